This is an optimization exercise on Yosys and OpenROAD, whose aim is small area and a short achievable clock period, not a production implementation.
At most, simulation tests tie the RTL to the original design; equivalence was not proved.
Order is by start time. A run may have started before the one above it ended, and the first run may already hold edits.
Some runs may be left out. An edit can pass the tests and still lose a function that they never use.
No functional check of the RTL was part of runs 2 to 5.
The clock port is modelled as an ideal driver; clocking choices that lean on that would not hold on a real chip.
Power and IR drop assume default switching activity.

**run.sh**
```bash
#!/bin/bash
# synth_recipe.tcl (not shown) runs the flow's synth.tcl, then flattens the netlist and writes it again
# the make line also repeats each setting of config.mk as NAME=value (left out here)
make -C /OpenROAD-flow-scripts/flow DESIGN_CONFIG=/design/flow/config.mk WORK_HOME=/design/flow/orfs CLKGATE_MAP_FILE= SYNTH_SCRIPT=/design/flow/synth_recipe.tcl finish
```
**config.mk**
```make
export PLATFORM = sky130hd
export DESIGN_NAME = gp_regs_mp
export DESIGN_NICKNAME = gp_regs_mp
export VERILOG_FILES = /design/flow/design.v
export SDC_FILE = /design/flow/constraint.sdc
export NUM_CORES = 4
export LEC_CHECK = 0
export CAP_MARGIN = 20
export CORE_MARGIN = 2
export CORE_UTILIZATION = 40
export SLEW_MARGIN = 20
```
**constraint.sdc**
```tcl
create_clock -name core_clock -period 4.0 [get_ports {clk}]
set_input_delay 0.8000 -clock core_clock [delete_from_list [all_inputs] [get_ports {clk}]]
set_output_delay 0.8000 -clock core_clock [all_outputs]
set_load 0.01 [all_outputs]
```
**design.v**
```verilog
package gp_regs_pkg;
  localparam int DEF_DATA_W = 32;
  localparam int DEF_IDX_W  = 4;
  localparam int DEF_LANE_W = 16;
endpackage
import gp_regs_pkg::*;
module gp_regs_wmerge
#(
  parameter int DATA_W = DEF_DATA_W,
  parameter int IDX_W  = DEF_IDX_W,
  parameter int NUM_WR = 2,
  parameter int LANE_W = DEF_LANE_W,
  localparam int NL    = DATA_W / LANE_W
) (
  input  logic [IDX_W-1:0]         idx,
  input  logic [DATA_W-1:0]        old_val,
  input  logic [NUM_WR-1:0]        wr_en,
  input  logic [NUM_WR*IDX_W-1:0]  wr_idx,
  input  logic [NUM_WR*DATA_W-1:0] wr_data,
  input  logic [NUM_WR*NL-1:0]     wr_lane,
  output logic [DATA_W-1:0]        new_val
);
  always_comb begin
    logic [IDX_W-1:0]  widx;
    logic [DATA_W-1:0] wdat;
    logic [DATA_W-1:0] mask;
    new_val = old_val;
    widx    = '0;
    wdat    = '0;
    mask    = '0;
    for (int p = 0; p < NUM_WR; p++) begin
      widx = wr_idx[p*IDX_W +: IDX_W];
      wdat = wr_data[p*DATA_W +: DATA_W];
      for (int i = 0; i < DATA_W; i++) mask[i] = wr_lane[p*NL + i/LANE_W];
      if (wr_en[p] && (widx == idx)) begin
        new_val = (new_val & ~mask) | (wdat & mask);
      end
    end
  end
endmodule
import gp_regs_pkg::*;
module gp_regs_mp
#(
  parameter int DATA_W  = DEF_DATA_W,
  parameter int REG_NUM = 16,
  parameter int IDX_W   = DEF_IDX_W,
  parameter int NUM_RD  = 2,
  parameter int NUM_WR  = 2,
  parameter int LANE_W  = DEF_LANE_W,
  parameter int ZERO_R0 = 0,
  localparam int NL     = DATA_W / LANE_W
) (
  input  logic                     clk,
  input  logic                     rst_n,
  input  logic [NUM_WR-1:0]        wr_en_i,
  input  logic [NUM_WR*IDX_W-1:0]  wr_idx_i,
  input  logic [NUM_WR*DATA_W-1:0] wr_data_i,
  input  logic [NUM_WR*NL-1:0]     wr_lane_i,
  input  logic [NUM_WR-1:0]        wr_rel_i,
  input  logic [NUM_RD-1:0]        rd_en_i,
  input  logic [NUM_RD*IDX_W-1:0]  rd_idx_i,
  output logic [NUM_RD*DATA_W-1:0] rd_data_o,
  output logic [NUM_RD-1:0]        rd_busy_o,
  input  logic                     rsv_en_i,
  input  logic [IDX_W-1:0]         rsv_idx_i,
  output logic [REG_NUM-1:0]       busy_o
);
  logic [DATA_W-1:0]  regs   [REG_NUM];
  logic [DATA_W-1:0]  merged [REG_NUM];
  logic [DATA_W-1:0]  nxt    [REG_NUM];
  logic [REG_NUM-1:0] busy_nxt;
  logic [DATA_W-1:0]  rd_val [NUM_RD];
  logic [NUM_RD-1:0]  rd_bsy;
  for (genvar r = 0; r < REG_NUM; r++) begin : g_reg
    gp_regs_wmerge #(
      .DATA_W(DATA_W), .IDX_W(IDX_W), .NUM_WR(NUM_WR), .LANE_W(LANE_W)
    ) u_merge (
      .idx    (IDX_W'(r)),
      .old_val(regs[r]),
      .wr_en  (wr_en_i),
      .wr_idx (wr_idx_i),
      .wr_data(wr_data_i),
      .wr_lane(wr_lane_i),
      .new_val(merged[r])
    );
    assign nxt[r] = (ZERO_R0 != 0 && r == 0) ? '0 : merged[r];
  end
  always_comb begin
    logic [IDX_W-1:0] widx;
    busy_nxt = busy_o;
    widx     = '0;
    for (int p = 0; p < NUM_WR; p++) begin
      widx = wr_idx_i[p*IDX_W +: IDX_W];
      if (wr_en_i[p] && wr_rel_i[p] && int'(widx) < REG_NUM) busy_nxt[widx] = 1'b0;
    end
    if (rsv_en_i && int'(rsv_idx_i) < REG_NUM) busy_nxt[rsv_idx_i] = 1'b1;
    if (ZERO_R0 != 0) busy_nxt[0] = 1'b0;
  end
  always_comb begin
    logic [IDX_W-1:0] ridx;
    ridx = '0;
    for (int q = 0; q < NUM_RD; q++) begin
      rd_val[q] = '0;
      rd_bsy[q] = 1'b0;
      ridx      = rd_idx_i[q*IDX_W +: IDX_W];
      if (int'(ridx) < REG_NUM) begin
        rd_val[q] = nxt[ridx];
        rd_bsy[q] = busy_nxt[ridx];
      end
    end
  end
  always_ff @(posedge clk or negedge rst_n) begin
    if (!rst_n) begin
      for (int r = 0; r < REG_NUM; r++) regs[r] <= '0;
    end else begin
      for (int r = 0; r < REG_NUM; r++) regs[r] <= nxt[r];
    end
  end
  always_ff @(posedge clk or negedge rst_n) begin
    if (!rst_n) begin
      busy_o    <= '0;
      rd_data_o <= '0;
      rd_busy_o <= '0;
    end else begin
      busy_o <= busy_nxt;
      for (int q = 0; q < NUM_RD; q++) begin
        if (rd_en_i[q]) begin
          rd_data_o[q*DATA_W +: DATA_W] <= rd_val[q];
          rd_busy_o[q]                  <= rd_bsy[q];
        end
      end
    end
  end
endmodule
```
==> summary.txt, run 1 <==
* Status: finished clean
* Number of buffers inserted by port buffering at 178
* Die Wd at 306 um
* Ports at 179
* Launching element type of the critical path: input pin
* Leading register cell type out of synthesis: dfrtp_1
* DRC viols at 0
* Hold buffer count at cts at 0
* Top library cells by usage in the layout, fill and taps aside: 594 x dfrtp_1, 522 x nand3_1, 519 x nor3_1
* Transition time at the pin with the least slew margin at 1.21 ns
* Buffer type at the clock tree root: clkbuf_16
* Worst setup path class: input pin to flip-flop
* Non-filler cells in the finished layout at 5728
* Kind of end point of the critical path: flip-flop
* CTS tree: built
* Layout area overhead at 20.2%
* Vias per Instance at 7.69
* Std-Cell Rows at 110
* Relative slew slack at 0.193
* Clock transition at the registers of the reported paths at 0.06 ns
* Area of the mapped netlist at 0.0365 sq mm
* Mean instance size in the synthesized netlist at 8.15 sq um
* Commonest non-fill, non-tap cell in the layout: dfrtp_1
* Number of flops mapped to enable cells by yosys at 0
* Worst Path Max Fanout at 47
* Max-cap violations at 0
* Total of flip-flops plus latches after synthesis at 594
* Leakage power total at 15.7 nW
* Number of buffers added by the clock tree synthesis step at 73
* Worst-Skew Late Latency at 0.67 ns
* Total setup violations reported at the end of the flow at 0
* Number of routed nets with antenna violations at 0
* Effective utilization at floorplan at 0.405
* Number of cells in the design after placement at 5557
* Die Y-Extent at 306 um
* Required time of the critical path at 4.50 ns
* Portion of the clock cycle consumed by the worst path in the final layout at 0.963
* Total via count after detailed routing at 44100
* Reg2reg setup slack at 2.00 ns
* Critical register-to-register path endpoint: rd_data_o[51]
* DRT iter0 DRCs at 8819
* Setup repair after global routing missed its margin: no
* Global Route Usage Sum at 0.465
* Number of antenna violations at the first check in global routing at 47
* Gate count of the mapped netlist at 4473
* HPWL after detailed placement at 135000 um
* Max Buffers Root-to-Sink at 3
* Arrival time reported for the critical path endpoint at 4.36 ns
* First-pass GRT wire length at 316000 um
* Area of the die at 0.0936 sq mm
* Final-stage net count at 4568
* Slew Limit Fails at 0
* Max H-tree Level at 3
* Post CTS Setup Buffer Count at 0
* Sequential-to-total area share from yosys stat at 0.408
* Clock skew after layout at 0.0274 ns
* Hold violation total from the final report at 0
* Core area at 0.0901 sq mm
* Last weighted congestion value of the routability-driven placer at 1.01
* Number of warning messages in the yosys log at 9
* Power per cell area at 490 mW/mm^2
* Clock tree sinks at 594
* WL per Instance at 38.9 um
* Post-layout power at 21.5 mW
* Worst hold-check path type: input pin to asynchronous set/reset pin
* # resized after CTS at 0
* Worst-case vdd ir drop at 0.000368 V
* Final min period at 3.85 ns
* Count of distinct cell types in the synthesized netlist at 73
* Worst r2r path cells at 4
* Fraction of final layout cells with drive strength greater than 1 at 0.136
* Vias in the first global route at 41800
* Overflow after GRT at 0
* Async SR Flop Fraction at 1.00
* Reg-to-Reg Start: regs[0][19]
* Total Wirelength at 223000 um
* Number of iterations in the first detailed-routing pass at 11
* Maximum number of pins on one net before global-route repair at 100
* Max Clock Freq at 0.260 GHz
flip-flops by register name, summed over array words and instances, names as in the netlist:
name / flops
rd_busy_o: 2
busy_o: 16
rd_data_o: 64
regs: 512
cell usage after synthesis, types with 3 or more instances:
master     number  area, sq um
nor2_1         75          282
dfrtp_1       594        14900
or3_1           4         25.0
nor3_1        528         2640
a21o_1          4         30.0
o21ai_0       467         2340
and3_1          9         56.3
buf_2         108          541
inv_1          51          191
a31oi_2         5         62.6
o211ai_1        5         37.5
ha_1           13          163
and2_1         12         75.1
or2_2          28          175
or2_1           9         56.3
a22oi_1       444         3330
and3b_1         5         43.8
buf_4          27          203
o22ai_1         6         37.5
a2bb2oi_1       3         26.3
nand3b_1        6         45.0
a211oi_1        6         45.0
buf_1          59          221
o2bb2ai_1      32          280
o221ai_1       35          307
a21boi_0       30          225
clkbuf_2        3         15.0
o21ai_1        98          490
buf_6          15          169
a21oi_2         6         52.6
mux2i_1        34          340
nor2b_1         8         50.1
nand2b_1       15         93.8
nand3b_2        3         33.8
nand2_1       107          402
nand4_1        94          588
a31oi_1       483         3020
o21a_1          4         30.0
clkbuf_1      433         1630
nand3_1       528         2640
nor4_1          3         18.8
a21oi_1        35          175
through the flow:
step	setup slack, ns	utilization	area (sq um)	hold WS, ns	setup TNS, ns
2_1_floorplan	1.33	-	36500	0.504	0
3_3_place_gp	-0.233	0.457	41200	0.476	-0.233
3_5_place_dp	-0.267	0.457	41200	0.477	-0.267
4_1_cts	0.431	0.485	43700	0.188	0
5_1_grt	0.233	0.486	43800	0.183	0
6_report	0.147	0.486	43800	0.143	0
kinds of logic after synthesis:
family	synth area share
simple gates	0.203
flops	0.408
mux	0.00964
fa+ha+maj	0.00446
compound gates	0.294
buf+inv	0.0815
cell type report:
type	count	area (sq um)
clock buffer	111	2220
sequential	594	14900
antenna	41	103
inverter	53	199
multi-input combinational	3181	19000
timing repair buffer	555	5710
clock inverter	17	255
fill	8526	46300
tap	1176	1470
worst max-delay path, stage by stage:
cell	delay [ns]
clkdlybuf4s50_1	0.66
or3b_4	0.45
buf_12	0.23
nor2_8	0.49
mux2i_1	0.25
a21oi_1	0.28
o21ai_0	0.95
o22ai_1	0.13
where the power goes:
| group | switching, mW | internal (mW) |
|---|---|---|
| clock network | 2.96 | 4.16 |
| registers | 0.583 | 7.58 |
| logic | 3.96 | 2.22 |
per-layer routing:
metal  GRT usage  part of all wire
met1       0.545              0.33
met3       0.200              0.16
met2       0.644              0.40
met4       0.407              0.11
met5     0.00413           0.00030
worst max path at each step:
stage,start,end,slack (ns),depth (start not counted)
after floorplan,wr_idx_i[4],rd_busy_o[1],1.33,10
after global placement,wr_idx_i[1],rd_data_o[51],-0.23,10
after detailed placement,wr_en_i[0],rd_data_o[51],-0.27,8
after CTS,wr_en_i[0],rd_data_o[51],0.43,8
after global routing,wr_en_i[0],rd_data_o[51],0.23,8
final,wr_en_i[0],rd_data_o[51],0.15,8
==> inputs of run 2 (changes only) <==
==> design.v (replaced) <==
package gp_regs_pkg;
  localparam int DEF_DATA_W = 32;
  localparam int DEF_IDX_W  = 4;
  localparam int DEF_LANE_W = 16;
endpackage
import gp_regs_pkg::*;
module gp_regs_wmerge (
  input  logic sel1,
  input  logic d1,
  input  logic sel0,
  input  logic d0,
  input  logic hold,
  input  logic q,
  output logic y
);
  assign y = (sel1 & d1) | (sel0 & d0) | (hold & q);
endmodule
module gp_regs_aoi222 (
  input  logic [2:0] s,
  input  logic [2:0] v,
  output logic       yn
);
  assign yn = ~|(s & v);
endmodule
module gp_regs_rdbit
#(
  parameter int N = 19
) (
  input  logic [N-1:0] sel,
  input  logic [N-1:0] val,
  output logic         y
);
  localparam int G = (N + 2) / 3;
  logic [3*G-1:0] s, v;
  logic [G-1:0]   yn;
  assign s = (3*G)'(sel);
  assign v = (3*G)'(val);
  for (genvar g = 0; g < G; g++) begin : g_aoi
    gp_regs_aoi222 u_aoi (.s(s[3*g +: 3]), .v(v[3*g +: 3]), .yn(yn[g]));
  end
  assign y = ~&yn;
endmodule
import gp_regs_pkg::*;
module gp_regs_mp
#(
  parameter int DATA_W  = DEF_DATA_W,
  parameter int REG_NUM = 16,
  parameter int IDX_W   = DEF_IDX_W,
  parameter int NUM_RD  = 2,
  parameter int NUM_WR  = 2,
  parameter int LANE_W  = DEF_LANE_W,
  parameter int ZERO_R0 = 0,
  localparam int NL     = DATA_W / LANE_W
) (
  input  logic                     clk,
  input  logic                     rst_n,
  input  logic [NUM_WR-1:0]        wr_en_i,
  input  logic [NUM_WR*IDX_W-1:0]  wr_idx_i,
  input  logic [NUM_WR*DATA_W-1:0] wr_data_i,
  input  logic [NUM_WR*NL-1:0]     wr_lane_i,
  input  logic [NUM_WR-1:0]        wr_rel_i,
  input  logic [NUM_RD-1:0]        rd_en_i,
  input  logic [NUM_RD*IDX_W-1:0]  rd_idx_i,
  output logic [NUM_RD*DATA_W-1:0] rd_data_o,
  output logic [NUM_RD-1:0]        rd_busy_o,
  input  logic                     rsv_en_i,
  input  logic [IDX_W-1:0]         rsv_idx_i,
  output logic [REG_NUM-1:0]       busy_o
);
  logic [DATA_W-1:0]    regs    [REG_NUM];
  logic [DATA_W-1:0]    nxt     [REG_NUM];
  logic [NL-1:0]        vld     [REG_NUM];
  logic [NL-1:0]        hit     [NUM_WR][REG_NUM];
  logic [REG_NUM-1:0]   busy_nxt;
  always_comb begin
    for (int p = 0; p < NUM_WR; p++)
      for (int r = 0; r < REG_NUM; r++)
        for (int l = 0; l < NL; l++)
          hit[p][r][l] = wr_en_i[p] && (wr_idx_i[p*IDX_W +: IDX_W] == IDX_W'(r))
                         && wr_lane_i[p*NL + l];
  end
  for (genvar r = 0; r < REG_NUM; r++) begin : g_reg
    for (genvar l = 0; l < NL; l++) begin : g_lane
      logic sel1, sel0, hold;
      assign sel1 = hit[1][r][l];
      assign sel0 = hit[0][r][l] & ~hit[1][r][l];
      assign hold = ~(hit[0][r][l] | hit[1][r][l]);
      for (genvar b = l*LANE_W; b < (l+1)*LANE_W; b++) begin : g_bit
        gp_regs_wmerge u_wm (
          .sel1(sel1), .d1(wr_data_i[1*DATA_W + b]),
          .sel0(sel0), .d0(wr_data_i[0*DATA_W + b]),
          .hold(hold), .q (regs[r][b]),
          .y   (nxt[r][b])
        );
      end
    end
  end
  always_comb begin
    for (int r = 0; r < REG_NUM; r++) begin
      busy_nxt[r] = busy_o[r];
      for (int p = 0; p < NUM_WR; p++)
        if (wr_en_i[p] && wr_rel_i[p] && wr_idx_i[p*IDX_W +: IDX_W] == IDX_W'(r))
          busy_nxt[r] = 1'b0;
      if (rsv_en_i && rsv_idx_i == IDX_W'(r)) busy_nxt[r] = 1'b1;
    end
  end
  localparam int NT = REG_NUM + NUM_WR + 1;
  logic [DATA_W-1:0] rd_nxt [NUM_RD];
  logic [NUM_RD-1:0] rb_nxt;
  for (genvar q = 0; q < NUM_RD; q++) begin : g_rd
    logic [IDX_W-1:0]   ridx;
    logic [REG_NUM-1:0] rsel;
    logic [NUM_WR-1:0]  wmatch;
    assign ridx = rd_idx_i[q*IDX_W +: IDX_W];
    for (genvar r = 0; r < REG_NUM; r++) begin : g_sel
      assign rsel[r] = rd_en_i[q] && ridx == IDX_W'(r);
    end
    for (genvar p = 0; p < NUM_WR; p++) begin : g_match
      assign wmatch[p] = rd_en_i[q] && wr_en_i[p] && wr_idx_i[p*IDX_W +: IDX_W] == ridx;
    end
    assign rb_nxt[q] = rd_en_i[q] ? |(rsel & busy_nxt) : rd_busy_o[q];
    for (genvar l = 0; l < NL; l++) begin : g_lane
      logic [NT-1:0] tsel;
      logic byp1, byp0;
      assign byp1 = wmatch[1] & wr_lane_i[1*NL + l];
      assign byp0 = wmatch[0] & wr_lane_i[0*NL + l] & ~byp1;
      for (genvar r = 0; r < REG_NUM; r++) begin : g_tsel
        assign tsel[r] = rsel[r] & vld[r][l] & ~(hit[0][r][l] | hit[1][r][l]);
      end
      assign tsel[REG_NUM]   = byp1;
      assign tsel[REG_NUM+1] = byp0;
      assign tsel[REG_NUM+2] = ~rd_en_i[q];
      for (genvar b = l*LANE_W; b < (l+1)*LANE_W; b++) begin : g_bit
        logic [NT-1:0] tval;
        for (genvar r = 0; r < REG_NUM; r++) begin : g_tval
          assign tval[r] = regs[r][b];
        end
        assign tval[REG_NUM]   = wr_data_i[1*DATA_W + b];
        assign tval[REG_NUM+1] = wr_data_i[0*DATA_W + b];
        assign tval[REG_NUM+2] = rd_data_o[q*DATA_W + b];
        gp_regs_rdbit #(.N(NT)) u_rb (.sel(tsel), .val(tval), .y(rd_nxt[q][b]));
      end
    end
  end
  always_ff @(posedge clk) begin
    for (int r = 0; r < REG_NUM; r++) regs[r] <= nxt[r];
  end
  always_ff @(posedge clk or negedge rst_n) begin
    if (!rst_n) begin
      for (int r = 0; r < REG_NUM; r++) vld[r] <= '0;
      busy_o    <= '0;
      rd_data_o <= '0;
      rd_busy_o <= '0;
    end else begin
      for (int r = 0; r < REG_NUM; r++)
        for (int l = 0; l < NL; l++)
          vld[r][l] <= vld[r][l] | hit[0][r][l] | hit[1][r][l];
      busy_o <= busy_nxt;
      for (int q = 0; q < NUM_RD; q++) begin
        rd_data_o[q*DATA_W +: DATA_W] <= rd_nxt[q];
        rd_busy_o[q]                  <= rb_nxt[q];
      end
    end
  end
endmodule
--- a/config.mk
+++ b/config.mk
@@ -10,2 +10,3 @@
 export CORE_UTILIZATION = 40
 export SLEW_MARGIN = 20
+export SYNTH_HIERARCHICAL = 1
==> run 2 against run 1 <==
Clock skew shrank 0.010 ns; first-iteration DRC count grew 9.7%; setup slack gained 0.38 ns; clock power shrank 6.9%; sequential power grew 9.9%; fmax grew 11%; critical path type unchanged; critical endpoint is now rd_data_o[6]; largest power group unchanged.
==> summary.txt, run 2 <==
* Commonest non-fill, non-tap cell in the layout: a222oi_1
* CTS tree: built
* Status: finished clean
* Maximum number of pins on one net before global-route repair at 84
* Post CTS Setup Buffer Count at 0
* Cell with the most instances after synthesis: a222oi_1
* Worst Path Max Fanout at 16
* Cell-internal power at 13.2 mW
* Regs by FF count: regs (512), rd_data_o (64), vld (32)
* Count of distinct cell types in the synthesized netlist at 52
* Layout area overhead at 27.7%
* Vias per Instance at 7.51
* Clock tree sinks at 626
* Non-filler cells in the finished layout at 4498
* DRT iter0 DRCs at 9676
* Hold buffer count at cts at 0
* Cell mode on critical path: buf_4
* HPWL after detailed placement at 102000 um
* Fin util at 0.516
* Area share of the largest cell type after synthesis at 0.355
* Core area at 0.0715 sq mm
* Area of the die at 0.0744 sq mm
* Final min period at 3.47 ns
* Max H-tree Level at 3
* Largest register FFs at 512
* Number of antenna violations at the first check in global routing at 4
* Number of warning messages in the yosys log at 15
* Arrival time reported for the critical path endpoint at 3.95 ns
* Clk network pwr share at 0.350
* Overflow after GRT at 0
* Ports at 179
* Number of routed nets with antenna violations at 0
* Clock transition at the registers of the reported paths at 0.06 ns
* Register containing the most flip-flops in the final layout: regs
* Leakage power total at 16.2 nW
* Transition time at the pin with the least slew margin at 1.17 ns
* Kind of end point of the critical path: flip-flop
* Mean instance size in the synthesized netlist at 10.1 sq um
* Worst hold-check path type: input pin to asynchronous set/reset pin
* Required time of the critical path at 4.47 ns
* Number of cells in the design after placement at 4365
* Largest cells by area after synthesis: dfxtp_1 35%, a222oi_1 33%, dfrtp_1 9.9%
* Number of buffers inserted by port buffering at 178
* Sequential-to-total area share from yosys stat at 0.453
* DRC viols at 0
* Number of buffers added by the clock tree synthesis step at 71
* Area of the mapped netlist at 0.0289 sq mm
* Setup repair after global routing missed its margin: no
* Cell with the largest stage delay on the worst path: a222oi_1
* Total setup violations reported at the end of the flow at 0
* Power per cell area at 513 mW/mm^2
* Effective utilization at floorplan at 0.404
* Clock skew after layout at 0.0171 ns
* Buffer type at the clock tree root: clkbuf_16
* Multi-input gate area at 0.0144 sq mm
* Top library cells by usage in the layout, fill and taps aside: 961 x a222oi_1, 520 x inv_1, 512 x dfxtp_1
* Relative slew slack at 0.215
* Gate count of the mapped netlist at 2853
* Last weighted congestion value of the routability-driven placer at 0.997
* Worst-Skew Late Latency at 0.63 ns
* Hold violation total from the final report at 0
* Max Buffers Root-to-Sink at 3
* Switching power as a share of total power at 0.301
* First-pass GRT wire length at 223000 um
* Register Area at 0.0131 sq mm
* Worst hold-check slack at 0.281 ns
* Highest cell delay on the worst timing path at 0.83 ns
* Combinational share of power at 0.176
* Global Route Usage Sum at 0.404
* Post-route cell area at 0.0369 sq mm
* Number of iterations in the first detailed-routing pass at 20
* Placed cell area at 0.0346 sq mm
* Fraction of final layout cells with drive strength greater than 1 at 0.120
* Worst setup path class: input pin to flip-flop
* Number of flops mapped to enable cells by yosys at 0
* Top cell types by occurrence after synthesis: 961 x a222oi_1, 520 x inv_1, 512 x dfxtp_1, 121 x nor2_1, 114 x dfrtp_1
* Number of filler instances in the final layout at 6449
* Leading register cell type out of synthesis: dfxtp_1
* Cell type with the largest total area after synthesis: dfxtp_1
* Worst path cell trace: clkdlybuf4s50_1 -> buf_4 -> nor2b_1 -> a21oi_1 -> nand2_1 -> nor2_1 -> buf_4 -> a222oi_1 -> and4_1 -> nand4_1
* Part of the power in registers at 0.474
* Total Wirelength at 157000 um
* Total of flip-flops plus latches after synthesis at 626
* Slew Limit Fails at 0
* Async SR Flop Fraction at 0.182
* Sw power at 5.71 mW
* Vias in the first global route at 32500
* WL per Instance at 34.9 um
* Die Y-Extent at 273 um
* Max-cap violations at 0
* Max Clock Freq at 0.288 GHz
* Final-stage net count at 3585
* Worst-case vdd ir drop at 0.000341 V
* Total via count after detailed routing at 33800
* Std-Cell Rows at 98
* Portion of the clock cycle consumed by the worst path in the final layout at 0.868
* Die Wd at 273 um
* Launching element type of the critical path: input pin
* # resized after CTS at 0
==> run 2: cell count changes after synthesis, moves of 97 or more <==
cell,before,now
o21ai_0,467,17
nand3_1,528,16
buf_2,108,11
dfxtp_1,0,512
nor3_1,528,21
a222oi_1,0,961
a31oi_1,483,4
clkbuf_1,433,22
o21ai_1,98,0
dfrtp_1,594,114
a22oi_1,444,0
inv_1,51,520
==> run 2: path summary, 6_finish.rpt <==
path | from | end | slack, ns | cells past startpoint
worst max-delay path | wr_idx_i[2] | rd_data_o[6] | 0.53 | 10
max in group asynchronous | rst_n | rd_data_o[13] | 2.78 | 2
worst max register to register | vld[8][0] | rd_data_o[6] | 1.87 | 6
min in group core_clock | vld[1][0] | vld[1][0] | 0.47 | 1
worst min register to register | vld[1][0] | vld[1][0] | 0.47 | 1
worst min-delay path | rst_n | rd_data_o[25] | 0.28 | 1
==> run 2: routing by layer <==
layer  vias up  global-route usage  wire (um)  share of wire
met1     16200               0.494      53100           0.34
li1      13500                   -          -              -
met5         -                   0         29        0.00018
met3       846               0.116      24100           0.15
met4         4               0.285      12800          0.082
met2      3292               0.611      66800           0.43
==> run 2: critical path, delay by kind of cell <==
family | cells | cell delay, ns
buf+inv | 3 | 1.14
simple gates | 5 | 0.96
compound gates | 2 | 1.03
==> run 2: kinds of logic (layout without fill, tap and decap cells) <==
kind of cell,count (synthesis),after routing,share of synthesized area
compound gates,1057,1057,0.355
buf+inv,592,1092,0.0827
flops,626,626,0.453
simple gates,495,495,0.0952
other cells,64,259,0.00831
mux,2,2,0.000693
xor+xnor,17,17,0.00515
==> run 2: power by group through the flow <==
stage / clock network [mW] / logic (mW) / registers, mW
after floorplan: 0 / 2.05 / 8.67
after global placement: 0 / 3.11 / 8.91
after detailed placement: 0 / 3.24 / 9.01
after CTS: 6.64 / 3.25 / 8.90
after global routing: 6.92 / 3.61 / 9.10
final: 6.63 / 3.33 / 8.98
==> run 2: stage by stage <==
stage,setup TNS (ns),worst slack (ns),power [mW]
after floorplan,0,0.201,10.7
after global placement,-0.121,-0.0525,12.0
after detailed placement,0,0.0717,12.3
after CTS,0,0.715,18.8
after global routing,0,0.531,19.6
final,0,0.527,18.9
==> run 2: per-module statistics from Yosys (local to each module, per instance), a selection <==
module / copies in the design / cells inside / flip-flops and latches
gp_regs_mp: 1 / 1189 / 626
gp_regs_wmerge: 512 / 2 / 0
gp_regs_aoi222: 448 / 1 / 0
==> run 2: layout make-up <==
cell class	count	share of cell area
multi-input combinational	1827	0.391
sequential	626	0.355
inverter	520	0.0529
antenna	3	0.000203
timing repair buffer	442	0.106
clock buffer	118	0.0604
clock inverter	12	0.00291
tap	950	0.0322
==> inputs of run 3 (changes only) <==
--- a/design.v
+++ b/design.v
@@ -31,13 +31,15 @@
   output logic         y
 );
-  localparam int G = (N + 2) / 3;
-  logic [3*G-1:0] s, v;
-  logic [G-1:0]   yn;
-  assign s = (3*G)'(sel);
-  assign v = (3*G)'(val);
+  localparam int G = N / 3;
+  localparam int R = N - 3*G;
+  logic [G-1:0] yn;
   for (genvar g = 0; g < G; g++) begin : g_aoi
-    gp_regs_aoi222 u_aoi (.s(s[3*g +: 3]), .v(v[3*g +: 3]), .yn(yn[g]));
+    gp_regs_aoi222 u_aoi (.s(sel[3*g +: 3]), .v(val[3*g +: 3]), .yn(yn[g]));
   end
-  assign y = ~&yn;
+  if (R > 0) begin : g_rest
+    assign y = ~&yn | |(sel[N-1 -: R] & val[N-1 -: R]);
+  end else begin : g_norest
+    assign y = ~&yn;
+  end
 endmodule
 import gp_regs_pkg::*;
==> flow/run.sh (new file) <==
#!/bin/bash
# Standard ORFS layout with smaller port buffers, no CTS dummy loads and
# free cell-footprint choice in timing repair.
set -euo pipefail
export BUFFER_PORTS_ARGS="-buffer_cell sky130_fd_sc_hd__buf_2"
export CTS_ARGS="-sink_clustering_enable -repair_clock_nets -dont_use_dummy_load"
bash standard.sh MATCH_CELL_FOOTPRINT=0 finish > standard.log 2>&1
==> standard.sh (new file) <==
#!/bin/bash
# synth_recipe.tcl (not shown) runs the flow's synth.tcl, then flattens the netlist and writes it again
# the make line also repeats each setting of config.mk as NAME=value (left out here)
make -C /OpenROAD-flow-scripts/flow DESIGN_CONFIG=/design/flow/config.mk WORK_HOME=/design/flow/orfs CLKGATE_MAP_FILE= SYNTH_SCRIPT=/design/flow/synth_recipe.tcl "${@:-finish}"
--- a/config.mk
+++ b/config.mk
@@ -9,4 +9,5 @@
 export CORE_MARGIN = 2
 export CORE_UTILIZATION = 40
+export SETUP_SLACK_MARGIN = 1.6
 export SLEW_MARGIN = 20
 export SYNTH_HIERARCHICAL = 1
removed: run.sh
==> run 3 against run 2 <==
Combinational power up 7.2%; still clean on timing, DRC and antenna; largest power group unchanged; largest cell class unchanged; clock-buffer cell count down 46; clock skew up 0.047 ns; critical path type unchanged.
==> summary.txt, run 3 <==
* Status: finished clean
* Area of the mapped netlist at 0.0283 sq mm
* Effective utilization at floorplan at 0.404
* Number of flops mapped to enable cells by yosys at 0
* Fraction of final layout cells with drive strength greater than 1 at 0.234
* Kind of end point of the critical path: flip-flop
* Transition time at the pin with the least slew margin at 1.20 ns
* Largest register FFs at 512
* Buffer type at the clock tree root: clkbuf_16
* Gate count of the mapped netlist at 2789
* Setup repair after global routing missed its margin: yes
* Launching element type of the critical path: input pin
* Die Y-Extent at 270 um
* Arrival time reported for the critical path endpoint at 3.18 ns
* Hold buffer count at cts at 0
* Register containing the most flip-flops in the final layout: regs
* Dpl ws at 0.462 ns
* Number of warning messages in the yosys log at 15
* Slew Limit Fails at 0
* CTS tree: built
* Core area at 0.0700 sq mm
* Number of iterations in the first detailed-routing pass at 21
* Maximum number of pins on one net before global-route repair at 61
* Total Wirelength at 152000 um
* Mean instance size in the synthesized netlist at 10.1 sq um
* Overflow after GRT at 0
* Number of buffers added by the clock tree synthesis step at 72
* Async SR Flop Fraction at 0.182
* Top library cells by usage in the layout, fill and taps aside: 897 x a222oi_1, 517 x inv_1, 512 x dfxtp_1
* Last weighted congestion value of the routability-driven placer at 1.00
* Sequential-to-total area share from yosys stat at 0.464
* Vias in the first global route at 30300
* Worst hold-check slack at 0.241 ns
* Total setup violations reported at the end of the flow at 0
* Leakage power total at 15.5 nW
* Global Route Usage Sum at 0.388
* Std-Cell Rows at 97
* Area share of the largest cell type after synthesis at 0.363
* Layout area overhead at 27.1%
* Worst-Skew Late Latency at 0.63 ns
* Worst Path Max Fanout at 16
* Leading register cell type out of synthesis: dfxtp_1
* Cell type with the largest total area after synthesis: dfxtp_1
* Clk network pwr share at 0.304
* Final-stage net count at 3316
* Post-route cell area at 0.0359 sq mm
* Number of buffers inserted by port buffering at 178
* Number of antenna violations at the first check in global routing at 11
* Power per cell area at 516 mW/mm^2
* Clock transition at the registers of the reported paths at 0.06 ns
* Max H-tree Level at 3
* Number of routed nets with antenna violations at 0
* Max Clock Freq at 0.381 GHz
* Part of the power in registers at 0.504
* Total via count after detailed routing at 32900
* Placed cell area at 0.0322 sq mm
* Combinational share of power at 0.192
* DRT iter0 DRCs at 10900
* Largest cells by area after synthesis: dfxtp_1 36%, a222oi_1 32%, dfrtp_1 10%
* Total of flip-flops plus latches after synthesis at 626
* Cell-internal power at 12.6 mW
* Max Buffers Root-to-Sink at 3
* Clock skew after layout at 0.0645 ns
* Max-cap violations at 0
* Relative slew slack at 0.198
* Required time of the critical path at 4.55 ns
* Count of distinct cell types in the synthesized netlist at 51
* Worst-case vdd ir drop at 0.000342 V
* Top cell types by occurrence after synthesis: 897 x a222oi_1, 520 x inv_1, 512 x dfxtp_1, 149 x nand2_1, 121 x nor2_1
* Setup slack after layout at 1.37 ns
* Portion of the clock cycle consumed by the worst path in the final layout at 0.657
* Worst hold-check path type: input pin to asynchronous set/reset pin
* Setup TNS at 0 ns
* Sw power at 5.94 mW
* Vias per Instance at 7.89
* DRC viols at 0
* HPWL after detailed placement at 94600 um
* Reg2reg setup slack at 1.92 ns
* Final min period at 2.63 ns
* Cell with the most instances after synthesis: a222oi_1
* Area of the die at 0.0728 sq mm
* First-pass GRT wire length at 212000 um
* Hold violation total from the final report at 0
* WL per Instance at 36.5 um
* Ports at 179
* Commonest non-fill, non-tap cell in the layout: a222oi_1
* Die Wd at 270 um
* Switching power as a share of total power at 0.320
* Worst setup path class: input pin to flip-flop
* Clock tree sinks at 626
* Regs by FF count: regs (512), rd_data_o (64), vld (32)
==> run 3: changes by cell type in the layout (fill, tap and decap cells not counted), moves of 28 or more <==
cell	delta
a222oi_1	-64
buf_2	+163
buf_4	-55
clkdlybuf4s50_1	-177
conb_1	-256
nand2_1	+28
nand2_2	+29
nor2_1	-100
nor2_4	+87
==> run 3: what timing repair did <==
item / CTS / global route
endpoints found under the hold margin: 0 / 0
setup buffers: 46 / 48
setup endpoints to repair: 96 / 116
pin swaps: 61 / 79
cloned: 0 / 7
resized for setup: 90 / 99
==> run 3: kinds of logic after synthesis <==
| group | count (synthesis) | share of synthesized area |
|---|---|---|
| AOI/OAI and AO/OA | 993 | 0.340 |
| DFF | 626 | 0.464 |
| buffers and inverters | 592 | 0.0846 |
| and+or+nand+nor | 559 | 0.106 |
| xor gates and xnor gates | 17 | 0.00527 |
| muxes | 2 | 0.000708 |
==> run 3: power by group through the flow <==
| stage | registers (mW) | logic (mW) | clock network, mW |
|---|---|---|---|
| 2_1_floorplan | 8.86 | 2.27 | 0 |
| 3_3_place_gp | 9.25 | 3.15 | 0 |
| 3_5_place_dp | 9.32 | 3.30 | 0 |
| 4_1_cts | 9.21 | 3.38 | 5.65 |
| 5_1_grt | 9.45 | 3.85 | 5.90 |
| 6_report | 9.35 | 3.57 | 5.64 |
==> run 3: path summary, 6_finish.rpt <==
check,start,end,cells after the start
worst min-delay path,rst_n,rd_data_o[8],1
worst max-delay path,rd_idx_i[5],rd_data_o[63],7
min in group core_clock,vld[7][1],vld[7][1],1
max in group asynchronous,rst_n,rd_busy_o[1],2
worst max register to register,vld[0][0],rd_data_o[47],6
worst min register to register,vld[7][1],vld[7][1],1
==> run 3: critical path, stage by stage <==
cell and delay (ns):
buf_2 0.17, buf_4 0.21, nor2b_1 0.39, nand2_1 0.37, nor2_4 0.77, a222oi_1 0.30
nand4_1 0.14
==> run 3: through the flow <==
stage	total power [mW]	cells	utilization
final	18.6	4167	0.513
after global routing	19.2	4164	0.513
after CTS	18.2	4102	0.499
after detailed placement	12.6	3984	0.460
after global placement	12.4	3984	0.460
after floorplan	11.1	2789	-
==> run 3: final cells by class <==
type / count / area (sq um)
diodes: 10 / 25.0
clock buffers: 72 / 1800
fillers: 6225 / 34100
inverters: 520 / 1960
multi-input cells: 1575 / 14500
flip-flops and latches: 626 / 13100
well taps: 940 / 1180
repair buffers: 424 / 3360
==> run 3: layer usage <==
layer | wire length [um] | track usage
met5 | 40 | 0.0112
met1 | 54400 | 0.521
met4 | 8150 | 0.166
met3 | 28200 | 0.157
met2 | 61200 | 0.547
==> run 3: per-module statistics from Yosys (local to each module, per instance), a selection <==
module	flops+latches	cells	copies in the design
gp_regs_aoi222	0	1	384
gp_regs_mp	626	1189	1
gp_regs_wmerge	0	2	512
==> inputs of run 4 (changes only) <==
--- a/design.v
+++ b/design.v
@@ -25,5 +25,5 @@
 module gp_regs_rdbit
 #(
-  parameter int N = 19
+  parameter int N = 17
 ) (
   input  logic [N-1:0] sel,
@@ -73,4 +73,5 @@
   logic [DATA_W-1:0]    nxt     [REG_NUM];
   logic [NL-1:0]        vld     [REG_NUM];
+  logic [NL-1:0]        vld_nxt [REG_NUM];
   logic [NL-1:0]        hit     [NUM_WR][REG_NUM];
   logic [REG_NUM-1:0]   busy_nxt;
@@ -88,4 +89,5 @@
       assign sel0 = hit[0][r][l] & ~hit[1][r][l];
       assign hold = ~(hit[0][r][l] | hit[1][r][l]);
+      assign vld_nxt[r][l] = vld[r][l] | ~hold;
       for (genvar b = l*LANE_W; b < (l+1)*LANE_W; b++) begin : g_bit
         gp_regs_wmerge u_wm (
@@ -107,5 +109,5 @@
     end
   end
-  localparam int NT = REG_NUM + NUM_WR + 1;
+  localparam int NT = REG_NUM + 1;
   logic [DATA_W-1:0] rd_nxt [NUM_RD];
   logic [NUM_RD-1:0] rb_nxt;
@@ -113,32 +115,21 @@
     logic [IDX_W-1:0]   ridx;
     logic [REG_NUM-1:0] rsel;
-    logic [NUM_WR-1:0]  wmatch;
     assign ridx = rd_idx_i[q*IDX_W +: IDX_W];
     for (genvar r = 0; r < REG_NUM; r++) begin : g_sel
       assign rsel[r] = rd_en_i[q] && ridx == IDX_W'(r);
     end
-    for (genvar p = 0; p < NUM_WR; p++) begin : g_match
-      assign wmatch[p] = rd_en_i[q] && wr_en_i[p] && wr_idx_i[p*IDX_W +: IDX_W] == ridx;
-    end
     assign rb_nxt[q] = rd_en_i[q] ? |(rsel & busy_nxt) : rd_busy_o[q];
     for (genvar l = 0; l < NL; l++) begin : g_lane
       logic [NT-1:0] tsel;
-      logic byp1, byp0;
-      assign byp1 = wmatch[1] & wr_lane_i[1*NL + l];
-      assign byp0 = wmatch[0] & wr_lane_i[0*NL + l] & ~byp1;
       for (genvar r = 0; r < REG_NUM; r++) begin : g_tsel
-        assign tsel[r] = rsel[r] & vld[r][l] & ~(hit[0][r][l] | hit[1][r][l]);
+        assign tsel[r] = rsel[r] & vld_nxt[r][l];
       end
-      assign tsel[REG_NUM]   = byp1;
-      assign tsel[REG_NUM+1] = byp0;
-      assign tsel[REG_NUM+2] = ~rd_en_i[q];
+      assign tsel[REG_NUM] = ~rd_en_i[q];
       for (genvar b = l*LANE_W; b < (l+1)*LANE_W; b++) begin : g_bit
         logic [NT-1:0] tval;
         for (genvar r = 0; r < REG_NUM; r++) begin : g_tval
-          assign tval[r] = regs[r][b];
+          assign tval[r] = nxt[r][b];
         end
-        assign tval[REG_NUM]   = wr_data_i[1*DATA_W + b];
-        assign tval[REG_NUM+1] = wr_data_i[0*DATA_W + b];
-        assign tval[REG_NUM+2] = rd_data_o[q*DATA_W + b];
+        assign tval[REG_NUM] = rd_data_o[q*DATA_W + b];
         gp_regs_rdbit #(.N(NT)) u_rb (.sel(tsel), .val(tval), .y(rd_nxt[q][b]));
       end
@@ -155,7 +146,5 @@
       rd_busy_o <= '0;
     end else begin
-      for (int r = 0; r < REG_NUM; r++)
-        for (int l = 0; l < NL; l++)
-          vld[r][l] <= vld[r][l] | hit[0][r][l] | hit[1][r][l];
+      for (int r = 0; r < REG_NUM; r++) vld[r] <= vld_nxt[r];
       busy_o <= busy_nxt;
       for (int q = 0; q < NUM_RD; q++) begin
--- a/config.mk
+++ b/config.mk
@@ -8,6 +8,6 @@
 export CAP_MARGIN = 20
 export CORE_MARGIN = 2
-export CORE_UTILIZATION = 40
-export SETUP_SLACK_MARGIN = 1.6
+export CORE_UTILIZATION = 35
+export SETUP_SLACK_MARGIN = 1.8
 export SLEW_MARGIN = 20
 export SYNTH_HIERARCHICAL = 1
==> run 4 against run 3 <==
Sequential share of layout area is 0.42 points higher; worst hold slack worse by 0.043 ns; combinational power is about 20% higher; clock power is 0.7% higher; flip-flop and latch count stayed put; non-clock buffer count is 38 higher; clock skew is 0.0077 ns higher; global-route usage is 6.8 points lower; wire length is 7.7% lower; sequential power is 9.8% lower; via count is 6.5% lower; critical path type unchanged; largest cell class unchanged.
==> summary.txt, run 4 <==
* Worst-Skew Late Latency at 0.65 ns
* Area of the die at 0.0812 sq mm
* Largest cells by area after synthesis: dfxtp_1 37%, a222oi_1 30%, dfrtp_1 10%
* Std-Cell Rows at 103
* HPWL after detailed placement at 84800 um
* DRC viols at 0
* Last weighted congestion value of the routability-driven placer at 0.978
* Status: finished clean
* Regs by FF count: regs (512), rd_data_o (64), vld (32)
* Worst r2r path cells at 6
* Clock transition at the registers of the reported paths at 0.06 ns
* Register containing the most flip-flops in the final layout: regs
* Number of routed nets with antenna violations at 0
* Async SR Flop Fraction at 0.182
* Slew Limit Fails at 0
* Commonest non-fill, non-tap cell in the layout: a222oi_1
* Relative slew slack at 0.215
* Overflow after GRT at 0
* Number of warning messages in the yosys log at 17
* Leading register cell type out of synthesis: dfxtp_1
* Required time of the critical path at 4.44 ns
* Clock skew after layout at 0.0722 ns
* Worst setup path class: input pin to flip-flop
* Maximum number of pins on one net before global-route repair at 67
* Total via count after detailed routing at 30700
* Met2 WL post-DR at 59500 um
* Reg2reg setup slack at 1.68 ns
* Met3 wirelength from detailed routing at 20300 um
* Global Route Usage Sum at 0.321
* Buffer type at the clock tree root: clkbuf_16
* Total Wirelength at 140000 um
* Total setup violations reported at the end of the flow at 0
* Worst Path Max Fanout at 6
* Largest register FFs at 512
* Top cell types by occurrence after synthesis: 832 x a222oi_1, 548 x inv_1, 512 x dfxtp_1, 170 x nor2_1, 114 x dfrtp_1
* Power per cell area at 517 mW/mm^2
* Clock tree sinks at 626
* WL per Instance at 32.6 um
* Layout area overhead at 28.5%
* Launching element type of the critical path: input pin
* Setup TNS at 0 ns
* Count of distinct cell types in the synthesized netlist at 58
* Hold violation total from the final report at 0
* Transition time at the pin with the least slew margin at 1.17 ns
* Arrival time reported for the critical path endpoint at 3.34 ns
* Final-stage net count at 3338
* Sequential-to-total area share from yosys stat at 0.474
* Vias in the first global route at 28700
* Reg-to-Reg Start: vld[11][1]
* Register Area at 0.0131 sq mm
* DRT iter0 DRCs at 8480
* Setup repair after global routing missed its margin: yes
* Worst-case vdd ir drop at 0.000388 V
* Hold buffer count at cts at 0
* Final min period at 2.90 ns
* Highest routed metal layer: met4
* Number of buffers added by the clock tree synthesis step at 72
* Worst hold-check path type: input pin to asynchronous set/reset pin
* Mean instance size in the synthesized netlist at 10.0 sq um
* Kind of end point of the critical path: flip-flop
* Critical register-to-register path endpoint: rd_data_o[48]
* Total of flip-flops plus latches after synthesis at 626
* Wl on met1 at 49800 um
* Placed cell area at 0.0314 sq mm
* Leakage power total at 16.6 nW
* Max H-tree Level at 3
* Number of iterations in the first detailed-routing pass at 17
* Effective utilization at floorplan at 0.352
* Multi-input gate area at 0.0135 sq mm
* Max-cap violations at 0
* Portion of the clock cycle consumed by the worst path in the final layout at 0.724
* Max Clock Freq at 0.345 GHz
* Gate count of the mapped netlist at 2759
* Area share of the largest cell type after synthesis at 0.371
* Die Y-Extent at 285 um
* Number of buffers inserted by port buffering at 178
* Die Wd at 285 um
* Vias per Instance at 7.16
* Number of flops mapped to enable cells by yosys at 0
* Number of antenna violations at the first check in global routing at 6
* Cell with the most instances after synthesis: a222oi_1
* Number of filler instances in the final layout at 7488
* Fraction of final layout cells with drive strength greater than 1 at 0.224
* Area of the mapped netlist at 0.0276 sq mm
* First-pass GRT wire length at 196000 um
* Cell type with the largest total area after synthesis: dfxtp_1
* Ports at 179
* Core area at 0.0786 sq mm
* Top library cells by usage in the layout, fill and taps aside: 832 x a222oi_1, 548 x inv_1, 512 x dfxtp_1
* Post-route cell area at 0.0355 sq mm
* CTS tree: built
* Max Buffers Root-to-Sink at 3
[run 4: per-module statistics from Yosys (local to each module, per instance), excerpt]
module / cells inside / area, sq um
gp_regs_aoi222: 1 / 10.0
gp_regs_mp: 1159 / 15900
gp_regs_wmerge: 2 / 13.8
[run 4: power breakdown]
part	switching, mW	leakage (nW)	internal, mW	total, mW
registers	0.596	5.67	7.84	8.43
clock network	2.53	0.887	3.15	5.68
logic	2.54	10.0	1.72	4.27
total	5.67	16.6	12.7	18.4
[run 4: worst max path at each step]
stage	start	end	slack [ns]	depth (start not counted)
6_report	wr_idx_i[0]	rd_data_o[50]	1.10	13
3_5_place_dp	wr_idx_i[0]	rd_data_o[48]	0.30	10
3_3_place_gp	wr_idx_i[0]	rd_data_o[48]	0.31	10
2_1_floorplan	wr_idx_i[4]	rd_data_o[0]	0.98	9
4_1_cts	wr_idx_i[0]	rd_data_o[48]	1.28	12
5_1_grt	wr_idx_i[0]	rd_data_o[50]	1.04	13
[run 4: timing repair]
item                       4_1_cts  5_1_grt
setup buffers                   82       58
pin swaps                       84      103
cloned                           4        7
setup endpoints to repair      364      165
gates resized for setup        117       65
[run 4: cells by family (layout without fill, tap and decap cells)]
logic type,count (synthesis),in the layout,synth area share
DFF,626,626,0.474
buffers and inverters,612,1082,0.0890
xor gates and xnor gates,6,6,0.00190
AOI/OAI and AO/OA,954,954,0.337
and+or+nand+nor,557,567,0.0961
muxes,4,4,0.00149
other,0,6,0
[run 4: area by class of cell]
cell class | instances | area share
Multi-Input combinational cell | 1531 | 0.380
Sequential cell | 626 | 0.369
Timing Repair Buffer | 462 | 0.105
Inverter | 548 | 0.0579
Clock buffer | 72 | 0.0507
Tap cell | 1050 | 0.0370
Antenna cell | 6 | 0.000423
[run 4: layer usage]
| layer | vias up | track usage |
|---|---|---|
| li1 | 12600 | - |
| met2 | 2834 | 0.493 |
| met4 | 0 | 0.190 |
| met1 | 14700 | 0.410 |
| met5 | - | 0 |
| met3 | 636 | 0.0758 |
[run 4: through the flow]
| stage | utilization | total power, mW | std cells | hold slack, ns | worst slack, ns |
|---|---|---|---|---|---|
| after floorplan | - | 11.1 | 2759 | 0.438 | 0.976 |
| after global placement | 0.400 | 12.3 | 4066 | 0.446 | 0.315 |
| after detailed placement | 0.400 | 12.4 | 4066 | 0.455 | 0.298 |
| after CTS | 0.440 | 18.1 | 4224 | 0.219 | 1.28 |
| after global routing | 0.452 | 19.1 | 4293 | 0.241 | 1.04 |
| final | 0.452 | 18.4 | 4295 | 0.198 | 1.10 |
[run 4: critical path: stages]
cell      delay, ns
buf_12         0.11
and2b_2        0.27
nand3_4        0.14
buf_6          0.17
buf_6          0.11
nor2_4         0.14
nor2_4         0.10
buf_6          0.15
a222oi_1       0.30
inv_1          0.13
a222oi_1       0.37
nand3_1        0.19
or3_1          0.35
==> inputs of run 5 (changes only) <==
==> design.v: back to that of run 3 <==
--- a/config.mk
+++ b/config.mk
@@ -7,7 +7,10 @@
 export LEC_CHECK = 0
 export CAP_MARGIN = 20
+export CELL_PAD_IN_SITES_DETAIL_PLACEMENT = 1
+export CELL_PAD_IN_SITES_GLOBAL_PLACEMENT = 1
 export CORE_MARGIN = 2
 export CORE_UTILIZATION = 35
-export SETUP_SLACK_MARGIN = 1.8
+export PLACE_DENSITY = 0.5
+export SETUP_SLACK_MARGIN = 1.6
 export SLEW_MARGIN = 20
 export SYNTH_HIERARCHICAL = 1
==> run 5 against run 4 <==
Combinational power decreased by 13%; clock-buffer cell count rose by 5; clock skew fell by 0.0068 ns; register-to-register slack improved by 0.27 ns; flip-flop and latch count unchanged; cell count is 1.9% higher; global-route usage rose by 7.1 points; critical endpoint is now rd_busy_o[0]; highest routed layer is now met5.
==> summary.txt, run 5 <==
* Area of the mapped netlist at 0.0283 sq mm
* Worst setup path class: input pin to flip-flop
* Maximum number of pins on one net before global-route repair at 64
* Slew Limit Fails at 0
* Largest cells by area after synthesis: dfxtp_1 36%, a222oi_1 32%, dfrtp_1 10%
* Area of the die at 0.0830 sq mm
* Fraction of final layout cells with drive strength greater than 1 at 0.265
* Total of flip-flops plus latches after synthesis at 626
* Sequential-to-total area share from yosys stat at 0.464
* Setup repair after global routing missed its margin: yes
* Placed cell area at 0.0328 sq mm
* Count of distinct cell types in the synthesized netlist at 51
* Gate count of the mapped netlist at 2789
* Number of buffers added by the clock tree synthesis step at 77
* Worst-case vdd ir drop at 0.000289 V
* Status: finished clean
* Cell type with the largest total area after synthesis: dfxtp_1
* Largest register FFs at 512
* Core area at 0.0803 sq mm
* Effective utilization at floorplan at 0.352
* Worst-Skew Late Latency at 0.65 ns
* Buffer type at the clock tree root: clkbuf_16
* Top cell types by occurrence after synthesis: 897 x a222oi_1, 520 x inv_1, 512 x dfxtp_1, 149 x nand2_1, 121 x nor2_1
* Total Wirelength at 171000 um
* Met3 wirelength from detailed routing at 17800 um
* Final-stage net count at 3413
* Top library cells by usage in the layout, fill and taps aside: 897 x a222oi_1, 518 x inv_1, 512 x dfxtp_1
* Reg2reg setup slack at 1.95 ns
* Power per cell area at 511 mW/mm^2
* Global Route Usage Sum at 0.392
* Total via count after detailed routing at 32900
* Post-layout power at 19.0 mW
* WL per Instance at 39.1 um
* Register containing the most flip-flops in the final layout: regs
* Transition time at the pin with the least slew margin at 1.11 ns
* Regs by FF count: regs (512), rd_data_o (64), vld (32)
* Final min period at 2.52 ns
* Total setup violations reported at the end of the flow at 0
* Number of antenna violations at the first check in global routing at 6
* Number of buffers inserted by port buffering at 178
* Max Clock Freq at 0.397 GHz
* Leakage power total at 16.1 nW
* Clock transition at the registers of the reported paths at 0.05 ns
* Mean instance size in the synthesized netlist at 10.1 sq um
* Setup slack after layout at 1.48 ns
* First-pass GRT wire length at 237000 um
* Required time of the critical path at 4.43 ns
* Post-route cell area at 0.0371 sq mm
* Clock tree sinks at 626
* HPWL after detailed placement at 110000 um
* Worst hold-check path type: input pin to asynchronous set/reset pin
* Arrival time reported for the critical path endpoint at 2.95 ns
* Die Wd at 288 um
* Layout area overhead at 31.3%
* Commonest non-fill, non-tap cell in the layout: a222oi_1
* Number of routed nets with antenna violations at 0
* Leading register cell type out of synthesis: dfxtp_1
* Met2 WL post-DR at 79400 um
* Worst Path Max Fanout at 7
* Setup TNS at 0 ns
* Launching element type of the critical path: input pin
* Max H-tree Level at 3
* Critical register-to-register path endpoint: rd_data_o[51]
* Max Buffers Root-to-Sink at 3
* Highest routed metal layer: met5
* Kind of end point of the critical path: flip-flop
* DRT iter0 DRCs at 7560
* Overflow after GRT at 0
* Hold violation total from the final report at 0
* Area share of the largest cell type after synthesis at 0.363
* Die Y-Extent at 288 um
* Relative slew slack at 0.260
* Hold buffer count at cts at 0
* Vias in the first global route at 32700
* Async SR Flop Fraction at 0.182
* Number of warning messages in the yosys log at 15
* Max-cap violations at 0
* Reg-to-Reg Start: vld[14][1]
* Number of flops mapped to enable cells by yosys at 0
* CTS tree: built
* Std-Cell Rows at 104
* Ports at 179
* Number of iterations in the first detailed-routing pass at 13
* Vias per Instance at 7.51
* Number of filler instances in the final layout at 8774
* Cell with the most instances after synthesis: a222oi_1
* Last weighted congestion value of the routability-driven placer at 0.956
* Wl on met1 at 59300 um
* DRC viols at 0
* Dpl ws at 0.325 ns
* Clock skew after layout at 0.0655 ns
* Portion of the clock cycle consumed by the worst path in the final layout at 0.630
* Worst r2r path cells at 5
[run 5: changes by cell type after synthesis, sizes merged, moves of 49 or more]
cell,previous run,this run
nand4,8,76
nor2,170,121
a222oi,832,897
or3,65,5
nand3,89,16
a22o,64,0
and4,0,64
[run 5: power by group]
| part | switching, mW | internal [mW] | total (mW) |
|---|---|---|---|
| combinational | 2.03 | 1.67 | 3.70 |
| sequential | 1.39 | 7.87 | 9.26 |
| clock | 2.66 | 3.36 | 6.02 |
[run 5: per-module statistics from Yosys (local to each module, per instance), excerpt]
| module | times used | area (sq um) | flip-flops and latches | cells inside |
|---|---|---|---|---|
| gp_regs_aoi222 | 384 | 10.0 | 0 | 1 |
| gp_regs_mp | 1 | 16200 | 626 | 1189 |
| gp_regs_wmerge | 512 | 13.8 | 0 | 2 |
[run 5: kinds of logic after synthesis]
family,Yosys count,synth area share
multiplexers,2,0.000708
buffers and inverters,592,0.0846
AND/OR/NAND/NOR,559,0.106
AO/OA/AOI/OAI,993,0.340
XOR/XNOR,17,0.00527
flip-flops,626,0.464
[run 5: final cells by class]
| class | instances | area, sq um | area share |
|---|---|---|---|
| flip-flops and latches | 626 | 13100 | 0.353 |
| diodes | 2 | 5.00 | 0.000135 |
| inverters | 520 | 1960 | 0.0527 |
| repair buffers | 513 | 4070 | 0.110 |
| multi-input cells | 1578 | 14700 | 0.397 |
| well taps | 1060 | 1330 | 0.0357 |
| clock buffers | 77 | 1930 | 0.0519 |
[run 5: per-layer routing]
| layer | vias to the layer above | GRT usage |
|---|---|---|
| met5 | - | 0 |
| met3 | 676 | 0.0751 |
| met1 | 16600 | 0.456 |
| li1 | 13100 | - |
| met4 | 8 | 0.278 |
| met2 | 2429 | 0.648 |
[run 5: timing repair]
item                       in CTS  in global routing
hold endpoints to repair        0                  0
setup endpoints to repair     241                 81
setup buffers                  59                 69
pin swaps                      73                105
gates resized for setup       148                127
cloned                          3                  5
[run 5: worst max path at each step]
stage                start             to  depth (start not counted)
3_5_place_dp   rd_idx_i[5]  rd_data_o[35]                         10
3_3_place_gp   rd_idx_i[5]  rd_data_o[61]                         10
6_report       wr_idx_i[1]   rd_busy_o[0]                          8
2_1_floorplan  wr_idx_i[5]   rd_data_o[0]                          9
4_1_cts        rd_idx_i[0]  rd_data_o[19]                          7
5_1_grt        wr_idx_i[1]   rd_busy_o[0]                          8
[run 5: worst max-delay path, stage by stage]
cell	delay, ns
buf_12	0.12
buf_8	0.13
nand4b_1	0.33
o221ai_2	0.33
o22ai_2	0.10
or4_4	0.56
nor4_4	0.42
a41oi_2	0.15
[run 5: metrics by stage]
step	hold slack, ns	cells	utilization
finish	0.199	4376	0.462
global route	0.257	4375	0.462
CTS	0.226	4300	0.447
detailed placement	0.452	4161	0.409
global placement	0.450	4158	0.408
floorplan	0.435	2789	-
==> inputs of run 6 (changes only) <==
--- a/design.v
+++ b/design.v
@@ -98,4 +98,13 @@
     end
   end
+  logic [REG_NUM-1:0] relhit;
+  always_comb begin
+    for (int r = 0; r < REG_NUM; r++) begin
+      relhit[r] = 1'b0;
+      for (int p = 0; p < NUM_WR; p++)
+        if (wr_en_i[p] && wr_rel_i[p] && wr_idx_i[p*IDX_W +: IDX_W] == IDX_W'(r))
+          relhit[r] = 1'b1;
+    end
+  end
   always_comb begin
     for (int r = 0; r < REG_NUM; r++) begin
@@ -121,5 +130,14 @@
       assign wmatch[p] = rd_en_i[q] && wr_en_i[p] && wr_idx_i[p*IDX_W +: IDX_W] == ridx;
     end
-    assign rb_nxt[q] = rd_en_i[q] ? |(rsel & busy_nxt) : rd_busy_o[q];
+    logic [REG_NUM+1:0] bsel, bval;
+    for (genvar r = 0; r < REG_NUM; r++) begin : g_bsel
+      assign bsel[r] = rsel[r] & ~relhit[r];
+      assign bval[r] = busy_o[r];
+    end
+    assign bsel[REG_NUM]   = rd_en_i[q] && rsv_en_i && rsv_idx_i == ridx;
+    assign bval[REG_NUM]   = 1'b1;
+    assign bsel[REG_NUM+1] = ~rd_en_i[q];
+    assign bval[REG_NUM+1] = rd_busy_o[q];
+    gp_regs_rdbit #(.N(REG_NUM+2)) u_rbusy (.sel(bsel), .val(bval), .y(rb_nxt[q]));
     for (genvar l = 0; l < NL; l++) begin : g_lane
       logic [NT-1:0] tsel;
==> flow/run.sh (replaced) <==
#!/bin/bash
# Standard ORFS layout with smaller port buffers, a clock tree of clkbuf_8
# without dummy loads, and free cell-footprint choice in timing repair.
set -euo pipefail
export BUFFER_PORTS_ARGS="-buffer_cell sky130_fd_sc_hd__buf_2"
export CTS_ARGS="-sink_clustering_enable -repair_clock_nets -dont_use_dummy_load -buf_list {sky130_fd_sc_hd__clkbuf_8}"
bash standard.sh MATCH_CELL_FOOTPRINT=0 finish > standard.log 2>&1
==> config.mk (replaced) <==
export PLATFORM = sky130hd
export DESIGN_NAME = gp_regs_mp
export DESIGN_NICKNAME = gp_regs_mp
export VERILOG_FILES = /design/flow/design.v
export SDC_FILE = /design/flow/constraint.sdc
export NUM_CORES = 4
export LEC_CHECK = 0
export CAP_MARGIN = 20
export CORE_MARGIN = 2
export CORE_UTILIZATION = 35
export SETUP_SLACK_MARGIN = 1.8
export SLEW_MARGIN = 20
export SYNTH_HIERARCHICAL = 1
==> run 6 against run 5 <==
Global-route usage is 7.2 points lower; power shrank 8.0%; via count shrank 2.9%; first-iteration DRC count rose by 31%; core utilization fell by 1.8 points.
==> summary.txt, run 6 <==
* Status: finished clean
* Register Area at 0.0131 sq mm
* Top cell types by occurrence after synthesis: 909 x a222oi_1, 532 x inv_1, 512 x dfxtp_1, 114 x dfrtp_1, 108 x nand2_1
* Number of routed nets with antenna violations at 0
* Area of the die at 0.0833 sq mm
* Global Route Usage Sum at 0.319
* Worst Path Max Fanout at 7
* Gate count of the mapped netlist at 2777
* Commonest non-fill, non-tap cell in the layout: a222oi_1
* DRC viols at 0
* Total via count after detailed routing at 31900
* Wl on met1 at 52600 um
* Async SR Flop Fraction at 0.182
* Number of warning messages in the yosys log at 15
* Hold violation total from the final report at 0
* Cell with the most instances after synthesis: a222oi_1
* Std-Cell Rows at 104
* Setup TNS at 0 ns
* Mean instance size in the synthesized netlist at 10.2 sq um
* Arrival time reported for the critical path endpoint at 2.92 ns
* Top library cells by usage in the layout, fill and taps aside: 909 x a222oi_1, 529 x inv_1, 512 x dfxtp_1
* Dpl ws at 0.292 ns
* Portion of the clock cycle consumed by the worst path in the final layout at 0.593
* Met3 wirelength from detailed routing at 24300 um
* Number of iterations in the first detailed-routing pass at 19
* Overflow after GRT at 0
* DRT iter0 DRCs at 9941
* Total Wirelength at 142000 um
* Regs by FF count: regs (512), rd_data_o (64), vld (32)
* Slew Limit Fails at 0
* Worst path cell trace: buf_12 -> xor2_2 -> nor3_2 -> nand3_4 -> o2111a_2 -> a222oi_1 -> and4_1 -> nand4_1
* Setup repair after global routing missed its margin: yes
* Fraction of final layout cells with drive strength greater than 1 at 0.246
* Register containing the most flip-flops in the final layout: regs
* Power per cell area at 488 mW/mm^2
* Number of antenna violations at the first check in global routing at 11
* Worst r2r path cells at 5
* Reg-to-Reg Start: vld[14][0]
* Hold buffer count at cts at 0
* WL per Instance at 32.7 um
* Multi-input gate area at 0.0143 sq mm
* Clock tree sinks at 626
* Number of buffers inserted by port buffering at 178
* Buffers and inverters on the worst path at 1
* Worst-Skew Late Latency at 0.81 ns
* Critical Path Source: rd_idx_i[3]
* Post-layout power at 17.5 mW
* Highest cell delay on the worst timing path at 0.47 ns
* CTS tree: built
* Number of buffers added by the clock tree synthesis step at 107
* Kind of end point of the critical path: flip-flop
* Critical path depth in cells at 8
* Buffer type at the clock tree root: clkbuf_8
* HPWL after detailed placement at 87200 um
* First-pass GRT wire length at 199000 um
* Total of flip-flops plus latches after synthesis at 626
* Max Clock Freq at 0.422 GHz
* Ports at 179
* Leading register cell type out of synthesis: dfxtp_1
* Final min period at 2.37 ns
* Core area at 0.0804 sq mm
* Vias in the first global route at 28800
* Layout area overhead at 26.2%
* Cell type with the largest total area after synthesis: dfxtp_1
* Leakage power total at 15.6 nW
* Total setup violations reported at the end of the flow at 0
* Die Y-Extent at 289 um
* Top cell family by delay on the critical path: simple AND/OR/NAND/NOR gates
* Final-stage net count at 3367
* Required time of the critical path at 4.55 ns
* Worst hold-check path type: input pin to asynchronous set/reset pin
* Critical register-to-register path endpoint: rd_data_o[8]
* Sequential-to-total area share from yosys stat at 0.462
* Largest cells by area after synthesis: dfxtp_1 36%, a222oi_1 32%, dfrtp_1 10%
* Max H-tree Level at 3
* Number of flops mapped to enable cells by yosys at 0
* Last weighted congestion value of the routability-driven placer at 0.953
* Area share of the largest cell type after synthesis at 0.362
* Number of filler instances in the final layout at 7747
* Effective utilization at floorplan at 0.353
* Worst setup path class: input pin to flip-flop
* Met2 WL post-DR at 57800 um
* Worst-case vdd ir drop at 0.000268 V
* Max Buffers Root-to-Sink at 3
* Clock skew after layout at 0.127 ns
* Launching element type of the critical path: input pin
* Area of the mapped netlist at 0.0283 sq mm
* Maximum number of pins on one net before global-route repair at 74
* Largest register FFs at 512
* Max-cap violations at 0
* Setup slack after layout at 1.63 ns
* Vias per Instance at 7.37
* Count of distinct cell types in the synthesized netlist at 46
* Relative slew slack at 0.230
* Setup crit end: rd_data_o[11]
* Transition time at the pin with the least slew margin at 1.15 ns
* Die Wd at 289 um
* Reg2reg setup slack at 1.87 ns
* Clock transition at the registers of the reported paths at 0.06 ns
* Highest routed metal layer: met5
* Cell with the largest stage delay on the worst path: a222oi_1
run 6: worst min path at each step:
stage,startpoint,end,slack (ns),depth (start not counted)
2_1_floorplan,vld[11][1],vld[11][1],0.43,1
3_3_place_gp,vld[13][1],vld[13][1],0.45,1
3_5_place_dp,vld[11][1],vld[11][1],0.45,1
4_1_cts,rst_n,rd_data_o[57],0.13,1
5_1_grt,rst_n,rd_data_o[57],0.18,1
6_report,rst_n,rd_data_o[60],0.15,1
run 6: cells by family (layout without fill, tap and decap cells):
group                     count (synthesis)  after routing  synth area share
AOI/OAI and AO/OA                       975            977             0.337
DFF                                     626            626             0.462
buffers and inverters                   607           1086            0.0864
and+or+nand+nor                         547            556             0.108
xor gates and xnor gates                 21             21           0.00649
other                                     1              8          0.000132
run 6: modules after synthesis (local to each module, per instance), a selection:
module | cells | cell area (sq um)
gp_regs_aoi222 | 1 | 10.0
gp_regs_mp | 1161 | 16100
gp_regs_wmerge | 2 | 13.8
run 6: final cells by class:
class / count / area share
Multi-Input combinational cell: 1556 / 0.400
Sequential cell: 626 / 0.366
Timing Repair Buffer: 446 / 0.0985
Inverter: 533 / 0.0562
Clock buffer: 107 / 0.0412
Tap cell: 1060 / 0.0371
Antenna cell: 6 / 0.000420
run 6: per-stage QoR:
step	util	cell area (sq um)	hold slack, ns	cells
final	0.445	35800	0.145	4334
after global placement	0.401	32200	0.455	4075
after CTS	0.434	34900	0.133	4252
after detailed placement	0.401	32200	0.454	4076
after floorplan	-	29500	0.435	2778
after global routing	0.445	35800	0.175	4334
run 6: repair_timing:
item,4_1_cts,5_1_grt
endpoints found under the setup margin,157,68
gates cloned,6,7
hold endpoints to repair,0,0
resized for setup,167,69
setup buffers,63,69
pin swaps,78,87
run 6: layer usage:
layer / vias to the layer above / global-route usage
met5: - / 0
met4: 2 / 0.140
met3: 470 / 0.111
met2: 2997 / 0.452
met1: 15400 / 0.436
li1: 13000 / -
run 6: power breakdown:
group          switching, mW  internal [mW]
Combinational           1.74           1.64
Sequential              1.39           7.87
Clock                   2.49           2.34
Total                   5.62           11.8
==> inputs of run 7 (changes only) <==
--- a/design.v
+++ b/design.v
@@ -42,4 +42,25 @@
     assign y = ~&yn;
   end
+endmodule
+module gp_regs_rdsel
+#(
+  parameter int NREG = 16
+) (
+  input  logic [NREG-1:0] rsel,
+  input  logic [NREG-1:0] vld,
+  input  logic [NREG-1:0] hold,
+  input  logic            wm1,
+  input  logic            ln1,
+  input  logic            wm0,
+  input  logic            ln0,
+  input  logic            en,
+  output logic [NREG+2:0] tsel
+);
+  logic byp1;
+  assign byp1 = wm1 & ln1;
+  assign tsel[NREG-1:0] = rsel & vld & hold;
+  assign tsel[NREG]     = byp1;
+  assign tsel[NREG+1]   = wm0 & ln0 & ~byp1;
+  assign tsel[NREG+2]   = ~en;
 endmodule
 import gp_regs_pkg::*;
@@ -141,23 +162,27 @@
     gp_regs_rdbit #(.N(REG_NUM+2)) u_rbusy (.sel(bsel), .val(bval), .y(rb_nxt[q]));
     for (genvar l = 0; l < NL; l++) begin : g_lane
-      logic [NT-1:0] tsel;
-      logic byp1, byp0;
-      assign byp1 = wmatch[1] & wr_lane_i[1*NL + l];
-      assign byp0 = wmatch[0] & wr_lane_i[0*NL + l] & ~byp1;
-      for (genvar r = 0; r < REG_NUM; r++) begin : g_tsel
-        assign tsel[r] = rsel[r] & vld[r][l] & ~(hit[0][r][l] | hit[1][r][l]);
-      end
-      assign tsel[REG_NUM]   = byp1;
-      assign tsel[REG_NUM+1] = byp0;
-      assign tsel[REG_NUM+2] = ~rd_en_i[q];
-      for (genvar b = l*LANE_W; b < (l+1)*LANE_W; b++) begin : g_bit
-        logic [NT-1:0] tval;
-        for (genvar r = 0; r < REG_NUM; r++) begin : g_tval
-          assign tval[r] = regs[r][b];
+      logic [REG_NUM-1:0] vld_l, hold_l;
+      for (genvar r = 0; r < REG_NUM; r++) begin : g_vh
+        assign vld_l[r]  = vld[r][l];
+        assign hold_l[r] = ~(hit[0][r][l] | hit[1][r][l]);
+      end
+      for (genvar h = 0; h < 2; h++) begin : g_half
+        logic [NT-1:0] tsel;
+        gp_regs_rdsel #(.NREG(REG_NUM)) u_sel (
+          .rsel(rsel), .vld(vld_l), .hold(hold_l),
+          .wm1(wmatch[1]), .ln1(wr_lane_i[1*NL + l]),
+          .wm0(wmatch[0]), .ln0(wr_lane_i[0*NL + l]),
+          .en(rd_en_i[q]), .tsel(tsel)
+        );
+        for (genvar b = l*LANE_W + h*LANE_W/2; b < l*LANE_W + (h+1)*LANE_W/2; b++) begin : g_bit
+          logic [NT-1:0] tval;
+          for (genvar r = 0; r < REG_NUM; r++) begin : g_tval
+            assign tval[r] = regs[r][b];
+          end
+          assign tval[REG_NUM]   = wr_data_i[1*DATA_W + b];
+          assign tval[REG_NUM+1] = wr_data_i[0*DATA_W + b];
+          assign tval[REG_NUM+2] = rd_data_o[q*DATA_W + b];
+          gp_regs_rdbit #(.N(NT)) u_rb (.sel(tsel), .val(tval), .y(rd_nxt[q][b]));
         end
-        assign tval[REG_NUM]   = wr_data_i[1*DATA_W + b];
-        assign tval[REG_NUM+1] = wr_data_i[0*DATA_W + b];
-        assign tval[REG_NUM+2] = rd_data_o[q*DATA_W + b];
-        gp_regs_rdbit #(.N(NT)) u_rb (.sel(tsel), .val(tval), .y(rd_nxt[q][b]));
       end
     end
--- a/config.mk
+++ b/config.mk
@@ -7,6 +7,9 @@
 export LEC_CHECK = 0
 export CAP_MARGIN = 20
+export CELL_PAD_IN_SITES_DETAIL_PLACEMENT = 1
+export CELL_PAD_IN_SITES_GLOBAL_PLACEMENT = 1
 export CORE_MARGIN = 2
 export CORE_UTILIZATION = 35
+export PLACE_DENSITY = 0.5
 export SETUP_SLACK_MARGIN = 1.8
 export SLEW_MARGIN = 20
==> run 7 against run 6 <==
Still clean on timing, DRC and antenna; sequential power is 2.9% higher; die area is 1.9% higher; clock skew is 0.049 ns lower; critical path depth is 2 higher; non-clock buffer count is 19 higher; critical endpoint is now rd_data_o[7].
==> summary.txt, run 7 <==
* Status: finished clean
* Largest register FFs at 512
* Total of flip-flops plus latches after synthesis at 626
* Number of routed nets with antenna violations at 0
* Std-Cell Rows at 105
* Vias in the first global route at 32500
* Die Y-Extent at 291 um
* DRC viols at 0
* HPWL after detailed placement at 117000 um
* Buffer type at the clock tree root: clkbuf_8
* Transition time at the pin with the least slew margin at 1.04 ns
* Vias per Instance at 7.60
* Max Buffers Root-to-Sink at 3
* Post-layout power at 18.3 mW
* Worst hold-check path type: input pin to asynchronous set/reset pin
* Required time of the critical path at 4.59 ns
* Regs by FF count: regs (512), rd_data_o (64), vld (32)
* Arrival time reported for the critical path endpoint at 3.19 ns
* Effective utilization at floorplan at 0.353
* Max Clock Freq at 0.385 GHz
* Setup repair after global routing missed its margin: yes
* Max H-tree Level at 3
* Non-filler cells in the finished layout at 4456
* Mean instance size in the synthesized netlist at 10.1 sq um
* Area of the die at 0.0848 sq mm
* Cell with the most instances after synthesis: a222oi_1
* Worst setup path class: input pin to flip-flop
* Cell type with the largest total area after synthesis: dfxtp_1
* Clock skew after layout at 0.0775 ns
* Overflow after GRT at 0
* Worst Path Max Fanout at 20
* Async SR Flop Fraction at 0.182
* Ports at 179
* Number of iterations in the first detailed-routing pass at 13
* Clock transition at the registers of the reported paths at 0.06 ns
* WL per Instance at 39.2 um
* Die Wd at 291 um
* Top library cells by usage in the layout, fill and taps aside: 908 x a222oi_1, 544 x inv_1, 512 x dfxtp_1
* CTS tree: built
* Sequential-to-total area share from yosys stat at 0.454
* Power per cell area at 497 mW/mm^2
* Fin util at 0.451
* Hold violation total from the final report at 0
* Layout area overhead at 27.8%
* Total via count after detailed routing at 33900
* Portion of the clock cycle consumed by the worst path in the final layout at 0.650
* Count of distinct cell types in the synthesized netlist at 41
* Hold buffer count at cts at 0
* Gate count of the mapped netlist at 2862
* Max-cap violations at 0
* Number of antenna violations at the first check in global routing at 5
* Register containing the most flip-flops in the final layout: regs
* Top cell types by occurrence after synthesis: 908 x a222oi_1, 545 x inv_1, 512 x dfxtp_1, 128 x and3_1, 114 x dfrtp_1
* Area share of the largest cell type after synthesis at 0.355
* Largest cells by area after synthesis: dfxtp_1 35%, a222oi_1 31%, dfrtp_1 9.9%
* Kind of end point of the critical path: flip-flop
* DRT iter0 DRCs at 8857
* First-pass GRT wire length at 244000 um
* Maximum number of pins on one net before global-route repair at 81
* Slew Limit Fails at 0
* Total setup violations reported at the end of the flow at 0
* Worst-Skew Late Latency at 0.78 ns
* Final-stage net count at 3481
* Leakage power total at 16.2 nW
* Core area at 0.0818 sq mm
* Setup TNS at 0 ns
* Fraction of final layout cells with drive strength greater than 1 at 0.288
* Total Wirelength at 175000 um
* Final min period at 2.60 ns
* Number of buffers added by the clock tree synthesis step at 116
* Last weighted congestion value of the routability-driven placer at 0.977
* Area of the mapped netlist at 0.0289 sq mm
* Number of buffers inserted by port buffering at 178
* Clock tree sinks at 626
* Global Route Usage Sum at 0.393
* Commonest non-fill, non-tap cell in the layout: a222oi_1
* Relative slew slack at 0.302
* Number of flops mapped to enable cells by yosys at 0
* Worst-case vdd ir drop at 0.000262 V
* Launching element type of the critical path: input pin
* Worst hold-check slack at 0.158 ns
* Number of warning messages in the yosys log at 15
* Leading register cell type out of synthesis: dfxtp_1
* Number of cells in the design after placement at 4182
run 7: cell types whose count changed in the layout (fill, tap and decap cells not counted), sizes merged, moves of 5 or more:
cell    before  now
nand2b      38   14
and2         1    8
nor2b        5    0
nor3        49   70
inv        531  545
buf        443  460
clkbuf     110  121
a21oi       24    0
nand2      108   83
nand4b       4   11
and3        66  128
nor2        97  140
or3          7   35
run 7: per-module statistics from Yosys, one instance, submodules excluded, excerpt:
module,times used,cells inside,flip-flops and latches,area [sq um]
gp_regs_aoi222,396,1,0,10.0
gp_regs_mp,1,1078,626,15600
gp_regs_wmerge,512,2,0,13.8
run 7: where the power goes:
| group | total [mW] | leakage, nW | switching, mW | internal [mW] |
|---|---|---|---|---|
| clock network | 5.14 | 0.834 | 2.62 | 2.52 |
| logic | 3.66 | 9.74 | 1.96 | 1.70 |
| registers | 9.54 | 5.64 | 1.66 | 7.88 |
| total | 18.3 | 16.2 | 6.23 | 12.1 |
run 7: final timing paths:
check	cells past startpoint	from	end	slack (ns)
setup / recovery	10	wr_idx_i[4]	rd_data_o[7]	1.40
hold / removal	1	rst_n	rd_data_o[26]	0.16
setup reg to reg	4	vld[0][1]	rd_data_o[53]	1.97
hold reg to reg	2	regs[12][26]	regs[12][26]	0.51
max in group asynchronous	2	rst_n	vld[14][1]	3.03
min in group core_clock	3	rsv_idx_i[0]	busy_o[9]	0.45
run 7: final cells by class:
class,instances,area [sq um]
fillers,9043,44900
multi-input cells,1630,15200
flip-flops and latches,626,13100
repair buffers,465,3550
inverters,545,2050
clock buffers,116,1600
well taps,1070,1340
diodes,4,10.0
run 7: kinds of logic after synthesis:
logic type / Yosys count / share of synthesized area
buf+inv: 622 / 0.0873
other cells: 1 / 0.000130
flops: 626 / 0.454
xor+xnor: 18 / 0.00546
simple gates: 649 / 0.130
compound gates: 946 / 0.324
run 7: timing repair:
item                       4_1_cts  5_1_grt
pin swaps                      247      156
cloned                          15        0
setup buffers                   91       47
gates resized for setup        387       73
setup endpoints to repair      280      263
run 7: metal layers:
metal	vias to the layer above	track usage	wire length, um
met5	-	0	13
met3	419	0.113	24900
li1	13400	-	-
met2	2701	0.569	72200
met1	17300	0.553	70400
met4	2	0.138	7260
run 7: worst max-delay path, cell delays in order:
cell and delay (ns):
buf_12 0.10, buf_4 0.11, buf_4 0.10, nand4_1 0.09, buf_4 0.21, nor3_4 0.34, nor2_4 0.24, and3_4 0.29
a222oi_1 0.72, nand4_1 0.16
run 7: metrics by stage:
stage | instance area [sq um] | setup WS [ns]
2_1_floorplan | 29900 | 1.15
3_3_place_gp | 32800 | -0.0970
3_5_place_dp | 32800 | 0.0109
4_1_cts | 36200 | 1.57
5_1_grt | 36900 | 1.45
6_report | 36900 | 1.40
==> inputs of run 8 (changes only) <==
--- a/design.v
+++ b/design.v
@@ -93,5 +93,5 @@
   logic [DATA_W-1:0]    regs    [REG_NUM];
   logic [DATA_W-1:0]    nxt     [REG_NUM];
-  logic [NL-1:0]        vld     [REG_NUM];
+  logic [REG_NUM-1:0]   vld;
   logic [NL-1:0]        hit     [NUM_WR][REG_NUM];
   logic [REG_NUM-1:0]   busy_nxt;
@@ -108,5 +108,5 @@
       assign sel1 = hit[1][r][l];
       assign sel0 = hit[0][r][l] & ~hit[1][r][l];
-      assign hold = ~(hit[0][r][l] | hit[1][r][l]);
+      assign hold = ~(hit[0][r][l] | hit[1][r][l]) & vld[r];
       for (genvar b = l*LANE_W; b < (l+1)*LANE_W; b++) begin : g_bit
         gp_regs_wmerge u_wm (
@@ -164,5 +164,5 @@
       logic [REG_NUM-1:0] vld_l, hold_l;
       for (genvar r = 0; r < REG_NUM; r++) begin : g_vh
-        assign vld_l[r]  = vld[r][l];
+        assign vld_l[r]  = vld[r];
         assign hold_l[r] = ~(hit[0][r][l] | hit[1][r][l]);
       end
@@ -193,5 +193,5 @@
   always_ff @(posedge clk or negedge rst_n) begin
     if (!rst_n) begin
-      for (int r = 0; r < REG_NUM; r++) vld[r] <= '0;
+      vld       <= '0;
       busy_o    <= '0;
       rd_data_o <= '0;
@@ -200,5 +200,5 @@
       for (int r = 0; r < REG_NUM; r++)
         for (int l = 0; l < NL; l++)
-          vld[r][l] <= vld[r][l] | hit[0][r][l] | hit[1][r][l];
+          if (hit[0][r][l] | hit[1][r][l]) vld[r] <= 1'b1;
       busy_o <= busy_nxt;
       for (int q = 0; q < NUM_RD; q++) begin
--- a/config.mk
+++ b/config.mk
@@ -6,5 +6,5 @@
 export NUM_CORES = 4
 export LEC_CHECK = 0
-export CAP_MARGIN = 20
+export CAP_MARGIN = 10
 export CELL_PAD_IN_SITES_DETAIL_PLACEMENT = 1
 export CELL_PAD_IN_SITES_GLOBAL_PLACEMENT = 1
@@ -13,4 +13,4 @@
 export PLACE_DENSITY = 0.5
 export SETUP_SLACK_MARGIN = 1.8
-export SLEW_MARGIN = 20
+export SLEW_MARGIN = 10
 export SYNTH_HIERARCHICAL = 1
==> run 8 against run 7 <==
Clock power fell by 3%; combinational power decreased by 14%; flip-flop and latch count is 16 lower; via count decreased by 0.75%; sequential power fell by 12%; wire length decreased by 1.6%; global-route usage fell by 0.66 points; first-iteration DRC count decreased by 13%; setup slack gained 0.29 ns; register-to-register slack worse by 0.09 ns.
==> summary.txt, run 8 <==
* Max-cap violations at 0
* Arrival time reported for the critical path endpoint at 2.93 ns
* Slew Limit Fails at 0
* Top library cells by usage in the layout, fill and taps aside: 909 x a222oi_1, 542 x inv_1, 512 x dfxtp_1
* Kind of end point of the critical path: flip-flop
* Number of iterations in the first detailed-routing pass at 12
* Max H-tree Level at 3
* Required time of the critical path at 4.61 ns
* Number of filler instances in the final layout at 9072
* Die Wd at 291 um
* Overflow after GRT at 0
* Worst path cell trace: buf_12 -> nand3b_1 -> buf_4 -> nor2_4 -> a21oi_2 -> and3_4 -> a222oi_1 -> and4_1 -> nand4_1
* Number of buffers added by the clock tree synthesis step at 112
* Number of flops mapped to enable cells by yosys at 0
* Cell with the largest stage delay on the worst path: a222oi_1
* Number of antenna violations at the first check in global routing at 9
* Effective utilization at floorplan at 0.352
* HPWL after detailed placement at 120000 um
* Multi-input gate area at 0.0150 sq mm
* DRT iter0 DRCs at 7737
* Area share of and/or/nand/nor cells after synthesis at 0.138
* Die Y-Extent at 291 um
* Total via count after detailed routing at 33600
* Number of routed nets with antenna violations at 0
* Worst Path Max Fanout at 8
* Max Clock Freq at 0.432 GHz
* CTS tree: built
* Clock skew after layout at 0.0949 ns
* Vias in the first global route at 32900
* Std-Cell Rows at 105
* Leading register cell type out of synthesis: dfxtp_1
* Setup repair after global routing missed its margin: yes
* First-pass GRT wire length at 241000 um
* Hold violation total from the final report at 0
* Gate count of the mapped netlist at 2894
* Cell with the most instances after synthesis: a222oi_1
* Clock tree sinks at 610
* Regs by FF count: regs (512), rd_data_o (64)
* Mean instance size in the synthesized netlist at 9.96 sq um
* Relative slew slack at 0.190
* Ports at 179
* Portion of the clock cycle consumed by the worst path in the final layout at 0.579
* Register containing the most flip-flops in the final layout: regs
* Final min period at 2.31 ns
* Top cell family by delay on the critical path: simple AND/OR/NAND/NOR gates
* Worst setup path class: input pin to flip-flop
* Proportion of synthesized area in mux cells at 0
* Setup TNS at 0 ns
* Buffer type at the clock tree root: clkbuf_8
* Clock transition at the registers of the reported paths at 0.06 ns
* Power per cell area at 468 mW/mm^2
* Max Buffers Root-to-Sink at 3
* Core area at 0.0818 sq mm
* Commonest non-fill, non-tap cell in the layout: a222oi_1
* Register Area at 0.0127 sq mm
* Worst hold-check path type: input pin to asynchronous set/reset pin
* Count of distinct cell types in the synthesized netlist at 42
* Setup slack after layout at 1.69 ns
* Adder-cell share of the synthesized area at 0
* Leakage power total at 16.1 nW
* Fraction of final layout cells with drive strength greater than 1 at 0.242
* Area share of the largest cell type after synthesis at 0.356
* Number of buffers inserted by port buffering at 178
* Final-stage net count at 3399
* Cell type with the largest total area after synthesis: dfxtp_1
* Area of the die at 0.0847 sq mm
* Reg2reg setup slack at 1.88 ns
* Sequential-to-total area share from yosys stat at 0.441
* Dpl ws at 0.411 ns
* Vias per Instance at 7.69
* Largest register FFs at 512
* Layout area overhead at 22.5%
* Fraction of the mapped netlist area in compound gates at 0.329
* Area of the mapped netlist at 0.0288 sq mm
* Largest cells by area after synthesis: dfxtp_1 36%, a222oi_1 32%, dfrtp_1 8.5%
* Worst-case vdd ir drop at 0.000266 V
* Top cell types by occurrence after synthesis: 909 x a222oi_1, 543 x inv_1, 512 x dfxtp_1, 129 x and3_1, 99 x nor2_1
* Transition time at the pin with the least slew margin at 1.21 ns
* Global Route Usage Sum at 0.386
* DRC viols at 0
* Last weighted congestion value of the routability-driven placer at 0.986
* WL per Instance at 39.4 um
* Status: finished clean
* Total of flip-flops plus latches after synthesis at 610
* Async SR Flop Fraction at 0.161
* Number of warning messages in the yosys log at 13
* Total setup violations reported at the end of the flow at 0
* Maximum number of pins on one net before global-route repair at 66
* Highest cell delay on the worst timing path at 0.53 ns
* Launching element type of the critical path: input pin
* Combinational family with the most area after synthesis: compound AO/OA/AOI/OAI gates
* Worst-Skew Late Latency at 0.78 ns
* Buffers and inverters on the worst path at 2
* Total Wirelength at 172000 um
* Xor and xnor fraction of the mapped netlist area at 0.00456
==> run 8: kinds of logic after synthesis <==
group / count (synthesis)
AO/OA/AOI/OAI: 969
AND/OR/NAND/NOR: 671
buffers and inverters: 628
flip-flops: 610
XOR/XNOR: 15
other: 1
==> run 8: where the power goes <==
part           switching, mW  leakage, nW  internal [mW]
Clock                   2.54        0.805           2.44
Combinational           1.85         9.90           1.29
Sequential              1.18         5.41           7.25
==> run 8: cell type report <==
| cell class | instances | share of cell area |
|---|---|---|
| clock buffers | 112 | 0.0437 |
| diodes | 1 | 0.0000709 |
| flip-flops and latches | 610 | 0.360 |
| multi-input cells | 1657 | 0.424 |
| well taps | 1070 | 0.0379 |
| repair buffers | 375 | 0.0765 |
| inverters | 546 | 0.0580 |
==> run 8: final timing paths <==
path                                     from            end  depth (start not counted)
worst max-delay path              wr_idx_i[0]   rd_data_o[1]                          9
worst min-delay path                    rst_n  rd_data_o[28]                          1
min in group core_clock          rsv_idx_i[3]      busy_o[2]                          2
worst max register to register        vld[13]   rd_data_o[1]                          4
worst min register to register  rd_data_o[57]  rd_data_o[57]                          2
max in group asynchronous               rst_n     busy_o[15]                          2
==> run 8: per-module statistics from Yosys (local to each module, per instance), a selection <==
| module | copies in the design | cells | area [sq um] |
|---|---|---|---|
| gp_regs_mp | 1 | 1110 | 15500 |
| gp_regs_wmerge | 512 | 2 | 13.8 |
| gp_regs_aoi222 | 396 | 1 | 10.0 |
==> run 8: timing repair <==
item | in CTS | in global routing
setup endpoints to repair | 463 | 321
pin swaps | 80 | 94
setup buffers | 41 | 31
gates cloned | 0 | 2
resized for setup | 167 | 138
hold buffers | 0 | 0
==> run 8: metrics by stage <==
| stage | cells | hold slack (ns) | utilization | area, sq um | power (mW) |
|---|---|---|---|---|---|
| 2_1_floorplan | 2895 | 0.470 | - | 29600 | 9.85 |
| 3_3_place_gp | 4183 | 0.482 | 0.393 | 32200 | 11.2 |
| 3_5_place_dp | 4184 | 0.487 | 0.393 | 32200 | 11.4 |
| 4_1_cts | 4337 | 0.226 | 0.422 | 34500 | 16.4 |
| 5_1_grt | 4371 | 0.231 | 0.431 | 35300 | 17.2 |
| 6_report | 4371 | 0.183 | 0.431 | 35300 | 16.5 |
==> run 8: routing by layer <==
layer,share of wire,track usage,wire length [um],up-vias
met5,0.00052,0,90,-
met4,0.044,0.166,7600,10
met3,0.14,0.117,23200,489
met2,0.43,0.580,73900,2692
met1,0.39,0.511,67200,17100
li1,-,-,-,13300
==> inputs of run 9 (changes only) <==
--- a/config.mk
+++ b/config.mk
@@ -8,8 +8,7 @@
 export CAP_MARGIN = 10
 export CELL_PAD_IN_SITES_DETAIL_PLACEMENT = 1
-export CELL_PAD_IN_SITES_GLOBAL_PLACEMENT = 1
 export CORE_MARGIN = 2
-export CORE_UTILIZATION = 35
-export PLACE_DENSITY = 0.5
+export CORE_UTILIZATION = 45
+export PLACE_DENSITY = 0.6
 export SETUP_SLACK_MARGIN = 1.8
 export SLEW_MARGIN = 10
==> run 9 against run 8 <==
Setup slack worse by 0.18 ns; die area down 22%; synthesized area unchanged; sequential power about the same; flip-flop and latch count unchanged; clock power down 5.6%; power down 1.6%; via count up 2.6%; register-to-register slack worse by 0.29 ns; clock skew down 0.017 ns; critical endpoint is now rd_data_o[9].
==> summary.txt, run 9 <==
* Leading register cell type out of synthesis: dfxtp_1
* Met3 wirelength from detailed routing at 27400 um
* Vias per Instance at 8.28
* Reg2reg setup slack at 1.59 ns
* Area share of the largest cell type after synthesis at 0.356
* Layout area overhead at 21.6%
* Number of antenna violations at the first check in global routing at 8
* Final-stage net count at 3407
* Setup TNS at 0 ns
* Largest register FFs at 512
* Power per cell area at 464 mW/mm^2
* Worst setup path class: input pin to flip-flop
* Clock transition at the registers of the reported paths at 0.06 ns
* Largest cells by area after synthesis: dfxtp_1 36%, a222oi_1 32%, dfrtp_1 8.5%
* Total Wirelength at 163000 um
* WL per Instance at 39.2 um
* Relative slew slack at 0.289
* DRT iter0 DRCs at 10200
* Wl on met1 at 58500 um
* HPWL after detailed placement at 110000 um
* Register containing the most flip-flops in the final layout: regs
* Cell type with the largest total area after synthesis: dfxtp_1
* Core area at 0.0632 sq mm
* Met2 WL post-DR at 67000 um
* Die Y-Extent at 257 um
* Commonest non-fill, non-tap cell in the layout: a222oi_1
* Setup repair after global routing missed its margin: yes
* Std-Cell Rows at 92
* Global Route Usage Sum at 0.467
* Overflow after GRT at 0
* Number of routed nets with antenna violations at 0
* Regs by FF count: regs (512), rd_data_o (64)
* First-pass GRT wire length at 230000 um
* Hold buffer count at cts at 0
* Total setup violations reported at the end of the flow at 0
* Async SR Flop Fraction at 0.161
* Hold violation total from the final report at 0
* Sequential-to-total area share from yosys stat at 0.441
* Register Area at 0.0127 sq mm
* Highest routed metal layer: met5
* Worst-Skew Late Latency at 0.75 ns
* Reg-to-Reg Start: vld[10]
* Launching element type of the critical path: input pin
* Number of buffers added by the clock tree synthesis step at 104
* Number of iterations in the first detailed-routing pass at 15
* Worst-case vdd ir drop at 0.000308 V
* Count of distinct cell types in the synthesized netlist at 42
* Ports at 179
* Worst hold-check path type: input pin to asynchronous set/reset pin
* Buffer type at the clock tree root: clkbuf_8
* Mean instance size in the synthesized netlist at 9.96 sq um
* Area of the mapped netlist at 0.0288 sq mm
* Dpl ws at 0.374 ns
* Max H-tree Level at 3
* Number of flops mapped to enable cells by yosys at 0
* Die Wd at 257 um
* Setup slack after layout at 1.51 ns
* Total of flip-flops plus latches after synthesis at 610
* Max Clock Freq at 0.401 GHz
* CTS tree: built
* Top cell types by occurrence after synthesis: 909 x a222oi_1, 543 x inv_1, 512 x dfxtp_1, 129 x and3_1, 99 x nor2_1
* Worst r2r path cells at 5
* Vias in the first global route at 33300
* Number of warning messages in the yosys log at 13
* Clock tree sinks at 610
* Area of the die at 0.0661 sq mm
* Arrival time reported for the critical path endpoint at 3.01 ns
* Gate count of the mapped netlist at 2894
* Clock skew after layout at 0.0776 ns
* Worst Path Max Fanout at 6
* Status: finished clean
* Effective utilization at floorplan at 0.456
* Maximum number of pins on one net before global-route repair at 57
* Slew Limit Fails at 0
* Leakage power total at 16.2 nW
* Max Buffers Root-to-Sink at 3
* Critical register-to-register path endpoint: rd_data_o[9]
* Number of filler instances in the final layout at 6960
* Number of buffers inserted by port buffering at 178
* Required time of the critical path at 4.51 ns
* Final min period at 2.49 ns
* Fraction of final layout cells with drive strength greater than 1 at 0.240
* Max-cap violations at 0
* Multi-input gate area at 0.0149 sq mm
* Cell with the most instances after synthesis: a222oi_1
* Total via count after detailed routing at 34500
* Top library cells by usage in the layout, fill and taps aside: 909 x a222oi_1, 542 x inv_1, 512 x dfxtp_1
* DRC viols at 0
* Portion of the clock cycle consumed by the worst path in the final layout at 0.623
* Kind of end point of the critical path: flip-flop
* Last weighted congestion value of the routability-driven placer at 1.06
* Transition time at the pin with the least slew margin at 1.07 ns
run 9: cell counts after synthesis:
Identical to the previous run, type by type.
run 9: worst max-delay path by stage:
stage                     slack, ns  cells past startpoint         from       endpoint
final                          1.51                     10  wr_idx_i[6]   rd_data_o[9]
after global routing           1.54                      9  rd_idx_i[2]   rd_data_o[9]
after CTS                      1.73                      7   rd_en_i[0]  rd_data_o[15]
after detailed placement       0.37                      7  wr_idx_i[2]  rd_data_o[15]
after global placement         0.43                      7  wr_idx_i[2]  rd_data_o[15]
after floorplan                1.36                      8   wr_en_i[1]  rd_data_o[16]
run 9: critical path, cell delays in order:
cell and delay, ns:
buf_12 0.12, nand4b_1 0.23, buf_6 0.19, nor2_4 0.15, a21oi_4 0.07, and3_4 0.20
a222oi_1 0.68, buf_4 0.22, and4_4 0.22, nand4_1 0.11
run 9: per-stage QoR:
stage                util  power [mW]  cells  instance area [sq um]  hold slack (ns)
floorplan               -        9.85   2895                  29600            0.470
global placement    0.504        11.1   3952                  31800            0.482
detailed placement  0.504        11.3   3952                  31900            0.494
CTS                 0.542        16.0   4108                  34200           0.0970
global route        0.555        16.8   4157                  35000            0.129
finish              0.555        16.3   4161                  35100           0.0950
run 9: Yosys stat by module, one instance, submodules excluded, a selection:
module          times used  flip-flops and latches  cells  cell area (sq um)
gp_regs_aoi222         396                       0      1               10.0
gp_regs_wmerge         512                       0      2               13.8
gp_regs_mp               1                     610   1110              15500
run 9: cell type report:
| type | instances | area share |
|---|---|---|
| multi-input cells | 1657 | 0.426 |
| clock buffers | 104 | 0.0408 |
| flip-flops and latches | 610 | 0.362 |
| diodes | 7 | 0.000500 |
| inverters | 546 | 0.0585 |
| well taps | 846 | 0.0302 |
| repair buffers | 391 | 0.0812 |
run 9: layer usage:
layer  track usage  up-vias
li1              -    13400
met1         0.602    17000
met2         0.671     3401
met3         0.183      723
met4         0.243        8
met5       0.00731        -
run 9: repair_timing:
action	CTS	global route
resized for setup	177	137
hold endpoints to repair	0	0
setup buffers	51	45
pin swaps	81	148
gates cloned	1	1
endpoints found under the setup margin	478	215
run 9: power breakdown:
group / leakage (nW) / internal (mW) / switching, mW
Combinational: 10.0 / 1.29 / 1.84
Sequential: 5.42 / 7.24 / 1.22
Clock: 0.748 / 2.27 / 2.41
run 9: cell families after synthesis:
group	count (synthesis)	synth area share
xor gates and xnor gates	15	0.00456
DFF	610	0.441
and+or+nand+nor	671	0.138
AOI/OAI and AO/OA	969	0.329
other	1	0.000130
buffers and inverters	628	0.0880
==> inputs of run 10 (changes only) <==
==> flow/run.sh (replaced) <==
#!/bin/bash
# Standard ORFS layout with smaller port buffers, a clock tree of clkbuf_8
# without dummy loads, free cell-footprint choice in timing repair, and an
# extra gate-sizing pass after CTS (flow/post_cts.tcl).
set -euo pipefail
export BUFFER_PORTS_ARGS="-buffer_cell sky130_fd_sc_hd__buf_2"
export CTS_ARGS="-sink_clustering_enable -repair_clock_nets -dont_use_dummy_load -buf_list {sky130_fd_sc_hd__clkbuf_8}"
export POST_CTS_TCL="$(pwd)/flow/post_cts.tcl"
bash standard.sh MATCH_CELL_FOOTPRINT=0 finish > standard.log 2>&1
==> flow/post_cts.tcl (new file) <==
log_cmd estimate_parasitics -placement
log_cmd repair_timing -setup -setup_margin 2.0 -sequence "sizeup,swap" -verbose
log_cmd detailed_placement
log_cmd estimate_parasitics -placement
--- a/config.mk
+++ b/config.mk
@@ -8,7 +8,8 @@
 export CAP_MARGIN = 10
 export CELL_PAD_IN_SITES_DETAIL_PLACEMENT = 1
+export CELL_PAD_IN_SITES_GLOBAL_PLACEMENT = 1
 export CORE_MARGIN = 2
-export CORE_UTILIZATION = 45
-export PLACE_DENSITY = 0.6
+export CORE_UTILIZATION = 35
+export PLACE_DENSITY = 0.5
 export SETUP_SLACK_MARGIN = 1.8
 export SLEW_MARGIN = 10
==> run 10 against run 9 <==
Clock-buffer cell count is 8 higher; cell area is 0.77% higher; clock power increased by 6.4%; sequential share of layout area decreased by 0.26 points; synthesized cell count unchanged; via count down 2.7%; clock skew up 0.0084 ns; non-clock buffer count shrank 36; combinational power is 2% higher; setup slack improved by 0.22 ns; critical endpoint is now rd_data_o[16].
==> summary.txt, run 10 <==
* Effective utilization at floorplan at 0.352
* Commonest non-fill, non-tap cell in the layout: a222oi_1
* Met2 global-route usage at 0.586
* Worst Path Max Fanout at 8
* First-pass GRT wire length at 242000 um
* Clock tree sinks at 610
* Regs by FF count: regs (512), rd_data_o (64)
* Leading register cell type out of synthesis: dfxtp_1
* Number of cells in the design after placement at 4184
* Setup crit end: rd_data_o[16]
* M1 GR Usage at 0.514
* Reg2reg setup slack at 1.86 ns
* Post-layout power at 16.6 mW
* Area of the die at 0.0847 sq mm
* Placed cell area at 0.0322 sq mm
* Setup TNS at 0 ns
* Cell type with the largest total area after synthesis: dfxtp_1
* Transition time at the pin with the least slew margin at 1.23 ns
* Worst-Skew Late Latency at 0.78 ns
* Critical Path Source: wr_idx_i[0]
* Number of warning messages in the yosys log at 13
* Vias per Instance at 7.70
* Number of buffers inserted by port buffering at 178
* Kind of end point of the critical path: flip-flop
* Async SR Flop Fraction at 0.161
* Std-Cell Rows at 105
* Arrival time reported for the critical path endpoint at 2.81 ns
* Layout area overhead at 22.6%
* Ports at 179
* Final-stage net count at 3379
* Global Route Usage Sum at 0.388
* Reg-to-Reg Start: vld[9]
* Total Wirelength at 172000 um
* Total setup violations reported at the end of the flow at 0
* Launching element type of the critical path: input pin
* Cell with the most instances after synthesis: a222oi_1
* HPWL after detailed placement at 120000 um
* Worst r2r path cells at 5
* Portion of the clock cycle consumed by the worst path in the final layout at 0.569
* Worst hold-check slack at 0.185 ns
* Number of filler instances in the final layout at 9048
* Sequential-to-total area share from yosys stat at 0.441
* Hold violation total from the final report at 0
* Count of distinct cell types in the synthesized netlist at 42
* Max Clock Freq at 0.440 GHz
* Clock skew after layout at 0.0861 ns
* Required time of the critical path at 4.54 ns
* Status: finished clean
* Fraction of final layout cells with drive strength greater than 1 at 0.238
* Met3 GRT Util at 0.112
* Critical register-to-register path endpoint: rd_data_o[41]
* WL per Instance at 39.4 um
* Total of flip-flops plus latches after synthesis at 610
* Setup repair after global routing missed its margin: yes
* Largest cells by area after synthesis: dfxtp_1 36%, a222oi_1 32%, dfrtp_1 8.5%
* Overflow after GRT at 0
* DRT iter0 DRCs at 7827
* CTS tree: built
* Mean instance size in the synthesized netlist at 9.96 sq um
* Clock transition at the registers of the reported paths at 0.06 ns
* Gate count of the mapped netlist at 2894
* Top cell types by occurrence after synthesis: 909 x a222oi_1, 543 x inv_1, 512 x dfxtp_1, 129 x and3_1, 99 x nor2_1
* Number of routed nets with antenna violations at 0
* Area of the mapped netlist at 0.0288 sq mm
* DRC viols at 0
* Relative slew slack at 0.179
* Core area at 0.0818 sq mm
* Largest register FFs at 512
* Vias in the first global route at 33000
* Number of iterations in the first detailed-routing pass at 14
* Worst setup path class: input pin to flip-flop
* Number of flops mapped to enable cells by yosys at 0
* Total via count after detailed routing at 33500
* Die Wd at 291 um
* Worst hold-check path type: input pin to asynchronous set/reset pin
* Maximum number of pins on one net before global-route repair at 66
* Last weighted congestion value of the routability-driven placer at 0.986
* Non-filler cells in the finished layout at 4354
* Slew Limit Fails at 0
* Final min period at 2.28 ns
* Worst-case vdd ir drop at 0.000266 V
* Leakage power total at 16.1 nW
* Top library cells by usage in the layout, fill and taps aside: 909 x a222oi_1, 543 x inv_1, 512 x dfxtp_1
* Die Y-Extent at 291 um
* Area share of the largest cell type after synthesis at 0.356
* Power per cell area at 470 mW/mm^2
* Register containing the most flip-flops in the final layout: regs
* Most Crowded Layer GR: met2
* Post-route cell area at 0.0353 sq mm
* Number of antenna violations at the first check in global routing at 7
* Max-cap violations at 0
==> run 10: how the worst min path moves through the flow <==
stage	end	slack [ns]	depth (start not counted)	startpoint
after global placement	rd_data_o[6]	0.48	2	rd_data_o[6]
after floorplan	rd_data_o[10]	0.47	2	rd_data_o[10]
final	rd_data_o[63]	0.18	1	rst_n
after detailed placement	rd_data_o[48]	0.49	2	rd_data_o[48]
after global routing	rd_data_o[28]	0.23	1	rst_n
==> run 10: per-layer routing <==
| metal | vias to the layer above | wire (um) |
|---|---|---|
| met3 | 492 | 22400 |
| li1 | 13300 | - |
| met5 | - | 31 |
| met4 | 4 | 7510 |
| met2 | 2643 | 73800 |
| met1 | 17100 | 68100 |
==> run 10: metrics by stage <==
step / utilization / setup WS, ns
floorplan: - / 1.36
detailed placement: 0.393 / 0.411
finish: 0.432 / 1.73
global placement: 0.393 / 0.409
global route: 0.432 / 1.74
==> run 10: area by class of cell <==
class,instances,area [sq um],share of cell area
Antenna cell,4,10.0,0.000283
Inverter,546,2050,0.0580
Tap cell,1070,1340,0.0379
Timing Repair Buffer,355,2620,0.0741
Multi-Input combinational cell,1657,15100,0.426
Clock buffer,112,1540,0.0436
Sequential cell,610,12700,0.360
==> run 10: where the power goes <==
part | leakage [nW] | internal (mW) | switching (mW)
logic | 9.86 | 1.32 | 1.85
registers | 5.41 | 7.25 | 1.18
clock network | 0.805 | 2.44 | 2.55
==> run 10: kinds of logic after synthesis <==
logic type / count (synthesis) / synth area share
AO/OA/AOI/OAI: 969 / 0.329
AND/OR/NAND/NOR: 671 / 0.138
buffers and inverters: 628 / 0.0880
flip-flops: 610 / 0.441
XOR/XNOR: 15 / 0.00456
other: 1 / 0.000130
==> run 10: modules after synthesis (local to each module, per instance), excerpt <==
module	copies in the design	cells	area, sq um	flip-flops and latches
gp_regs_mp	1	1110	15500	610
gp_regs_aoi222	396	1	10.0	0
gp_regs_wmerge	512	2	13.8	0
==> run 10: critical path: stages <==
cell	delay (ns)
buf_12	0.11
nand3b_1	0.33
nor2_4	0.25
buf_6	0.12
a21oi_4	0.08
and3_4	0.26
a222oi_1	0.44
and4_1	0.29
nand4_1	0.12
==> inputs of run 11 (changes only) <==
==> flow/post_cts.tcl (replaced) <==
log_cmd estimate_parasitics -placement
log_cmd repair_timing -setup -setup_margin 2.2 -sequence "sizeup,swap" -verbose
log_cmd detailed_placement
log_cmd estimate_parasitics -placement
--- a/config.mk
+++ b/config.mk
@@ -12,5 +12,5 @@
 export CORE_UTILIZATION = 35
 export PLACE_DENSITY = 0.5
-export SETUP_SLACK_MARGIN = 1.8
+export SETUP_SLACK_MARGIN = 2.0
 export SLEW_MARGIN = 10
 export SYNTH_HIERARCHICAL = 1
==> run 11 against run 10 <==
Clock power about the same; flip-flop and latch count unchanged; synthesized cell count unchanged; sequential share of layout area decreased by 1.7 points; still clean on timing, DRC and antenna; clock-buffer cell count increased by 1; largest cell class unchanged; critical path type unchanged; register-to-register slack got worse by 0.18 ns.
==> summary.txt, run 11 <==
* Area of the die at 0.0847 sq mm
* Final-stage net count at 3497
* Mean instance size in the synthesized netlist at 9.96 sq um
* Worst-Skew Late Latency at 0.77 ns
* Status: finished clean
* Kind of end point of the critical path: flip-flop
* Launching element type of the critical path: input pin
* Top cell types by occurrence after synthesis: 909 x a222oi_1, 543 x inv_1, 512 x dfxtp_1, 129 x and3_1, 99 x nor2_1
* Regs by FF count: regs (512), rd_data_o (64)
* Last weighted congestion value of the routability-driven placer at 0.979
* Post-layout power at 17.0 mW
* Gate count of the mapped netlist at 2894
* Max-cap violations at 0
* Total Wirelength at 179000 um
* Global Route Usage Sum at 0.401
* Number of filler instances in the final layout at 9075
* Clock transition at the registers of the reported paths at 0.06 ns
* Transition time at the pin with the least slew margin at 0.920 ns
* Maximum number of pins on one net before global-route repair at 51
* WL per Instance at 40.0 um
* Number of routed nets with antenna violations at 0
* Total setup violations reported at the end of the flow at 0
* Post-route cell area at 0.0371 sq mm
* Register containing the most flip-flops in the final layout: regs
* Largest cells by area after synthesis: dfxtp_1 36%, a222oi_1 32%, dfrtp_1 8.5%
* Slew Limit Fails at 0
* Total of flip-flops plus latches after synthesis at 610
* Die Y-Extent at 291 um
* Effective utilization at floorplan at 0.352
* Hold violation total from the final report at 0
* Worst-case vdd ir drop at 0.000264 V
* Count of distinct cell types in the synthesized netlist at 42
* Placed cell area at 0.0322 sq mm
* Vias per Instance at 7.65
* Vias in the first global route at 33700
* CTS tree: built
* Worst Path Max Fanout at 6
* Ports at 179
* Sequential-to-total area share from yosys stat at 0.441
* Layout area overhead at 28.7%
* Number of warning messages in the yosys log at 13
* Area of the mapped netlist at 0.0288 sq mm
* Fin util at 0.453
* Number of iterations in the first detailed-routing pass at 13
* Cell with the most instances after synthesis: a222oi_1
* Non-filler cells in the finished layout at 4470
* Clock tree sinks at 610
* Power per cell area at 458 mW/mm^2
* Clock skew after layout at 0.0805 ns
* Std-Cell Rows at 105
* Async SR Flop Fraction at 0.161
* Core area at 0.0818 sq mm
* Max Clock Freq at 0.425 GHz
* Top library cells by usage in the layout, fill and taps aside: 909 x a222oi_1, 543 x inv_1, 512 x dfxtp_1
* Overflow after GRT at 0
* Relative slew slack at 0.386
* Number of antenna violations at the first check in global routing at 5
* Cell type with the largest total area after synthesis: dfxtp_1
* Number of cells in the design after placement at 4181
* Leading register cell type out of synthesis: dfxtp_1
* Setup TNS at 0 ns
* Arrival time reported for the critical path endpoint at 2.98 ns
* DRT iter0 DRCs at 8662
* Fraction of final layout cells with drive strength greater than 1 at 0.282
* Commonest non-fill, non-tap cell in the layout: a222oi_1
* First-pass GRT wire length at 248000 um
* Number of buffers inserted by port buffering at 178
* Worst setup path class: input pin to flip-flop
* Worst hold-check path type: input pin to asynchronous set/reset pin
* Required time of the critical path at 4.63 ns
* Number of flops mapped to enable cells by yosys at 0
* DRC viols at 0
* Total via count after detailed routing at 34200
* Die Wd at 291 um
* Portion of the clock cycle consumed by the worst path in the final layout at 0.588
* Leakage power total at 16.9 nW
* Largest register FFs at 512
* Area share of the largest cell type after synthesis at 0.356
* Final min period at 2.35 ns
* HPWL after detailed placement at 121000 um
* Setup repair after global routing missed its margin: yes
## run 11: power breakdown
group	internal, mW	total (mW)	switching [mW]	leakage (nW)
Clock	2.46	5.00	2.54	0.812
Combinational	1.55	3.52	1.97	10.7
Sequential	7.25	8.48	1.23	5.40
Total	11.3	17.0	5.74	16.9
## run 11: path summary, 6_finish.rpt
path,depth (start not counted),start,end,slack [ns]
setup / recovery,9,wr_idx_i[1],rd_data_o[6],1.65
setup reg to reg,5,vld[9],rd_data_o[6],1.68
min in group core_clock,2,rsv_idx_i[0],busy_o[2],0.48
hold / removal,1,rst_n,rd_data_o[26],0.12
max in group asynchronous,2,rst_n,busy_o[6],2.89
hold reg to reg,2,regs[4][17],regs[4][17],0.52
## run 11: kinds of logic (layout without fill, tap and decap cells)
logic type	after synthesis	after routing	share of synthesized area
xor gates and xnor gates	15	15	0.00456
DFF	610	610	0.441
other	1	4	0.000130
and+or+nand+nor	671	672	0.138
AOI/OAI and AO/OA	969	969	0.329
buffers and inverters	628	1130	0.0880
## run 11: worst max-delay path: stages
cell and delay [ns]:
buf_12 0.11, nand3b_1 0.25, nor2_4 0.18, a21oi_4 0.12, and3_4 0.23, buf_6 0.13, a222oi_1 0.64, and4_1 0.37
nand4_1 0.12
## run 11: layout make-up
class	count	area, sq um	share of cell area
well taps	1070	1340	0.0361
inverters	546	2050	0.0552
diodes	2	5.00	0.000135
clock buffers	113	1560	0.0419
flip-flops and latches	610	12700	0.343
multi-input cells	1658	15400	0.416
repair buffers	471	4000	0.108
## run 11: stage by stage
step | hold slack, ns | setup WS (ns)
after floorplan | 0.470 | 1.36
after global placement | 0.482 | 0.412
final | 0.123 | 1.65
after global routing | 0.145 | 1.67
after detailed placement | 0.491 | 0.356
## run 11: metal layers
metal,share of wire,global-route usage,vias to the layer above
met4,0.051,0.198,4
li1,-,-,13500
met5,0.00013,0,-
met1,0.39,0.533,17400
met2,0.43,0.598,2711
met3,0.13,0.108,526
## run 11: modules after synthesis, one instance, submodules excluded, excerpt
module          cell area [sq um]  flip-flops and latches  cells
gp_regs_aoi222               10.0                       0      1
gp_regs_mp                  15500                     610   1110
gp_regs_wmerge               13.8                       0      2
==> inputs of run 12 (changes only) <==
==> flow/post_cts.tcl (replaced) <==
log_cmd estimate_parasitics -placement
log_cmd repair_timing -setup -setup_margin 2.0 -sequence "sizeup,swap" -verbose
log_cmd detailed_placement
log_cmd estimate_parasitics -placement
--- a/config.mk
+++ b/config.mk
@@ -10,7 +10,7 @@
 export CELL_PAD_IN_SITES_GLOBAL_PLACEMENT = 1
 export CORE_MARGIN = 2
-export CORE_UTILIZATION = 35
-export PLACE_DENSITY = 0.5
-export SETUP_SLACK_MARGIN = 2.0
+export CORE_UTILIZATION = 40
+export PLACE_DENSITY = 0.55
+export SETUP_SLACK_MARGIN = 1.8
 export SLEW_MARGIN = 10
 export SYNTH_HIERARCHICAL = 1
==> run 12 against run 11 <==
Worst hold slack got worse by 0.024 ns; via count shrank 0.73%; flip-flop and latch count is the same; global-route usage is 3.1 points higher; core utilization increased by 3.8 points; non-clock buffer count fell by 124; clock skew is 0.0029 ns lower; sequential share of layout area increased by 2.0 points; still clean on timing, DRC and antenna.
==> summary.txt, run 12 <==
* Status: finished clean
* Leading register cell type out of synthesis: dfxtp_1
* Vias per Instance at 8.03
* Max-cap violations at 0
* Kind of end point of the critical path: flip-flop
* Top library cells by usage in the layout, fill and taps aside: 909 x a222oi_1, 543 x inv_1, 512 x dfxtp_1
* Cell mode on critical path: buf_12
* Critical Path Source: wr_en_i[0]
* Adder-cell share of the synthesized area at 0
* Post-route cell area at 0.0351 sq mm
* Non-filler cells in the finished layout at 4225
* Xor and xnor fraction of the mapped netlist area at 0.00456
* Fraction of the mapped netlist area in compound gates at 0.329
* Die Wd at 272 um
* Worst hold-check slack at 0.0982 ns
* Area of the die at 0.0742 sq mm
* Leakage power total at 16.0 nW
* Arrival time reported for the critical path endpoint at 2.98 ns
* Portion of the clock cycle consumed by the worst path in the final layout at 0.597
* Final-stage net count at 3370
* Slew Limit Fails at 0
* Worst r2r path cells at 5
* Async SR Flop Fraction at 0.161
* Setup slack after layout at 1.61 ns
* Final min period at 2.39 ns
* Reg-to-Reg Start: vld[11]
* Cell with the largest stage delay on the worst path: a222oi_1
* Ports at 179
* DRC viols at 0
* Top cell family by delay on the critical path: simple AND/OR/NAND/NOR gates
* CTS tree: built
* Reg2reg setup slack at 1.79 ns
* DRT iter0 DRCs at 9871
* Global Route Usage Sum at 0.432
* Worst hold-check path type: input pin to asynchronous set/reset pin
* Setup TNS at 0 ns
* Total of flip-flops plus latches after synthesis at 610
* Clock skew after layout at 0.0777 ns
* Number of routed nets with antenna violations at 0
* Number of cells in the design after placement at 4057
* Clock transition at the registers of the reported paths at 0.06 ns
* Commonest non-fill, non-tap cell in the layout: a222oi_1
* Relative slew slack at 0.372
* Number of antenna violations at the first check in global routing at 9
* Fraction of final layout cells with drive strength greater than 1 at 0.242
* Dpl ws at 0.432 ns
* Fin util at 0.491
* Effective utilization at floorplan at 0.404
* Largest register FFs at 512
* Worst Path Max Fanout at 14
* Placed cell area at 0.0320 sq mm
* Regs by FF count: regs (512), rd_data_o (64)
* Maximum number of pins on one net before global-route repair at 41
* Transition time at the pin with the least slew margin at 0.941 ns
* Register containing the most flip-flops in the final layout: regs
* First-pass GRT wire length at 236000 um
* Cell with the most instances after synthesis: a222oi_1
* Core area at 0.0714 sq mm
* Worst-case vdd ir drop at 0.000306 V
* Cell type with the largest total area after synthesis: dfxtp_1
* Area share of the largest cell type after synthesis at 0.356
* Total setup violations reported at the end of the flow at 0
* Vias in the first global route at 32900
* Number of warning messages in the yosys log at 13
* Overflow after GRT at 0
* Critical register-to-register path endpoint: rd_data_o[2]
* Buffers and inverters on the worst path at 3
* Required time of the critical path at 4.60 ns
* Layout area overhead at 21.7%
* Area share of and/or/nand/nor cells after synthesis at 0.138
* Highest cell delay on the worst timing path at 0.60 ns
* Power per cell area at 469 mW/mm^2
* Total via count after detailed routing at 33900
* WL per Instance at 39.5 um
* Launching element type of the critical path: input pin
* Proportion of synthesized area in mux cells at 0
* Worst-Skew Late Latency at 0.76 ns
* Total Wirelength at 167000 um
* Clock tree sinks at 610
* Mean instance size in the synthesized netlist at 9.96 sq um
* Area of the mapped netlist at 0.0288 sq mm
* Gate count of the mapped netlist at 2894
* Last weighted congestion value of the routability-driven placer at 1.00
* Top cell types by occurrence after synthesis: 909 x a222oi_1, 543 x inv_1, 512 x dfxtp_1, 129 x and3_1, 99 x nor2_1
* HPWL after detailed placement at 116000 um
* Setup repair after global routing missed its margin: yes
* Die Y-Extent at 272 um
* Number of buffers inserted by port buffering at 178
* Worst path cell trace: buf_12 -> nand3_1 -> buf_4 -> nor2_4 -> a21oi_2 -> and3_4 -> buf_12 -> a222oi_1 -> and4_1 -> nand4_1
* Number of filler instances in the final layout at 7949
* Std-Cell Rows at 98
* Number of iterations in the first detailed-routing pass at 14
* Max Clock Freq at 0.419 GHz
* Post-layout power at 16.4 mW
* Count of distinct cell types in the synthesized netlist at 42
* Hold violation total from the final report at 0
* Worst setup path class: input pin to flip-flop
* Sequential-to-total area share from yosys stat at 0.441
* Largest cells by area after synthesis: dfxtp_1 36%, a222oi_1 32%, dfrtp_1 8.5%
* Combinational family with the most area after synthesis: compound AO/OA/AOI/OAI gates
* Number of flops mapped to enable cells by yosys at 0
[run 12: cell count changes in the layout (fill, tap and decap cells not counted), moves of 14 or more]
cell / delta
buf_6: -21
buf_12: -24
nor2_4: -17
and4_1: +19
and3b_2: +16
and3_2: +16
and3b_4: -17
nor2_2: +19
nand3_1: +14
buf_4: -63
[run 12: how the worst max path moves through the flow]
stage,endpoint,slack [ns],depth (start not counted)
floorplan,rd_data_o[16],1.36,8
global placement,regs[5][25],0.47,8
detailed placement,regs[5][28],0.43,8
global route,rd_data_o[17],1.61,8
finish,rd_data_o[2],1.61,10
[run 12: routing by layer]
layer | up-vias | share of wire | global-route usage
li1 | 13300 | - | -
met1 | 16900 | 0.38 | 0.572
met2 | 3136 | 0.41 | 0.623
met3 | 605 | 0.15 | 0.145
met4 | 8 | 0.058 | 0.221
met5 | - | 0.00032 | 0.00385
[run 12: Yosys stat by module, one instance, submodules excluded, a selection]
module          cell area [sq um]  times used  cells inside  flip-flops and latches
gp_regs_mp                  15500           1          1110                     610
gp_regs_aoi222               10.0         396             1                       0
gp_regs_wmerge               13.8         512             2                       0
[run 12: area by class of cell]
type	instances	area, sq um	share of cell area
Antenna cell	4	10.0	0.000285
Clock buffer	108	1490	0.0424
Inverter	546	2050	0.0584
Multi-Input combinational cell	1660	15000	0.428
Sequential cell	610	12700	0.363
Tap cell	950	1190	0.0339
Timing Repair Buffer	347	2610	0.0745
[run 12: report_power, final]
group	switching, mW	internal, mW	total [mW]	leakage (nW)
Combinational	1.83	1.33	3.16	9.78
Sequential	1.20	7.25	8.45	5.39
Clock	2.47	2.36	4.82	0.777
Total	5.49	10.9	16.4	16.0
[run 12: logic make-up (layout without fill, tap and decap cells)]
group,after synthesis,in the layout
other,1,6
flip-flops,610,610
AND/OR/NAND/NOR,671,674
AO/OA/AOI/OAI,969,969
XOR/XNOR,15,15
buffers and inverters,628,1001
==> inputs of run 13 (changes only) <==
--- a/config.mk
+++ b/config.mk
@@ -10,7 +10,7 @@
 export CELL_PAD_IN_SITES_GLOBAL_PLACEMENT = 1
 export CORE_MARGIN = 2
-export CORE_UTILIZATION = 40
-export PLACE_DENSITY = 0.55
-export SETUP_SLACK_MARGIN = 1.8
+export CORE_UTILIZATION = 35
+export PLACE_DENSITY = 0.5
+export SETUP_SLACK_MARGIN = 1.6
 export SLEW_MARGIN = 10
 export SYNTH_HIERARCHICAL = 1
==> run 13 against run 12 <==
Still clean; clock power rose by 5.0%; synthesized cell count did not move; flip-flop and latch count did not move; cell count rose by 2.6%; largest cell class unchanged; highest routed layer unchanged.
==> summary.txt, run 13 <==
* Status: finished clean
* Met3 GRT Util at 0.112
* Number of warning messages in the yosys log at 13
* WL per Instance at 39.8 um
* M1 GR Usage at 0.517
* Transition time at the pin with the least slew margin at 1.05 ns
* Die Y-Extent at 291 um
* Overflow after GRT at 0
* Relative slew slack at 0.298
* Clock tree sinks at 610
* Worst setup path class: input pin to flip-flop
* Launching element type of the critical path: input pin
* Number of buffers inserted by port buffering at 178
* Worst-Skew Late Latency at 0.79 ns
* Number of routed nets with antenna violations at 0
* Number of iterations in the first detailed-routing pass at 15
* Portion of the clock cycle consumed by the worst path in the final layout at 0.585
* Cell type with the largest total area after synthesis: dfxtp_1
* Top library cells by usage in the layout, fill and taps aside: 909 x a222oi_1, 543 x inv_1, 512 x dfxtp_1
* Sequential-to-total area share from yosys stat at 0.441
* Setup repair after global routing missed its margin: no
* Worst-case vdd ir drop at 0.000324 V
* Maximum number of pins on one net before global-route repair at 59
* Area of the mapped netlist at 0.0288 sq mm
* First-pass GRT wire length at 242000 um
* Total of flip-flops plus latches after synthesis at 610
* Leakage power total at 16.0 nW
* Clock skew after layout at 0.122 ns
* DRT iter0 DRCs at 8625
* Total setup violations reported at the end of the flow at 0
* Total via count after detailed routing at 33300
* Most Crowded Layer GR: met2
* Total Wirelength at 172000 um
* Mean instance size in the synthesized netlist at 9.96 sq um
* Area share of the largest cell type after synthesis at 0.356
* Commonest non-fill, non-tap cell in the layout: a222oi_1
* Gate count of the mapped netlist at 2894
* Met2 global-route usage at 0.586
* Count of distinct cell types in the synthesized netlist at 42
* Kind of end point of the critical path: flip-flop
* Max Clock Freq at 0.427 GHz
* Die Wd at 291 um
* Fraction of final layout cells with drive strength greater than 1 at 0.229
* Final min period at 2.34 ns
* DRC viols at 0
* Power per cell area at 474 mW/mm^2
* Number of flops mapped to enable cells by yosys at 0
* Vias in the first global route at 33000
* Leading register cell type out of synthesis: dfxtp_1
* CTS tree: built
* Largest register FFs at 512
* Effective utilization at floorplan at 0.352
* Worst Path Max Fanout at 10
* Worst hold-check path type: input pin to asynchronous set/reset pin
* Layout area overhead at 21.7%
* Max-cap violations at 0
* Arrival time reported for the critical path endpoint at 2.96 ns
* Core area at 0.0818 sq mm
* Required time of the critical path at 4.62 ns
* Final-stage net count at 3359
* Regs by FF count: regs (512), rd_data_o (64)
* Slew Limit Fails at 0
* Async SR Flop Fraction at 0.161
* Global Route Usage Sum at 0.388
* Cell with the most instances after synthesis: a222oi_1
* HPWL after detailed placement at 120000 um
* Clock transition at the registers of the reported paths at 0.06 ns
* Register containing the most flip-flops in the final layout: regs
* Hold violation total from the final report at 0
* Std-Cell Rows at 105
* Largest cells by area after synthesis: dfxtp_1 36%, a222oi_1 32%, dfrtp_1 8.5%
* Setup TNS at 0 ns
* Last weighted congestion value of the routability-driven placer at 0.963
* Area of the die at 0.0847 sq mm
* Top cell types by occurrence after synthesis: 909 x a222oi_1, 543 x inv_1, 512 x dfxtp_1, 129 x and3_1, 99 x nor2_1
* Number of antenna violations at the first check in global routing at 5
* Worst hold-check slack at 0.0534 ns
* Ports at 179
* Vias per Instance at 7.69
-- run 13: changes by cell type in the layout (fill, tap and decap cells not counted), moves of 9 or more --
| cell | before | now |
|---|---|---|
| buf_6 | 49 | 37 |
| and3_2 | 39 | 30 |
| buf_2 | 126 | 135 |
| dfrtp_1 | 79 | 91 |
| buf_4 | 156 | 138 |
| dfrtp_2 | 19 | 7 |
| and3_1 | 7 | 16 |
-- run 13: through the flow --
stage | instance area [sq um] | util | setup slack [ns] | power [mW] | instances
after global routing | 35100 | 0.429 | 1.61 | 17.3 | 4332
after global placement | 32100 | 0.392 | 0.345 | 11.2 | 4185
after detailed placement | 32100 | 0.393 | 0.356 | 11.4 | 4186
final | 35100 | 0.429 | 1.66 | 16.6 | 4333
after floorplan | 29500 | - | 1.36 | 9.83 | 2895
-- run 13: logic make-up after synthesis --
logic type	Yosys count	share of synthesized area
flops	610	0.441
xor+xnor	15	0.00456
simple gates	671	0.138
compound gates	969	0.329
other cells	1	0.000130
buf+inv	628	0.0880
-- run 13: critical path, stage by stage --
cell and delay, ns:
buf_12 0.13, xnor2_2 0.14, nand3_1 0.09, nor4_1 0.24, buf_4 0.22, and2_4 0.27, nor2_4 0.10, a222oi_1 0.53
and4_1 0.32, nand4_1 0.11
-- run 13: final cells by class --
type | count | area [sq um]
multi-input cells | 1657 | 14900
flip-flops and latches | 610 | 12700
clock buffers | 116 | 1600
inverters | 546 | 2050
diodes | 3 | 7.51
repair buffers | 331 | 2460
fillers | 9133 | 46800
well taps | 1070 | 1340
-- run 13: where the power goes --
part / internal (mW) / total (mW) / switching (mW)
combinational: 1.30 / 3.13 / 1.83
sequential: 7.25 / 8.44 / 1.19
clock: 2.52 / 5.06 / 2.55
-- run 13: per-layer routing --
layer  vias up  part of all wire  routed length (um)
li1      13200                 -                   -
met1     16900              0.39               67500
met2      2708              0.43               73500
met3       471              0.14               23600
met4         6             0.044                7580
met5         -           0.00029                  50
-- run 13: modules after synthesis, one instance, submodules excluded, excerpt --
module | cells inside | times used | cell area [sq um] | flops+latches
gp_regs_mp | 1110 | 1 | 15500 | 610
gp_regs_aoi222 | 1 | 396 | 10.0 | 0
gp_regs_wmerge | 2 | 512 | 13.8 | 0
-- run 13: final timing paths --
check,start,end,slack [ns],cells past startpoint
worst min-delay path,rst_n,rd_data_o[25],0.05,1
worst max-delay path,wr_idx_i[5],rd_data_o[34],1.66,10
worst min register to register,rd_data_o[60],rd_data_o[60],0.50,2
worst max register to register,vld[11],rd_data_o[22],1.81,4
min in group core_clock,rd_data_o[60],rd_data_o[60],0.50,2
max in group asynchronous,rst_n,rd_data_o[47],3.01,2
==> inputs of run 14 (changes only) <==
--- a/config.mk
+++ b/config.mk
@@ -12,5 +12,5 @@
 export CORE_UTILIZATION = 35
 export PLACE_DENSITY = 0.5
-export SETUP_SLACK_MARGIN = 1.6
+export SETUP_SLACK_MARGIN = 1.7
 export SLEW_MARGIN = 10
 export SYNTH_HIERARCHICAL = 1
==> run 14 against run 13 <==
Sequential power increased by 0.6%; synthesized area unchanged; non-clock buffer count increased by 40; first-iteration DRC count increased by 3.4%; worst hold slack improved by 0.069 ns; clock power decreased by 2%; largest cell class unchanged.
==> summary.txt, run 14 <==
* Relative slew slack at 0.346
* Cell with the most instances after synthesis: a222oi_1
* Sequential-to-total area share from yosys stat at 0.441
* Ports at 179
* Mean instance size in the synthesized netlist at 9.96 sq um
* Final-stage net count at 3395
* Number of flops mapped to enable cells by yosys at 0
* Clock skew after layout at 0.0720 ns
* Worst-Skew Late Latency at 0.76 ns
* Regs by FF count: regs (512), rd_data_o (64)
* Worst setup path class: input pin to flip-flop
* Maximum number of pins on one net before global-route repair at 55
* Number of iterations in the first detailed-routing pass at 14
* Effective utilization at floorplan at 0.352
* Layout area overhead at 23.3%
* Leakage power total at 16.1 nW
* CTS tree: built
* Number of buffers inserted by port buffering at 178
* Leading register cell type out of synthesis: dfxtp_1
* Critical Path Source: wr_idx_i[1]
* Last weighted congestion value of the routability-driven placer at 0.969
* Worst hold-check slack at 0.122 ns
* Top cell types by occurrence after synthesis: 909 x a222oi_1, 543 x inv_1, 512 x dfxtp_1, 129 x and3_1, 99 x nor2_1
* Worst-case vdd ir drop at 0.000245 V
* Total of flip-flops plus latches after synthesis at 610
* Reg-to-Reg Start: vld[9]
* Kind of end point of the critical path: flip-flop
* Area share of the largest cell type after synthesis at 0.356
* First-pass GRT wire length at 244000 um
* DRT iter0 DRCs at 8914
* Largest cells by area after synthesis: dfxtp_1 36%, a222oi_1 32%, dfrtp_1 8.5%
* Final min period at 2.47 ns
* Clock transition at the registers of the reported paths at 0.06 ns
* Number of antenna violations at the first check in global routing at 10
* Setup slack after layout at 1.53 ns
* Vias in the first global route at 32600
* Gate count of the mapped netlist at 2894
* Fraction of final layout cells with drive strength greater than 1 at 0.245
* Status: finished clean
* Global Route Usage Sum at 0.393
* Register Area at 0.0127 sq mm
* Number of warning messages in the yosys log at 13
* Area of the die at 0.0847 sq mm
* Setup repair after global routing missed its margin: yes
* WL per Instance at 39.9 um
* Register containing the most flip-flops in the final layout: regs
* Worst Path Max Fanout at 8
* Portion of the clock cycle consumed by the worst path in the final layout at 0.618
* Overflow after GRT at 0
* Die Wd at 291 um
* DRC viols at 0
* Max Clock Freq at 0.404 GHz
* Largest register FFs at 512
* Arrival time reported for the critical path endpoint at 2.99 ns
* Clock tree sinks at 610
* Commonest non-fill, non-tap cell in the layout: a222oi_1
* Total Wirelength at 175000 um
* Async SR Flop Fraction at 0.161
* Std-Cell Rows at 105
* Total via count after detailed routing at 33800
* Area of the mapped netlist at 0.0288 sq mm
* Cell type with the largest total area after synthesis: dfxtp_1
* Post-layout power at 16.6 mW
* Launching element type of the critical path: input pin
* Fin util at 0.434
* Count of distinct cell types in the synthesized netlist at 42
* Worst path cell trace: buf_8 -> buf_4 -> nand3b_1 -> buf_4 -> nor2_4 -> a21oi_1 -> and3_4 -> a222oi_1 -> nand4_1
* Top library cells by usage in the layout, fill and taps aside: 909 x a222oi_1, 543 x inv_1, 512 x dfxtp_1
* Number of filler instances in the final layout at 9110
* HPWL after detailed placement at 120000 um
* Dpl ws at 0.254 ns
* Multi-input gate area at 0.0151 sq mm
* Cell mode on critical path: buf_4
* Number of routed nets with antenna violations at 0
* Core area at 0.0818 sq mm
* Total setup violations reported at the end of the flow at 0
* Required time of the critical path at 4.52 ns
* Transition time at the pin with the least slew margin at 0.982 ns
* Max-cap violations at 0
* Worst hold-check path type: input pin to asynchronous set/reset pin
* Cell with the largest stage delay on the worst path: a222oi_1
* Vias per Instance at 7.72
* Die Y-Extent at 291 um
* Setup TNS at 0 ns
* Slew Limit Fails at 0
* Power per cell area at 468 mW/mm^2
* Highest cell delay on the worst timing path at 0.74 ns
* Hold violation total from the final report at 0
## run 14: cell counts after synthesis
No cell type changed its count.
## run 14: layout make-up
type	count	area share
diodes	5	0.000352
clock buffers	112	0.0434
inverters	546	0.0577
multi-input cells	1657	0.425
flip-flops and latches	610	0.358
well taps	1070	0.0377
repair buffers	371	0.0777
## run 14: final timing paths
| kind | endpoint | slack, ns | cells past startpoint |
|---|---|---|---|
| max in group asynchronous | busy_o[12] | 2.76 | 2 |
| min reg2reg | rd_data_o[62] | 0.50 | 2 |
| max reg2reg | rd_data_o[10] | 1.81 | 5 |
| max | rd_data_o[42] | 1.53 | 9 |
| min | rd_data_o[29] | 0.12 | 1 |
| min in group core_clock | busy_o[0] | 0.50 | 2 |
## run 14: cells by family (layout without fill, tap and decap cells)
logic type             Yosys count  count (layout)  share of synthesized area
AND/OR/NAND/NOR                671             671                      0.138
buffers and inverters          628            1029                     0.0880
flip-flops                     610             610                      0.441
other                            1               7                   0.000130
AO/OA/AOI/OAI                  969             969                      0.329
XOR/XNOR                        15              15                    0.00456
## run 14: modules after synthesis, one instance, submodules excluded, a selection
module / flops+latches / area [sq um] / cells inside / times used
gp_regs_mp: 610 / 15500 / 1110 / 1
gp_regs_wmerge: 0 / 13.8 / 2 / 512
gp_regs_aoi222: 0 / 10.0 / 1 / 396
## run 14: power by group
| group | leakage [nW] | internal, mW | switching [mW] | total (mW) |
|---|---|---|---|---|
| Combinational | 9.93 | 1.32 | 1.86 | 3.18 |
| Sequential | 5.40 | 7.25 | 1.24 | 8.49 |
| Clock | 0.805 | 2.44 | 2.52 | 4.96 |
## run 14: per-layer routing
| metal | track usage | share of wire | vias to the layer above |
|---|---|---|---|
| met5 | 0 | 0.00026 | - |
| met3 | 0.112 | 0.14 | 500 |
| met2 | 0.575 | 0.42 | 2841 |
| met4 | 0.173 | 0.045 | 8 |
| li1 | - | - | 13300 |
| met1 | 0.537 | 0.40 | 17100 |
## run 14: through the flow
stage | std cells | cell area (sq um)
5_1_grt | 4369 | 35500
2_1_floorplan | 2895 | 29500
6_report | 4371 | 35500
3_3_place_gp | 4184 | 32100
3_5_place_dp | 4184 | 32100
## run 14: worst max-delay path: cells and delay by family
family / cells / cell delay, ns
AOI/OAI and AO/OA: 2 / 0.94
buffers and inverters: 3 / 0.42
and+or+nand+nor: 4 / 0.82
==> inputs of run 15 (changes only) <==
==> flow/run.sh (replaced) <==
#!/bin/bash
# Standard ORFS layout with smaller port buffers, a clock tree of clkbuf_8
# with larger sink clusters
# without dummy loads, free cell-footprint choice in timing repair, and an
# extra gate-sizing pass after CTS (flow/post_cts.tcl).
set -euo pipefail
export BUFFER_PORTS_ARGS="-buffer_cell sky130_fd_sc_hd__buf_2"
export CTS_ARGS="-sink_clustering_enable -repair_clock_nets -dont_use_dummy_load -buf_list {sky130_fd_sc_hd__clkbuf_8} -sink_clustering_size 15 -sink_clustering_max_diameter 60"
export POST_CTS_TCL="$(pwd)/flow/post_cts.tcl"
bash standard.sh MATCH_CELL_FOOTPRINT=0 finish > standard.log 2>&1
--- a/config.mk
+++ b/config.mk
@@ -12,5 +12,5 @@
 export CORE_UTILIZATION = 35
 export PLACE_DENSITY = 0.5
-export SETUP_SLACK_MARGIN = 1.7
+export SETUP_SLACK_MARGIN = 1.8
 export SLEW_MARGIN = 10
 export SYNTH_HIERARCHICAL = 1
==> run 15 against run 14 <==
Cell count shrank 1.0%; global-route usage fell by 0.79 points; synthesized cell count stayed put; flip-flop and latch count unchanged; synthesized area is the same; critical path type unchanged; largest cell class unchanged; largest power group unchanged.
==> summary.txt, run 15 <==
* Launching element type of the critical path: input pin
* Count of distinct cell types in the synthesized netlist at 42
* Number of flops mapped to enable cells by yosys at 0
* Number of warning messages in the yosys log at 13
* Mean instance size in the synthesized netlist at 9.96 sq um
* Total Wirelength at 171000 um
* Proportion of synthesized area in mux cells at 0
* Max Clock Freq at 0.426 GHz
* Final-stage net count at 3352
* Number of iterations in the first detailed-routing pass at 14
* Transition time at the pin with the least slew margin at 1.14 ns
* Area of the die at 0.0847 sq mm
* Clock transition at the registers of the reported paths at 0.09 ns
* Worst r2r path cells at 5
* Final min period at 2.35 ns
* Status: finished clean
* Last weighted congestion value of the routability-driven placer at 0.986
* Global Route Usage Sum at 0.385
* Portion of the clock cycle consumed by the worst path in the final layout at 0.587
* Critical register-to-register path endpoint: rd_data_o[41]
* Worst-Skew Late Latency at 0.71 ns
* Async SR Flop Fraction at 0.161
* Core area at 0.0818 sq mm
* Cell with the most instances after synthesis: a222oi_1
* Number of filler instances in the final layout at 9023
* Required time of the critical path at 4.55 ns
* WL per Instance at 39.6 um
* Post-layout power at 15.4 mW
* Overflow after GRT at 0
* Adder-cell share of the synthesized area at 0
* Top library cells by usage in the layout, fill and taps aside: 909 x a222oi_1, 542 x inv_1, 512 x dfxtp_1
* Cell type with the largest total area after synthesis: dfxtp_1
* Number of antenna violations at the first check in global routing at 6
* Worst Path Max Fanout at 8
* Clock skew after layout at 0.0925 ns
* Top cell types by occurrence after synthesis: 909 x a222oi_1, 543 x inv_1, 512 x dfxtp_1, 129 x and3_1, 99 x nor2_1
* Area of the mapped netlist at 0.0288 sq mm
* Non-filler cells in the finished layout at 4326
* Register containing the most flip-flops in the final layout: regs
* Die Y-Extent at 291 um
* DRT iter0 DRCs at 8392
* Largest cells by area after synthesis: dfxtp_1 36%, a222oi_1 32%, dfrtp_1 8.5%
* Worst-case vdd ir drop at 0.000291 V
* HPWL after detailed placement at 120000 um
* Die Wd at 291 um
* Commonest non-fill, non-tap cell in the layout: a222oi_1
* Setup TNS at 0 ns
* Fraction of final layout cells with drive strength greater than 1 at 0.235
* Reg-to-Reg Start: vld[10]
* Total setup violations reported at the end of the flow at 0
* Maximum number of pins on one net before global-route repair at 66
* Combinational family with the most area after synthesis: compound AO/OA/AOI/OAI gates
* Kind of end point of the critical path: flip-flop
* Setup repair after global routing missed its margin: yes
* Area share of and/or/nand/nor cells after synthesis at 0.138
* Area share of the largest cell type after synthesis at 0.356
* Number of routed nets with antenna violations at 0
* Hold violation total from the final report at 0
* Sequential-to-total area share from yosys stat at 0.441
* Total via count after detailed routing at 33200
* Worst hold-check slack at 0.202 ns
* Worst hold-check path type: input pin to asynchronous set/reset pin
* DRC viols at 0
* Leakage power total at 15.9 nW
* Regs by FF count: regs (512), rd_data_o (64)
* Xor and xnor fraction of the mapped netlist area at 0.00456
* Ports at 179
* Relative slew slack at 0.242
* Setup slack after layout at 1.65 ns
* Largest register FFs at 512
* Gate count of the mapped netlist at 2894
* Fraction of the mapped netlist area in compound gates at 0.329
* Slew Limit Fails at 0
* Worst setup path class: input pin to flip-flop
* Std-Cell Rows at 105
* Layout area overhead at 21.6%
* Dpl ws at 0.411 ns
* Number of cells in the design after placement at 4184
* Vias in the first global route at 32600
* Multi-input gate area at 0.0151 sq mm
* Clock tree sinks at 610
* Total of flip-flops plus latches after synthesis at 610
* Power per cell area at 440 mW/mm^2
* CTS tree: built
* Max-cap violations at 0
* Effective utilization at floorplan at 0.352
* Number of buffers inserted by port buffering at 178
* Vias per Instance at 7.69
* Reg2reg setup slack at 1.82 ns
* Leading register cell type out of synthesis: dfxtp_1
* Register Area at 0.0127 sq mm
* Arrival time reported for the critical path endpoint at 2.90 ns
* First-pass GRT wire length at 241000 um
run 15: cell counts after synthesis:
No cell type changed its count.
run 15: worst max-delay path by stage:
| stage | start | endpoint | slack [ns] | cells after the start |
|---|---|---|---|---|
| finish | wr_idx_i[0] | rd_data_o[57] | 1.65 | 10 |
| global route | wr_idx_i[2] | rd_data_o[47] | 1.67 | 8 |
| detailed placement | wr_idx_i[0] | rd_data_o[43] | 0.41 | 9 |
| global placement | wr_idx_i[5] | regs[0][3] | 0.41 | 7 |
| floorplan | wr_en_i[1] | rd_data_o[16] | 1.36 | 8 |
run 15: critical path: stages:
cell	delay, ns
buf_12	0.11
and3b_2	0.32
buf_4	0.15
buf_6	0.12
nand3_4	0.09
nor2b_4	0.17
and3_4	0.24
a222oi_1	0.43
and4_1	0.34
nand4_1	0.10
run 15: layout make-up:
class | instances | area share
multi-input cells | 1657 | 0.432
clock buffers | 69 | 0.0271
inverters | 546 | 0.0585
well taps | 1070 | 0.0382
repair buffers | 371 | 0.0811
flip-flops and latches | 610 | 0.363
diodes | 3 | 0.000214
run 15: routing by layer:
metal  vias to the layer above  wire (um)  track usage
met1                     16800      67400        0.511
met4                         6       7390        0.160
met2                      2737      73700        0.585
li1                      13200          -            -
met3                       450      22600        0.111
met5                         -         42            0
run 15: per-module statistics from Yosys (local to each module, per instance), a selection:
| module | times used | area (sq um) |
|---|---|---|
| gp_regs_wmerge | 512 | 13.8 |
| gp_regs_aoi222 | 396 | 10.0 |
| gp_regs_mp | 1 | 15500 |
run 15: kinds of logic after synthesis:
| kind of cell | after synthesis |
|---|---|
| buf+inv | 628 |
| xor+xnor | 15 |
| flops | 610 |
| other cells | 1 |
| simple gates | 671 |
| compound gates | 969 |
run 15: report_power, final:
| part | switching (mW) | internal, mW | leakage (nW) |
|---|---|---|---|
| clock | 2.30 | 1.54 | 0.496 |
| combinational | 1.84 | 1.33 | 10.0 |
| sequential | 1.19 | 7.23 | 5.41 |
run 15: stage by stage:
| stage | cell area [sq um] | util |
|---|---|---|
| floorplan | 29600 | - |
| global placement | 32200 | 0.393 |
| detailed placement | 32200 | 0.393 |
| global route | 35000 | 0.428 |
| finish | 35000 | 0.428 |

## port drivers added, routing unchanged
The results above use ideal ports. As a check the final layouts listed here were re-extracted and re-timed, cells and wires unchanged.
Step 1 sets driving cells, clkbuf_16 on the clock port and buf_2 on the other inputs (assumed; they add their load-dependent delay and slew).
Step 2, shift: input delay + t, output delay - t, t = (earliest + latest rising clock arrival at the registers) / 2. This alone moves slack from input paths to output paths.
Three values: ideal, step 1, step 2; two values: the first two.
run	t, ns	setup slack, ns	worst setup path at the end	worst data-port slew with drivers (ns)
run 1	0.730	0.147 / 0.190 / -0.540	input to register	0.30
run 2	0.685	0.527 / 0.558 / -0.127	input to register	0.14
run 3	0.663	1.372 / 1.421 / 0.758	input to register	0.18
run 4	0.664	1.104 / 1.080 / 0.416	input to register	0.21
run 5	0.685	1.480 / 1.430 / 0.745	input to register	0.15
run 6	0.786	1.629 / 1.486 / 0.700	input to register	0.30
run 7	0.811	1.399 / 1.357 / 0.546	input to register	0.14
run 8	0.799	1.685 / 1.656 / 0.857	input to register	0.15
run 9	0.779	1.508 / 1.510 / 0.730	input to register	0.16
run 10	0.806	1.725 / 1.702 / 0.896	input to register	0.13
run 11	0.801	1.648 / 1.600 / 0.799	input to register	0.17
run 12	0.789	1.613 / 1.545 / 0.755	input to register	0.14
run 13	0.807	1.660 / 1.686 / 0.879	input to register	0.12
run 14	0.785	1.527 / 1.546 / 0.760	input to register	0.07
run 15	0.734	1.651 / 1.628 / 0.893	input to register	0.14
Met with ideal ports but missed after step 2: setup timing in run 1 and run 2. The setup slack of run 6, which loses most, moves by -0.143 ns with the drivers and by -0.929 ns with both steps.
